Source: an optimization exercise on an open RTL-to-GDS flow (aim: a short achievable clock period and few clock cycles). Production flows keep margins and buffers that such runs may drop.
Only simulation tests tie the RTL to the original design; equivalence was not proved.
Runs are listed by start time; runs that overlapped did not see each other's results, and the first one shown may already differ from the original design.
The series may have gaps, and a smaller design here may also do less where the tests do not look.
Power and IR drop assume default switching activity.

## flow/design.v

```verilog
package rv_defs;
  typedef enum logic [2:0] {
    MD_MUL    = 3'b000,
    MD_MULH   = 3'b001,
    MD_MULHSU = 3'b010,
    MD_MULHU  = 3'b011,
    MD_DIV    = 3'b100,
    MD_DIVU   = 3'b101,
    MD_REM    = 3'b110,
    MD_REMU   = 3'b111
  } md_fun_e;
  typedef enum logic [2:0] {
    ST_IDLE,
    ST_MUL,
    ST_DIV,
    ST_FIX,
    ST_DONE
  } md_state_e;
  function automatic logic fun_is_div(logic [2:0] f);
    fun_is_div = f[2];
  endfunction
  function automatic logic fun_div_signed(logic [2:0] f);
    fun_div_signed = !f[0];
  endfunction
endpackage
module rv_divider #(
  parameter int g_width = 32
) (
  input  logic               clk_i,
  input  logic               rst_n_i,
  input  logic               load_i,
  input  logic               step_i,
  input  logic               signed_i,
  input  logic               rem_i,
  input  logic [g_width-1:0] a_i,
  input  logic [g_width-1:0] b_i,
  output logic               last_o,
  output logic               special_o,
  output logic [g_width-1:0] result_o
);
  localparam int CntW = $clog2(g_width + 1);
  localparam logic [g_width-1:0] MinVal = {1'b1, {(g_width-1){1'b0}}};
  localparam logic [g_width-1:0] Ones   = '1;
  logic               sign_a, sign_b;
  logic [g_width-1:0] a_q, quo_q, dvs_q, rem_q;
  logic [CntW-1:0]    cnt_q;
  logic               neg_quo_q, neg_rem_q, rem_sel_q, bzero_q, ovf_q;
  logic [g_width:0]   shifted, diff;
  logic [g_width-1:0] quo_d, rem_d, quo_res, rem_res;
  assign sign_a = signed_i & a_i[g_width-1];
  assign sign_b = signed_i & b_i[g_width-1];
  assign shifted = {rem_q, quo_q[g_width-1]};
  assign diff    = shifted - {1'b0, dvs_q};
  assign rem_d   = diff[g_width] ? shifted[g_width-1:0] : diff[g_width-1:0];
  assign quo_d   = {quo_q[g_width-2:0], ~diff[g_width]};
  assign last_o    = (cnt_q == CntW'(1));
  assign special_o = bzero_q | ovf_q;
  always_ff @(posedge clk_i or negedge rst_n_i) begin
    if (!rst_n_i) begin
      a_q       <= '0;
      quo_q     <= '0;
      dvs_q     <= '0;
      rem_q     <= '0;
      cnt_q     <= '0;
      neg_quo_q <= 1'b0;
      neg_rem_q <= 1'b0;
      rem_sel_q <= 1'b0;
      bzero_q   <= 1'b0;
      ovf_q     <= 1'b0;
    end else if (load_i) begin
      a_q       <= a_i;
      quo_q     <= sign_a ? -a_i : a_i;
      dvs_q     <= sign_b ? -b_i : b_i;
      rem_q     <= '0;
      cnt_q     <= CntW'(g_width);
      neg_quo_q <= sign_a ^ sign_b;
      neg_rem_q <= sign_a;
      rem_sel_q <= rem_i;
      bzero_q   <= (b_i == '0);
      ovf_q     <= signed_i && (a_i == MinVal) && (b_i == Ones);
    end else if (step_i && (cnt_q != '0)) begin
      rem_q <= rem_d;
      quo_q <= quo_d;
      cnt_q <= cnt_q - CntW'(1);
    end
  end
  always_comb begin
    quo_res = neg_quo_q ? -quo_q : quo_q;
    rem_res = neg_rem_q ? -rem_q : rem_q;
    if (bzero_q) begin
      quo_res = Ones;
      rem_res = a_q;
    end else if (ovf_q) begin
      quo_res = a_q;
      rem_res = '0;
    end
    result_o = rem_sel_q ? rem_res : quo_res;
  end
endmodule
module rv_muldiv #(
  parameter int g_width         = 32,
  parameter int g_mul_stages    = 2,
  parameter int g_div_early_out = 1
) (
  input  logic               clk_i,
  input  logic               rst_n_i,
  input  logic               x_stall_i,
  input  logic               x_kill_i,
  input  logic               d_valid_i,
  input  logic               d_is_muldiv_i,
  input  logic [2:0]         d_fun_i,
  input  logic [g_width-1:0] d_rs1_i,
  input  logic [g_width-1:0] d_rs2_i,
  output logic               x_stall_req_o,
  output logic [g_width-1:0] x_rd_o,
  output logic               x_done_o
);
  localparam logic [1:0] MulLast  = 2'(g_mul_stages - 1);
  localparam logic       EarlyOut = (g_div_early_out != 0);
  rv_defs::md_state_e            state_q, state_d;
  rv_defs::md_fun_e              fun_q;
  logic [g_width-1:0]   a_q, b_q, rd_q, rd_d;
  logic [1:0]           mul_cnt_q, mul_cnt_d;
  logic                 start;
  logic                 div_last, div_special;
  logic [g_width-1:0]   div_res, mul_res;
  logic                 a_sgn, b_sgn;
  logic [2*g_width-1:0] a_ext, b_ext, prod_c, prod_r;
  assign start = rst_n_i & d_valid_i & d_is_muldiv_i & ~x_kill_i & (state_q == rv_defs::ST_IDLE);
  assign a_sgn  = ((fun_q == rv_defs::MD_MULH) || (fun_q == rv_defs::MD_MULHSU)) & a_q[g_width-1];
  assign b_sgn  = (fun_q == rv_defs::MD_MULH) & b_q[g_width-1];
  assign a_ext  = {{g_width{a_sgn}}, a_q};
  assign b_ext  = {{g_width{b_sgn}}, b_q};
  assign prod_c = a_ext * b_ext;
  generate
    if (g_mul_stages > 1) begin : g_pipe
      logic [2*g_width-1:0] pipe_q [g_mul_stages-1];
      always_ff @(posedge clk_i or negedge rst_n_i) begin
        if (!rst_n_i) begin
          for (int i = 0; i < g_mul_stages - 1; i++) pipe_q[i] <= '0;
        end else begin
          pipe_q[0] <= prod_c;
          for (int i = 1; i < g_mul_stages - 1; i++) pipe_q[i] <= pipe_q[i-1];
        end
      end
      assign prod_r = pipe_q[g_mul_stages-2];
    end else begin : g_comb
      assign prod_r = prod_c;
    end
  endgenerate
  assign mul_res = (fun_q == rv_defs::MD_MUL) ? prod_r[g_width-1:0] : prod_r[2*g_width-1:g_width];
  rv_divider #(.g_width(g_width)) u_divider (
    .clk_i     (clk_i),
    .rst_n_i   (rst_n_i),
    .load_i    (start),
    .step_i    (state_q == rv_defs::ST_DIV),
    .signed_i  (rv_defs::fun_div_signed(d_fun_i)),
    .rem_i     (d_fun_i[1]),
    .a_i       (d_rs1_i),
    .b_i       (d_rs2_i),
    .last_o    (div_last),
    .special_o (div_special),
    .result_o  (div_res)
  );
  always_comb begin
    state_d       = state_q;
    rd_d          = rd_q;
    mul_cnt_d     = mul_cnt_q;
    x_stall_req_o = 1'b0;
    x_done_o      = 1'b0;
    case (state_q)
      rv_defs::ST_IDLE: begin
        if (start) begin
          x_stall_req_o = 1'b1;
          mul_cnt_d     = '0;
          state_d       = rv_defs::fun_is_div(d_fun_i) ? rv_defs::ST_DIV : rv_defs::ST_MUL;
        end
      end
      rv_defs::ST_MUL: begin
        x_stall_req_o = 1'b1;
        mul_cnt_d     = mul_cnt_q + 2'd1;
        if (mul_cnt_q == MulLast) begin
          state_d = rv_defs::ST_DONE;
          rd_d    = mul_res;
        end
      end
      rv_defs::ST_DIV: begin
        x_stall_req_o = 1'b1;
        if (EarlyOut && div_special) begin
          state_d = rv_defs::ST_DONE;
          rd_d    = div_res;
        end else if (div_last) begin
          state_d = rv_defs::ST_FIX;
        end
      end
      rv_defs::ST_FIX: begin
        x_stall_req_o = 1'b1;
        state_d       = rv_defs::ST_DONE;
        rd_d          = div_res;
      end
      rv_defs::ST_DONE: begin
        x_done_o = 1'b1;
        if (!x_stall_i) state_d = rv_defs::ST_IDLE;
      end
      default: state_d = rv_defs::ST_IDLE;
    endcase
    if (x_kill_i) begin
      state_d       = rv_defs::ST_IDLE;
      rd_d          = rd_q;
      x_stall_req_o = 1'b0;
      x_done_o      = 1'b0;
    end
  end
  always_ff @(posedge clk_i or negedge rst_n_i) begin
    if (!rst_n_i) begin
      state_q   <= rv_defs::ST_IDLE;
      fun_q     <= rv_defs::MD_MUL;
      a_q       <= '0;
      b_q       <= '0;
      rd_q      <= '0;
      mul_cnt_q <= '0;
    end else begin
      state_q   <= state_d;
      rd_q      <= rd_d;
      mul_cnt_q <= mul_cnt_d;
      if (start) begin
        fun_q <= rv_defs::md_fun_e'(d_fun_i);
        a_q   <= d_rs1_i;
        b_q   <= d_rs2_i;
      end
    end
  end
  assign x_rd_o = rd_q;
endmodule
```

## flow/run.sh

```bash
#!/bin/bash
# synth_recipe.tcl (not shown) runs the flow's synth.tcl, then flattens the netlist and writes it again
# the make line also repeats each setting of config.mk as NAME=value (left out here)
make -C /OpenROAD-flow-scripts/flow DESIGN_CONFIG=/design/flow/config.mk WORK_HOME=/design/flow/orfs CLKGATE_MAP_FILE= SYNTH_SCRIPT=/design/flow/synth_recipe.tcl finish
```

## flow/config.mk

```make
export PLATFORM = sky130hd
export DESIGN_NAME = rv_muldiv
export DESIGN_NICKNAME = rv_muldiv
export VERILOG_FILES = /design/flow/design.v
export SDC_FILE = /design/flow/constraint.sdc
export NUM_CORES = 4
export LEC_CHECK = 0
export CAP_MARGIN = 20
export CORE_MARGIN = 2
export CORE_UTILIZATION = 40
export SLEW_MARGIN = 20
```

## flow/constraint.sdc

```tcl
create_clock -name core_clock -period 10.0 [get_ports {clk_i}]
set_input_delay 2.0000 -clock core_clock [delete_from_list [all_inputs] [get_ports {clk_i}]]
set_output_delay 2.0000 -clock core_clock [all_outputs]
set_load 0.01 [all_outputs]
```

==> results.txt, run 1 <==
Post-synth EDFFs=0; Sink Count=273; Area Overhead vs Synth=7.68%; die height=370 µm; Setup CP Type=reg2reg; WP data required=10.41 ns; met1 usage=35.3%; routed wire length=173000 µm; final setup TNS=0 ns; core area=0.133 mm²; WP data arrival=9.67 ns; first-pass GRT wire length=270000 µm; CP Launch Type=flip-flop; Slew @ Worst Pin=1.15 ns; routed wire length per instance=22.3 µm; grt met2 use=41.7%; hpwl dp=139000 µm; antenna violations before repair=5; GR Util met3=3.55%; gr ovfl total=0; worst skew pair latency=0.55 ns; fmax=0.108 GHz; leading area contributor after synthesis=fa_1; Cell Rows=134; critical path fanouts, max=9; Layout fillers=13.2k; synth warn=3; Worst R2R Setup Slack=0.74 ns; largest family of logic cells by synthesized area=adder cells; H-tree levels=2; Initial Util=40.2%; status=complete, no violations; CP Capture Type=flip-flop; Final Hold Viols=0; XOR/XNOR Fraction of Synth Area=3.50%; Initial DRC Count=3383; multi-input combinational cell area=0.0407 mm²; Simple-Gate Fraction of Synth Area=16.1%; Async S/R FF share, synth=100%; Die Area=0.137 mm²; fin util=43.3%; clk slew on worst S/H paths=0.05 ns; TritonCTS clock tree=built; clock root cell=clkbuf_16; FF+latch area=0.00684 mm²; most frequent cells after synthesis=inv_1 (1224), nand2_1 (1213), fa_1 (1126), clkbuf_1 (355), and2_1 (302); Period Utilization, post-route=92.6%; cts hold-fix bufs=0; leading post-synthesis cells by cell area=fa_1 (42%), dfrtp_1 (13%), inv_1 (8.6%); Setup Skew=0.0243 ns; max cap viols=0; Final GP Congestion=0.926; RSZ-0062 raised after global routing=false; Die X=370 µm; final setup violation count=0; Slew HR=23.6%; first-pass iteration count of the detailed router=7; vias per cell=5.36; adder-cell share of the synthesized area=48.0%; post-CTS sizing=0; post-synth design cell area=0.0535 mm²; Post-CTS Setup Bufs=0; Antenna Nets Post-Route=0; post-synth top area share=42.1%; share of post-route cells with drive strength above 1=3.75%; Finished Layout Cells=7777; Final min period=9.26 ns; cells after synthesis=6089; largest net degree at the start of global routing=131; TritonCTS buffer count=37; cell total after placement=7714; Post-route DRC=0; Top Usage Layer GRT=met2; post-synthesis cell type count=75; Compound-Gate Fraction of Synth Area=8.00%; Mean Syn Cell Area=8.79 µm²; register bit total from synthesis=273; Top FF cell, synth=dfrtp_1; top-count cell post-synth=inv_1; CTS max path bufs=3; Total Routing Usage GR=25.9%; Port Buffers=106; nets=7437; hold crit path type=reg2reg; mux contribution to synthesized area=0.411%; IO Pins=107; routed vias=41.7k; count of pins over their slew limit=0; sequential fraction of the synthesis area=12.8%; vias in the first global route=44.4k
-- path summary, 6_finish.rpt --
kind,from,endpoint,depth (start not counted)
worst max-delay path,fun_q[0],g_pipe.pipe_q[0][59],26
worst min-delay path,u_divider.dvs_q[18],u_divider.dvs_q[18],2
worst max register to register,fun_q[0],g_pipe.pipe_q[0][59],26
worst min register to register,u_divider.dvs_q[18],u_divider.dvs_q[18],2
max in group asynchronous,rst_n_i,u_divider.a_q[12],2
min in group asynchronous,rst_n_i,u_divider.rem_q[20],1
-- metal layers --
metal  vias to the layer above  wire length, µm
li1                      18094                -
met1                     21699            73100
met2                      1609            80100
met3                       308            11900
met4                         0             8160
met5                         -                0
-- metrics by stage --
stage / hold WS [ns] / setup slack [ns] / area, µm²
after floorplan: 0.450 / 1.81 / 53500
after global placement: 0.464 / 0.799 / 56400
after detailed placement: 0.474 / 0.698 / 56400
after CTS: 0.485 / 0.678 / 57600
after global routing: 0.508 / 0.185 / 57600
final: 0.483 / 0.740 / 57600
-- critical path, cell delays in order, from the launching register on --
cell      delay, ns
dfrtp_1        0.44
xnor2_1        0.17
nor3b_2        0.45
buf_4          0.21
nand2_1        0.08
fa_1           0.51
fa_1           0.52
inv_1          0.07
fa_1           0.86
inv_1          0.30
fa_1           0.96
inv_1          0.39
fa_1           0.55
fa_1           0.51
fa_1           0.49
inv_1          0.06
fa_1           0.47
inv_1          0.04
ha_1           0.35
a21o_1         0.19
a21o_1         0.19
a211oi_1       0.30
nand2_1        0.09
a41oi_1        0.41
or2_2          0.21
o21ai_0        0.11
xor2_1         0.16
-- cells by family after synthesis --
logic type,Yosys count
adders and majority gates,1379
AOI/OAI and AO/OA,683
muxes,22
buffers and inverters,1595
DFF,273
and+or+nand+nor,1923
xor gates and xnor gates,214
-- layout make-up --
cell class / count / share of cell area [%]
Multi-Input combinational cell: 4221 / 70.7
Sequential cell: 273 / 11.9
Inverter: 1226 / 7.99
Tap cell: 1768 / 3.84
Timing Repair Buffer: 226 / 3.54
Clock buffer: 49 / 1.79
Clock inverter: 11 / 0.263
Antenna cell: 3 / 0.0130
-- registers in the layout, summed over array words and instances (netlist names) --
| register | flops |
|---|---|
| b_q | 31 |
| u_divider.cnt_q | 6 |
| mul_cnt_q | 2 |
| u_divider.neg_rem_q | 1 |
| u_divider.dvs_q | 32 |
| g_pipe.pipe_q | 64 |
| fun_q | 3 |
| u_divider.rem_q | 32 |
| u_divider.quo_q | 32 |
| rd_q | 32 |
| u_divider.neg_quo_q | 1 |
| u_divider.ovf_q | 1 |
| u_divider.bzero_q | 1 |
| u_divider.a_q | 32 |
| state_q | 3 |
-- layout by cell type (no fill, tap or decap), types with 14 or more instances in the layout --
master and instances:
a211oi_1 20, a21o_1 47, a21oi_1 195, a31oi_1 41, and2_1 302, and3_1 14
buf_4 114, clkbuf_16 37, clkdlybuf4s50_1 105, dfrtp_1 267, fa_1 1126, ha_1 253
inv_1 1224, mux2i_1 22, nand2_1 1213, nand2b_1 14, nand3_1 61, nand4_1 21
nor2_1 137, nor2b_1 20, nor3_1 40, nor4_1 16, o21a_1 15, o21ai_0 178
o21bai_1 21, o221ai_1 19, o22ai_1 17, o31ai_1 34, o41ai_1 15, or2_2 20
or3_1 22, xnor2_1 128, xor2_1 86
Testbench counts, summed over its fixed seeds: cycles 42,777.
Power of run 1 is left out: the tool's default activity adds up to more than one toggle a clock period on the data nets, which glitch-free logic cannot reach.
## Run 2: large edit since run 1, in outline
flow/design.v: 234 -> 3013 lines; modules unchanged: 0
  rv_divider: edited, 74 -> 89 lines
  rv_div_prep: new, 56 lines
  rv_div_mult: new, 37 lines
  rv_div_step: new, 43 lines
  rv_div_neg: new, 17 lines
  rv_muldiv: edited, 135 -> 77 lines
  rv_mul_s1: new, 2146 lines, shown in part
  rv_mul_s2: new, 523 lines, not shown
==> module rv_divider as of run 2 <==
module rv_divider #(
  parameter int g_width      = 32,
  parameter int g_radix_bits = 4
) (
  input  logic               clk_i,
  input  logic               rst_n_i,
  input  logic               load_i,
  input  logic               step_i,
  input  logic               signed_i,
  input  logic               rem_i,
  input  logic [g_width-1:0] a_i,
  input  logic [g_width-1:0] b_i,
  output logic               none_o,     
  output logic               last_o,     
  output logic [g_width-1:0] result_o
);
  localparam int K    = g_radix_bits;             
  localparam int NO   = 1 << (K - 1);               
  localparam int CMAX = (g_width + K - 1) / K;      
  localparam int AW   = CMAX * K;                   
  localparam int CW   = $clog2(CMAX + 1);
  localparam int YW   = g_width + K + 1;            
  logic               sign_a, sign_b, bzero;
  logic [g_width-1:0] a_abs, p_d, p_next;
  logic [AW-1:0]      arem_d;
  logic [CW-1:0]      ndig;
  logic [NO*YW-1:0]   ym_d, ym_q;
  logic [K-1:0]       digit;
  assign sign_a = signed_i & a_i[g_width-1];
  assign sign_b = signed_i & b_i[g_width-1];
  assign bzero  = (b_i == '0);
  rv_div_prep #(.g_width(g_width), .K(K)) u_prep (
    .a_i    (a_i),
    .b_i    (b_i),
    .sign_a (sign_a),
    .sign_b (sign_b),
    .a_abs  (a_abs),
    .none_o (none_o),
    .ndig   (ndig),
    .p_d    (p_d),
    .arem_d (arem_d)
  );
  rv_div_mult #(.g_width(g_width), .K(K)) u_mult (
    .b_i    (b_i),
    .sign_b (sign_b),
    .ym     (ym_d)
  );
  logic [g_width-1:0] p_q, q_q;
  logic [AW-1:0]      arem_q;
  logic [CW-1:0]      cnt_q;
  logic               cin_q, neg_q, rem_sel_q;
  rv_div_step #(.g_width(g_width), .K(K)) u_step (
    .p_in   ({p_q, arem_q[AW-1 -: K]}),
    .ym     (ym_q),
    .cin    (cin_q),
    .p_next (p_next),
    .digit  (digit)
  );
  assign last_o = (cnt_q == CW'(1));
  always_ff @(posedge clk_i or negedge rst_n_i) begin
    if (!rst_n_i) begin
      cnt_q <= '0;
    end else if (load_i) begin
      cnt_q <= ndig;
    end else if (step_i) begin
      cnt_q <= cnt_q - CW'(1);
    end
  end
  always_ff @(posedge clk_i) begin
    if (load_i) begin
      p_q       <= p_d;
      arem_q    <= arem_d;
      q_q       <= bzero ? '1 : '0;
      cin_q     <= ~sign_b;
      neg_q     <= rem_i ? sign_a : (sign_a ^ sign_b) & ~bzero;
      rem_sel_q <= rem_i;
      ym_q      <= ym_d;
    end else if (step_i) begin
      p_q    <= p_next;
      arem_q <= arem_q << K;
      q_q    <= {q_q[g_width-K-1:0], digit};
    end
  end
  rv_div_neg #(.g_width(g_width)) u_neg (
    .r_i   (rem_sel_q ? p_q : q_q),
    .neg_i (neg_q),
    .res_o (result_o)
  );
endmodule
==> module rv_div_prep as of run 2 <==
module rv_div_prep #(
  parameter int g_width = 32,
  parameter int K       = 5
) (
  input  logic [g_width-1:0]                         a_i,
  input  logic [g_width-1:0]                         b_i,
  input  logic                                       sign_a,
  input  logic                                       sign_b,
  output logic [g_width-1:0]                         a_abs,
  output logic                                       none_o,
  output logic [$clog2((g_width + K - 1) / K + 1)-1:0] ndig,
  output logic [g_width-1:0]                         p_d,
  output logic [((g_width + K - 1) / K)*K-1:0]       arem_d
);
  localparam int CMAX = (g_width + K - 1) / K;
  localparam int AW   = CMAX * K;
  localparam int CW   = $clog2(CMAX + 1);
  assign a_abs = sign_a ? (~a_i + 1'b1) : a_i;
  function automatic logic [g_width-1:0] len_therm(logic [g_width-1:0] x, logic neg);
    logic [g_width-1:0] v, t;
    logic               p2;
    v  = neg ? ~x : x;
    p2 = neg & (&(x[g_width-1:1] | ~x[g_width-2:0]));
    for (int i = 0; i < g_width; i++) t[i] = |(v >> i);
    len_therm = t | ({t[g_width-2:0], 1'b1} & {g_width{p2}});
  endfunction
  logic [g_width-1:0] ta, tb, lb;
  logic [CMAX+1:1]    ge_c;
  logic [CMAX:0]      sel_c;
  logic [AW-1:0]      a_ext;
  assign ta = len_therm(a_i, sign_a);
  assign tb = len_therm(b_i, sign_b);
  assign lb = tb & ~{1'b0, tb[g_width-1:1]};
  always_comb begin
    ge_c = '0;
    for (int c = 1; c <= CMAX; c++)
      for (int j = 0; j + K * (c - 1) < g_width; j++)
        ge_c[c] = ge_c[c] | (lb[j] & ta[j + K * (c - 1)]);
  end
  assign sel_c[0] = ~ge_c[1];
  for (genvar c = 1; c <= CMAX; c++) begin : g_sel
    assign sel_c[c] = ge_c[c] & ~ge_c[c+1];
  end
  assign none_o = ~ge_c[1];
  assign a_ext  = AW'(a_abs);
  always_comb begin
    ndig   = '0;
    p_d    = a_abs & {g_width{sel_c[0]}};
    arem_d = '0;
    for (int c = 1; c <= CMAX; c++) begin
      if (sel_c[c]) ndig = ndig | CW'(c);
      p_d    = p_d | (g_width'(a_ext >> (c * K)) & {g_width{sel_c[c]}});
      arem_d = arem_d | ((a_ext << (AW - c * K)) & {AW{sel_c[c]}});
    end
  end
endmodule
==> module rv_div_mult as of run 2 <==
module rv_div_mult #(
  parameter int g_width = 32,
  parameter int K       = 5
) (
  input  logic [g_width-1:0]                     b_i,
  input  logic                                   sign_b,
  output logic [(1 << (K - 1))*(g_width+K+1)-1:0] ym
);
  localparam int YW = g_width + K + 1;
  localparam int NO = 1 << (K - 1);
  logic [YW-1:0] t;
  logic [NO-1:0][YW-1:0] mb;
  assign t = {{(YW-g_width){sign_b}}, b_i};
  for (genvar i = 0; i < NO; i++) begin : g_m
    case (2 * i + 1)
      1:  begin : g_1  assign mb[i] = t;                            end
      3:  begin : g_3  assign mb[i] = (t << 2) - t;                 end
      5:  begin : g_5  assign mb[i] = (t << 2) + t;                 end
      7:  begin : g_7  assign mb[i] = (t << 3) - t;                 end
      9:  begin : g_9  assign mb[i] = (t << 3) + t;                 end
      11: begin : g_11 assign mb[i] = (t << 3) + (t << 1) + t;      end
      13: begin : g_13 assign mb[i] = (t << 4) - (t << 1) - t;      end
      15: begin : g_15 assign mb[i] = (t << 4) - t;                 end
      17: begin : g_17 assign mb[i] = (t << 4) + t;                 end
      19: begin : g_19 assign mb[i] = (t << 4) + (t << 1) + t;      end
      21: begin : g_21 assign mb[i] = (t << 4) + (t << 2) + t;      end
      23: begin : g_23 assign mb[i] = (t << 4) + (t << 3) - t;      end
      25: begin : g_25 assign mb[i] = (t << 4) + (t << 3) + t;      end
      27: begin : g_27 assign mb[i] = (t << 5) - (t << 2) - t;      end
      29: begin : g_29 assign mb[i] = (t << 5) - (t << 1) - t;      end
      default: begin : g_31 assign mb[i] = (t << 5) - t;            end
    endcase
  end
  for (genvar i = 0; i < NO; i++) begin : g_y
    assign ym[i*YW +: YW] = sign_b ? mb[i] : ~mb[i];
  end
endmodule
==> module rv_div_step as of run 2 <==
module rv_div_step #(
  parameter int g_width = 32,
  parameter int K       = 5
) (
  input  logic [g_width+K-1:0]                    p_in,
  input  logic [(1 << (K - 1))*(g_width+K+1)-1:0] ym,
  input  logic                                    cin,
  output logic [g_width-1:0]                      p_next,
  output logic [K-1:0]                            digit
);
  localparam int NM = (1 << K) - 1;
  localparam int YW = g_width + K + 1;
  logic [NM:0][YW-1:0] ym_all, diff;
  logic [NM:0]         ge, onehot;
  assign ym_all[0] = '0;
  for (genvar m = 1; m <= NM; m = m + 1) begin : g_all
    if (m % 2 == 1) begin : g_odd
      assign ym_all[m] = ym[(m/2)*YW +: YW];
    end else begin : g_even
      localparam int Sh = $clog2(m & -m);
      assign ym_all[m] = {ym_all[m >> Sh][YW-1-Sh:0], {Sh{cin}}};
    end
  end
  assign ge[0]   = 1'b1;
  assign diff[0] = YW'(p_in);
  for (genvar m = 1; m <= NM; m = m + 1) begin : g_cmp
    logic [YW:0] s;
    assign s       = {YW'(p_in), 1'b1} + {ym_all[m], cin};
    assign diff[m] = s[YW:1];
    assign ge[m]   = ~diff[m][YW-1];
  end
  assign onehot = ge & ~{1'b0, ge[NM:1]};
  always_comb begin
    p_next = '0;
    digit  = '0;
    for (int m = 0; m <= NM; m++) begin
      if (onehot[m]) begin
        p_next = p_next | diff[m][g_width-1:0];
        digit  = digit | K'(m);
      end
    end
  end
endmodule
==> module rv_div_neg as of run 2 <==
module rv_div_neg #(
  parameter int g_width = 32
) (
  input  logic [g_width-1:0] r_i,
  input  logic               neg_i,
  output logic [g_width-1:0] res_o
);
  logic [g_width-1:0] below;
  for (genvar i = 0; i < g_width; i++) begin : g_neg
    if (i == 0) begin : g_lsb
      assign below[i] = 1'b0;
    end else begin : g_up
      assign below[i] = |r_i[i-1:0];
    end
  end
  assign res_o = r_i ^ (below & {g_width{neg_i}});
endmodule
==> module rv_muldiv as of run 2 <==
module rv_muldiv #(
  parameter int g_width = 32
) (
  input  logic               clk_i,
  input  logic               rst_n_i,
  input  logic               x_stall_i,
  input  logic               x_kill_i,
  input  logic               d_valid_i,
  input  logic               d_is_muldiv_i,
  input  logic [2:0]         d_fun_i,
  input  logic [g_width-1:0] d_rs1_i,
  input  logic [g_width-1:0] d_rs2_i,
  output logic               x_stall_req_o,
  output logic [g_width-1:0] x_rd_o,
  output logic               x_done_o
);
  localparam int CsBits = 190;
  logic busy_div_q, done_q, idle, start;
  logic res_div_q, res_lo_q;
  logic div_none, div_last;
  logic [g_width-1:0] div_res, mul_res;
  assign idle  = ~busy_div_q & ~done_q;
  assign start = rst_n_i & d_valid_i & d_is_muldiv_i & ~x_kill_i & idle;
  assign x_stall_req_o = ~x_kill_i & (busy_div_q | start);
  assign x_done_o      = ~x_kill_i & done_q;
  always_ff @(posedge clk_i or negedge rst_n_i) begin
    if (!rst_n_i) begin
      busy_div_q <= 1'b0;
      done_q     <= 1'b0;
    end else if (x_kill_i) begin
      busy_div_q <= 1'b0;
      done_q     <= 1'b0;
    end else if (idle) begin
      busy_div_q <= start & rv_defs::fun_is_div(d_fun_i) & ~div_none;
      done_q     <= start & ~(rv_defs::fun_is_div(d_fun_i) & ~div_none);
    end else if (busy_div_q) begin
      busy_div_q <= ~div_last;
      done_q     <= div_last;
    end else begin
      done_q     <= x_stall_i;
    end
  end
  always_ff @(posedge clk_i) begin
    if (idle) begin
      res_div_q <= rv_defs::fun_is_div(d_fun_i);
      res_lo_q  <= (d_fun_i[1:0] == 2'b00);
    end
  end
  logic              a_sgn, b_sgn;
  logic [g_width:0]  mx, my;
  logic [CsBits-1:0] mul_cs_d, mul_cs_q;
  logic [2*g_width-1:0] prod;
  assign a_sgn = (d_fun_i[1:0] == 2'b01) | (d_fun_i[1:0] == 2'b10);
  assign b_sgn = (d_fun_i[1:0] == 2'b01);
  assign mx    = {a_sgn & d_rs1_i[g_width-1], d_rs1_i};
  assign my    = {b_sgn & d_rs2_i[g_width-1], d_rs2_i};
  rv_mul_s1 u_mul_s1 (.x(mx), .y(my), .cs(mul_cs_d));
  always_ff @(posedge clk_i) begin
    if (idle) mul_cs_q <= mul_cs_d;
  end
  rv_mul_s2 u_mul_s2 (.cs(mul_cs_q), .p(prod));
  assign mul_res = res_lo_q ? prod[g_width-1:0] : prod[2*g_width-1:g_width];
  rv_divider #(.g_width(g_width), .g_radix_bits(4)) u_divider (
    .clk_i    (clk_i),
    .rst_n_i  (rst_n_i),
    .load_i   (idle),
    .step_i   (busy_div_q),
    .signed_i (rv_defs::fun_div_signed(d_fun_i)),
    .rem_i    (d_fun_i[1]),
    .a_i      (d_rs1_i),
    .b_i      (d_rs2_i),
    .none_o   (div_none),
    .last_o   (div_last),
    .result_o (div_res)
  );
  assign x_rd_o = res_div_q ? div_res : mul_res;
endmodule
==> module rv_mul_s1 as of run 2, first 36 of 2146 lines <==
module rv_mul_s1 (
  input  logic [32:0] x,
  input  logic [32:0] y,
  output logic [189:0] cs
);
  wire m1_0 = y[1];
  wire m1_1 = y[0] ^ 1'b0;
  wire m1_2 = (y[1] & ~y[0] & ~1'b0) | (~y[1] & y[0] & 1'b0);
  wire m1_3 = ((m1_1 & x[0]) | (m1_2 & 1'b0)) ^ m1_0;
  wire m1_4 = ((m1_1 & x[1]) | (m1_2 & x[0])) ^ m1_0;
  wire m1_5 = ((m1_1 & x[2]) | (m1_2 & x[1])) ^ m1_0;
  wire m1_6 = ((m1_1 & x[3]) | (m1_2 & x[2])) ^ m1_0;
  wire m1_7 = ((m1_1 & x[4]) | (m1_2 & x[3])) ^ m1_0;
  wire m1_8 = ((m1_1 & x[5]) | (m1_2 & x[4])) ^ m1_0;
  wire m1_9 = ((m1_1 & x[6]) | (m1_2 & x[5])) ^ m1_0;
  wire m1_10 = ((m1_1 & x[7]) | (m1_2 & x[6])) ^ m1_0;
  wire m1_11 = ((m1_1 & x[8]) | (m1_2 & x[7])) ^ m1_0;
  wire m1_12 = ((m1_1 & x[9]) | (m1_2 & x[8])) ^ m1_0;
  wire m1_13 = ((m1_1 & x[10]) | (m1_2 & x[9])) ^ m1_0;
  wire m1_14 = ((m1_1 & x[11]) | (m1_2 & x[10])) ^ m1_0;
  wire m1_15 = ((m1_1 & x[12]) | (m1_2 & x[11])) ^ m1_0;
  wire m1_16 = ((m1_1 & x[13]) | (m1_2 & x[12])) ^ m1_0;
  wire m1_17 = ((m1_1 & x[14]) | (m1_2 & x[13])) ^ m1_0;
  wire m1_18 = ((m1_1 & x[15]) | (m1_2 & x[14])) ^ m1_0;
  wire m1_19 = ((m1_1 & x[16]) | (m1_2 & x[15])) ^ m1_0;
  wire m1_20 = ((m1_1 & x[17]) | (m1_2 & x[16])) ^ m1_0;
  wire m1_21 = ((m1_1 & x[18]) | (m1_2 & x[17])) ^ m1_0;
  wire m1_22 = ((m1_1 & x[19]) | (m1_2 & x[18])) ^ m1_0;
  wire m1_23 = ((m1_1 & x[20]) | (m1_2 & x[19])) ^ m1_0;
  wire m1_24 = ((m1_1 & x[21]) | (m1_2 & x[20])) ^ m1_0;
  wire m1_25 = ((m1_1 & x[22]) | (m1_2 & x[21])) ^ m1_0;
  wire m1_26 = ((m1_1 & x[23]) | (m1_2 & x[22])) ^ m1_0;
  wire m1_27 = ((m1_1 & x[24]) | (m1_2 & x[23])) ^ m1_0;
  wire m1_28 = ((m1_1 & x[25]) | (m1_2 & x[24])) ^ m1_0;
  wire m1_29 = ((m1_1 & x[26]) | (m1_2 & x[25])) ^ m1_0;
  wire m1_30 = ((m1_1 & x[27]) | (m1_2 & x[26])) ^ m1_0;
removed: flow/run.sh
==> flow/flow/run.sh (new file) <==
#!/bin/bash
# The standard layout (standard.sh: ORFS synthesis through finish),
# with one change: timing repair may swap a cell for one of another footprint
# (MATCH_CELL_FOOTPRINT=0), so the slow delay buffers that port buffering
# inserts can be replaced by ordinary buffers when they limit timing.
set -uo pipefail
bash standard.sh MATCH_CELL_FOOTPRINT=0 finish > run_standard.log 2>&1
status=$?
tail -20 run_standard.log
exit $status
==> flow/standard.sh (new file) <==
#!/bin/bash
# synth_recipe.tcl (not shown) runs the flow's synth.tcl, then flattens the netlist and writes it again
# the make line also repeats each setting of config.mk as NAME=value (left out here)
make -C /OpenROAD-flow-scripts/flow DESIGN_CONFIG=/design/flow/config.mk WORK_HOME=/design/flow/orfs CLKGATE_MAP_FILE= SYNTH_SCRIPT=/design/flow/synth_recipe.tcl "${@:-finish}"
--- a/flow/config.mk
+++ b/flow/config.mk
@@ -7,5 +7,9 @@
 export LEC_CHECK = 0
 export CAP_MARGIN = 20
 export CORE_MARGIN = 2
-export CORE_UTILIZATION = 40
+export CORE_UTILIZATION = 35
+export PLACE_DENSITY = 0.5
+export SETUP_SLACK_MARGIN = 5
 export SLEW_MARGIN = 20
+export SYNTH_HIERARCHICAL = 1
+export TNS_END_PERCENT = 10
==> run 2 against run 1 <==
Critical path depth shrank 11. Setup slack improved by 3.0 ns. Hold slack improved by 0.053 ns. Global-route usage increased by 7.8 points. Core utilization decreased by 3.2 points. Via count grew to 2.7 times the previous value. Routed wire length rose to 3.3 times the previous value. Synthesized cell count grew 120%. Sequential share of layout area is 2.1 points higher. Critical path type is now in2reg. Largest cell class unchanged. Highest routed layer is now met5.
==> results.txt, run 2 <==
Clk pwr share=6.4%; hpwl dp=414000 µm; routed vias=113k; Period Utilization, post-route=62.3%; FF+latch area=0.0177 mm²; crit-path cells=buf_8 > inv_4 > ha_4 > buf_12 > and2_4 > buf_4 > o21ai_0 > fa_1 > fa_1 > fa_1 > fa_1 > fa_1 > inv_1 > ha_1 > a21o_1; Area Overhead vs Synth=14.1%; share of post-route cells with drive strength above 1=13.3%; CP peak stage delay=0.62 ns; Cell Rows=206; CP Launch Type=primary input; most common cell after layout, fill and taps aside=a21oi_1; count of pins over their slew limit=0; cells after synthesis=13.5k; Sink Count=591; Setup Skew=0.0480 ns; die height=567 µm; cell family with most CP delay=adder cells; max reg flops=296; Initial DRC Count=13.4k; core area=0.315 mm²; first-pass GRT wire length=793000 µm; routed wire length=574000 µm; combinational share of power=81.0%; clk slew on worst S/H paths=0.06 ns; post-synth design cell area=0.111 mm²; pre-CTS WS=1.27 ns; hold crit path type=reg2reg; Layout fillers=32.2k; Die Area=0.321 mm²; most frequent cells in the layout=a21oi_1 (1255), nand2_1 (884), ha_1 (842), inv_1 (714), nor2_1 (659); Final WS setup=3.77 ns; Final min period=6.23 ns; Bufs and invs on worst path=5; WP data arrival=6.75 ns; final setup TNS=0 ns; RSZ-0062 raised after global routing=true; TritonCTS buffer count=78; Slew @ Worst Pin=1.29 ns; CP Capture Type=flip-flop; vias in the first global route=107k; final setup violation count=0; Antenna Nets Post-Route=0; Die X=567 µm; Setup CP Type=in2reg; clock root cell=clkbuf_16; Initial Util=35.2%; Net Switching=25.9 mW; antenna violations before repair=37; Pwr Density=383 mW/mm²; most frequent CP cell=fa_1; multi-input combinational cell area=0.0873 mm²; nets=14.7k; synth warn=10; sequential share of power=12.6%; Worst VDD drop=0.765 mV; routed wire length per instance=32.9 µm; Final Hold Viols=0; slowest cell on the critical path=fa_1; gr ovfl total=0; first-pass iteration count of the detailed router=9; max cap viols=0; Int Pwr=22.5 mW; largest net degree at the start of global routing=174; Total Routing Usage GR=33.7%; worst skew pair latency=0.76 ns; Post-route DRC=0; critical path fanouts, max=8; TritonCTS clock tree=built; largest reg by FF count=u_divider.ym_q; CTS max path bufs=3; H-tree levels=3; Final GP Congestion=1.00; Regs by FF count=u_divider.ym_q x296, mul_cs_q x188; Mean Syn Cell Area=8.19 µm²; Tot Pwr=48.4 mW; fmax=0.160 GHz; static leakage=50.9 nW; sw frac=53.5%; vias per cell=6.47; Slew HR=13.7%; WP data required=10.52 ns; status=complete, no violations; IO Pins=107; Port Buffers=106
==> run 2: worst paths after layout <==
kind / start / endpoint / slack (ns) / depth (start not counted)
min in group asynchronous: rst_n_i / done_q / 1.55 / 1
min: u_divider.arem_q[6] / u_divider.arem_q[10] / 0.54 / 1
max: d_fun_i[0] / mul_cs_q[48] / 3.77 / 15
min reg2reg: u_divider.arem_q[6] / u_divider.arem_q[10] / 0.54 / 1
max in group asynchronous: rst_n_i / busy_div_q / 8.13 / 1
max reg2reg: u_divider.p_q[1] / u_divider.p_q[7] / 3.92 / 17
==> run 2: metal layers <==
metal  up-vias  part of all wire, %  GRT usage (%)
li1      49507                    -              -
met1     55384                   38           41.0
met2      6264                   45           54.6
met3      1720                  8.4           5.07
met4        18                  9.0           23.5
met5         -                0.061              0
==> run 2: layout make-up <==
cell class,instances,share of cell area (%)
sequential,591,14.0
antenna,19,0.0376
inverter,768,2.39
clock inverter,53,0.594
tap,4160,4.12
timing repair inverter,2,0.00792
clock buffer,92,1.59
timing repair buffer,781,8.21
multi-input combinational,10971,69.0
==> run 2: power groups by stage <==
stage | logic (mW) | registers [mW] | clock network [mW]
detailed placement | 34.7 | 6.19 | 0
floorplan | 28.2 | 5.95 | 0
global route | 42.0 | 6.15 | 3.25
finish | 39.2 | 6.09 | 3.12
CTS | 37.4 | 6.07 | 3.17
global placement | 34.8 | 6.19 | 0
==> run 2: what timing repair did <==
action,CTS,global route
gates resized for setup,950,378
endpoints found under the hold margin,0,0
cloned,87,32
pin swaps,133,94
hold buffers,0,0
setup endpoints to repair,415,388
setup buffers,178,115
==> run 2: metrics by stage <==
step | std cells | area [µm²] | util, % | hold WS (ns)
after floorplan | 13539 | 111000 | - | 0.525
after global placement | 16859 | 113000 | 35.9 | 0.530
after detailed placement | 16861 | 113000 | 35.9 | 0.534
after CTS | 17271 | 123000 | 39.0 | 0.525
after global routing | 17428 | 126000 | 40.1 | 0.544
final | 17437 | 126000 | 40.1 | 0.535
Testbench counts for the RTL of run 2, summed over its fixed seeds: cycles 7,866.
==> run 3: changes to the inputs <==
--- a/flow/design.v
+++ b/flow/design.v
@@ -281,11 +281,11 @@
   output logic [g_width-1:0] x_rd_o,
   output logic               x_done_o
 );
-  localparam int CsBits = 190;
+  localparam int CsBits = 128;
   logic busy_div_q, done_q, idle, start;
-  logic res_div_q, res_lo_q;
+  logic sel_div_q, sel_lo_q, sel_hi_q;
   logic div_none, div_last;
-  logic [g_width-1:0] div_res, mul_res;
+  logic [g_width-1:0] div_res;
   assign idle  = ~busy_div_q & ~done_q;
   assign start = rst_n_i & d_valid_i & d_is_muldiv_i & ~x_kill_i & idle;
   assign x_stall_req_o = ~x_kill_i & (busy_div_q | start);
@@ -309,8 +309,9 @@
   end
   always_ff @(posedge clk_i) begin
     if (idle) begin
-      res_div_q <= rv_defs::fun_is_div(d_fun_i);
-      res_lo_q  <= (d_fun_i[1:0] == 2'b00);
+      sel_div_q <= rv_defs::fun_is_div(d_fun_i);
+      sel_lo_q  <= ~rv_defs::fun_is_div(d_fun_i) & (d_fun_i[1:0] == 2'b00);
+      sel_hi_q  <= ~rv_defs::fun_is_div(d_fun_i) & (d_fun_i[1:0] != 2'b00);
     end
   end
   logic              a_sgn, b_sgn;
@@ -326,7 +327,6 @@
     if (idle) mul_cs_q <= mul_cs_d;
   end
   rv_mul_s2 u_mul_s2 (.cs(mul_cs_q), .p(prod));
-  assign mul_res = res_lo_q ? prod[g_width-1:0] : prod[2*g_width-1:g_width];
   rv_divider #(.g_width(g_width), .g_radix_bits(4)) u_divider (
     .clk_i    (clk_i),
     .rst_n_i  (rst_n_i),
@@ -340,12 +340,14 @@
     .last_o   (div_last),
     .result_o (div_res)
   );
-  assign x_rd_o = res_div_q ? div_res : mul_res;
+  assign x_rd_o = ({g_width{sel_lo_q}}  & prod[g_width-1:0])
+                | ({g_width{sel_hi_q}}  & prod[2*g_width-1:g_width])
+                | ({g_width{sel_div_q}} & div_res);
 endmodule
 module rv_mul_s1 (
   input  logic [32:0] x,
   input  logic [32:0] y,
-  output logic [189:0] cs
+  output logic [127:0] cs
 );
   wire m1_0 = y[1];
   wire m1_1 = y[0] ^ 1'b0;
@@ -2172,195 +2174,70 @@
   wire m1_1822 = m1_1693 ^ m1_1692;
   wire m1_1823 = m1_1695 & m1_1694;
   wire m1_1824 = m1_1695 ^ m1_1694;
-  wire m1_1825 = m1_1699 | (m1_1700 & m1_1697);
-  wire m1_1826 = m1_1701 | (m1_1702 & m1_1699);
-  wire m1_1827 = m1_1702 & m1_1700;
-  wire m1_1828 = m1_1703 | (m1_1704 & m1_1701);
-  wire m1_1829 = m1_1704 & m1_1702;
-  wire m1_1830 = m1_1705 | (m1_1706 & m1_1703);
-  wire m1_1831 = m1_1706 & m1_1704;
-  wire m1_1832 = m1_1707 | (m1_1708 & m1_1705);
-  wire m1_1833 = m1_1708 & m1_1706;
-  wire m1_1834 = m1_1709 | (m1_1710 & m1_1707);
-  wire m1_1835 = m1_1710 & m1_1708;
-  wire m1_1836 = m1_1711 | (m1_1712 & m1_1709);
-  wire m1_1837 = m1_1712 & m1_1710;
-  wire m1_1838 = m1_1713 | (m1_1714 & m1_1711);
-  wire m1_1839 = m1_1714 & m1_1712;
-  wire m1_1840 = m1_1715 | (m1_1716 & m1_1713);
-  wire m1_1841 = m1_1716 & m1_1714;
-  wire m1_1842 = m1_1717 | (m1_1718 & m1_1715);
-  wire m1_1843 = m1_1718 & m1_1716;
-  wire m1_1844 = m1_1719 | (m1_1720 & m1_1717);
-  wire m1_1845 = m1_1720 & m1_1718;
-  wire m1_1846 = m1_1721 | (m1_1722 & m1_1719);
-  wire m1_1847 = m1_1722 & m1_1720;
-  wire m1_1848 = m1_1723 | (m1_1724 & m1_1721);
-  wire m1_1849 = m1_1724 & m1_1722;
-  wire m1_1850 = m1_1725 | (m1_1726 & m1_1723);
-  wire m1_1851 = m1_1726 & m1_1724;
-  wire m1_1852 = m1_1727 | (m1_1728 & m1_1725);
-  wire m1_1853 = m1_1728 & m1_1726;
-  wire m1_1854 = m1_1729 | (m1_1730 & m1_1727);
-  wire m1_1855 = m1_1730 & m1_1728;
-  wire m1_1856 = m1_1731 | (m1_1732 & m1_1729);
-  wire m1_1857 = m1_1732 & m1_1730;
-  wire m1_1858 = m1_1733 | (m1_1734 & m1_1731);
-  wire m1_1859 = m1_1734 & m1_1732;
-  wire m1_1860 = m1_1735 | (m1_1736 & m1_1733);
-  wire m1_1861 = m1_1736 & m1_1734;
-  wire m1_1862 = m1_1737 | (m1_1738 & m1_1735);
-  wire m1_1863 = m1_1738 & m1_1736;
-  wire m1_1864 = m1_1739 | (m1_1740 & m1_1737);
-  wire m1_1865 = m1_1740 & m1_1738;
-  wire m1_1866 = m1_1741 | (m1_1742 & m1_1739);
-  wire m1_1867 = m1_1742 & m1_1740;
-  wire m1_1868 = m1_1743 | (m1_1744 & m1_1741);
-  wire m1_1869 = m1_1744 & m1_1742;
-  wire m1_1870 = m1_1745 | (m1_1746 & m1_1743);
-  wire m1_1871 = m1_1746 & m1_1744;
-  wire m1_1872 = m1_1747 | (m1_1748 & m1_1745);
-  wire m1_1873 = m1_1748 & m1_1746;
-  wire m1_1874 = m1_1749 | (m1_1750 & m1_1747);
-  wire m1_1875 = m1_1750 & m1_1748;
-  wire m1_1876 = m1_1751 | (m1_1752 & m1_1749);
-  wire m1_1877 = m1_1752 & m1_1750;
-  wire m1_1878 = m1_1753 | (m1_1754 & m1_1751);
-  wire m1_1879 = m1_1754 & m1_1752;
-  wire m1_1880 = m1_1755 | (m1_1756 & m1_1753);
-  wire m1_1881 = m1_1756 & m1_1754;
-  wire m1_1882 = m1_1757 | (m1_1758 & m1_1755);
-  wire m1_1883 = m1_1758 & m1_1756;
-  wire m1_1884 = m1_1759 | (m1_1760 & m1_1757);
-  wire m1_1885 = m1_1760 & m1_1758;
-  wire m1_1886 = m1_1761 | (m1_1762 & m1_1759);
-  wire m1_1887 = m1_1762 & m1_1760;
-  wire m1_1888 = m1_1763 | (m1_1764 & m1_1761);
-  wire m1_1889 = m1_1764 & m1_1762;
-  wire m1_1890 = m1_1765 | (m1_1766 & m1_1763);
-  wire m1_1891 = m1_1766 & m1_1764;
-  wire m1_1892 = m1_1767 | (m1_1768 & m1_1765);
-  wire m1_1893 = m1_1768 & m1_1766;
-  wire m1_1894 = m1_1769 | (m1_1770 & m1_1767);
-  wire m1_1895 = m1_1770 & m1_1768;
-  wire m1_1896 = m1_1771 | (m1_1772 & m1_1769);
-  wire m1_1897 = m1_1772 & m1_1770;
-  wire m1_1898 = m1_1773 | (m1_1774 & m1_1771);
-  wire m1_1899 = m1_1774 & m1_1772;
-  wire m1_1900 = m1_1775 | (m1_1776 & m1_1773);
-  wire m1_1901 = m1_1776 & m1_1774;
-  wire m1_1902 = m1_1777 | (m1_1778 & m1_1775);
-  wire m1_1903 = m1_1778 & m1_1776;
-  wire m1_1904 = m1_1779 | (m1_1780 & m1_1777);
-  wire m1_1905 = m1_1780 & m1_1778;
-  wire m1_1906 = m1_1781 | (m1_1782 & m1_1779);
-  wire m1_1907 = m1_1782 & m1_1780;
-  wire m1_1908 = m1_1783 | (m1_1784 & m1_1781);
-  wire m1_1909 = m1_1784 & m1_1782;
-  wire m1_1910 = m1_1785 | (m1_1786 & m1_1783);
-  wire m1_1911 = m1_1786 & m1_1784;
-  wire m1_1912 = m1_1787 | (m1_1788 & m1_1785);
-  wire m1_1913 = m1_1788 & m1_1786;
-  wire m1_1914 = m1_1789 | (m1_1790 & m1_1787);
-  wire m1_1915 = m1_1790 & m1_1788;
-  wire m1_1916 = m1_1791 | (m1_1792 & m1_1789);
-  wire m1_1917 = m1_1792 & m1_1790;
-  wire m1_1918 = m1_1793 | (m1_1794 & m1_1791);
-  wire m1_1919 = m1_1794 & m1_1792;
-  wire m1_1920 = m1_1795 | (m1_1796 & m1_1793);
-  wire m1_1921 = m1_1796 & m1_1794;
-  wire m1_1922 = m1_1797 | (m1_1798 & m1_1795);
-  wire m1_1923 = m1_1798 & m1_1796;
-  wire m1_1924 = m1_1799 | (m1_1800 & m1_1797);
-  wire m1_1925 = m1_1800 & m1_1798;
-  wire m1_1926 = m1_1801 | (m1_1802 & m1_1799);
-  wire m1_1927 = m1_1802 & m1_1800;
-  wire m1_1928 = m1_1803 | (m1_1804 & m1_1801);
-  wire m1_1929 = m1_1804 & m1_1802;
-  wire m1_1930 = m1_1805 | (m1_1806 & m1_1803);
-  wire m1_1931 = m1_1806 & m1_1804;
-  wire m1_1932 = m1_1807 | (m1_1808 & m1_1805);
-  wire m1_1933 = m1_1808 & m1_1806;
-  wire m1_1934 = m1_1809 | (m1_1810 & m1_1807);
-  wire m1_1935 = m1_1810 & m1_1808;
-  wire m1_1936 = m1_1811 | (m1_1812 & m1_1809);
-  wire m1_1937 = m1_1812 & m1_1810;
-  wire m1_1938 = m1_1813 | (m1_1814 & m1_1811);
-  wire m1_1939 = m1_1814 & m1_1812;
-  wire m1_1940 = m1_1815 | (m1_1816 & m1_1813);
-  wire m1_1941 = m1_1816 & m1_1814;
-  wire m1_1942 = m1_1817 | (m1_1818 & m1_1815);
-  wire m1_1943 = m1_1818 & m1_1816;
-  wire m1_1944 = m1_1819 | (m1_1820 & m1_1817);
-  wire m1_1945 = m1_1820 & m1_1818;
-  wire m1_1946 = m1_1821 | (m1_1822 & m1_1819);
-  wire m1_1947 = m1_1822 & m1_1820;
-  wire m1_1948 = m1_1823 | (m1_1824 & m1_1821);
-  wire m1_1949 = m1_1824 & m1_1822;
   assign cs[0] = m1_1697;
-  assign cs[1] = m1_1825;
-  assign cs[2] = m1_1826;
-  assign cs[3] = m1_1828;
-  assign cs[4] = m1_1830;
-  assign cs[5] = m1_1832;
-  assign cs[6] = m1_1834;
-  assign cs[7] = m1_1836;
-  assign cs[8] = m1_1838;
-  assign cs[9] = m1_1840;
-  assign cs[10] = m1_1842;
-  assign cs[11] = m1_1844;
-  assign cs[12] = m1_1846;
-  assign cs[13] = m1_1848;
-  assign cs[14] = m1_1850;
-  assign cs[15] = m1_1852;
-  assign cs[16] = m1_1854;
-  assign cs[17] = m1_1856;
-  assign cs[18] = m1_1858;
-  assign cs[19] = m1_1860;
-  assign cs[20] = m1_1862;
-  assign cs[21] = m1_1864;
-  assign cs[22] = m1_1866;
-  assign cs[23] = m1_1868;
-  assign cs[24] = m1_1870;
-  assign cs[25] = m1_1872;
-  assign cs[26] = m1_1874;
-  assign cs[27] = m1_1876;
-  assign cs[28] = m1_1878;
-  assign cs[29] = m1_1880;
-  assign cs[30] = m1_1882;
-  assign cs[31] = m1_1884;
-  assign cs[32] = m1_1886;
-  assign cs[33] = m1_1888;
-  assign cs[34] = m1_1890;
-  assign cs[35] = m1_1892;
-  assign cs[36] = m1_1894;
-  assign cs[37] = m1_1896;
-  assign cs[38] = m1_1898;
-  assign cs[39] = m1_1900;
-  assign cs[40] = m1_1902;
-  assign cs[41] = m1_1904;
-  assign cs[42] = m1_1906;
-  assign cs[43] = m1_1908;
-  assign cs[44] = m1_1910;
-  assign cs[45] = m1_1912;
-  assign cs[46] = m1_1914;
-  assign cs[47] = m1_1916;
-  assign cs[48] = m1_1918;
-  assign cs[49] = m1_1920;
-  assign cs[50] = m1_1922;
-  assign cs[51] = m1_1924;
-  assign cs[52] = m1_1926;
-  assign cs[53] = m1_1928;
-  assign cs[54] = m1_1930;
-  assign cs[55] = m1_1932;
-  assign cs[56] = m1_1934;
-  assign cs[57] = m1_1936;
-  assign cs[58] = m1_1938;
-  assign cs[59] = m1_1940;
-  assign cs[60] = m1_1942;
-  assign cs[61] = m1_1944;
-  assign cs[62] = m1_1946;
-  assign cs[63] = m1_1948;
+  assign cs[1] = m1_1699;
+  assign cs[2] = m1_1701;
+  assign cs[3] = m1_1703;
+  assign cs[4] = m1_1705;
+  assign cs[5] = m1_1707;
+  assign cs[6] = m1_1709;
+  assign cs[7] = m1_1711;
+  assign cs[8] = m1_1713;
+  assign cs[9] = m1_1715;
+  assign cs[10] = m1_1717;
+  assign cs[11] = m1_1719;
+  assign cs[12] = m1_1721;
+  assign cs[13] = m1_1723;
+  assign cs[14] = m1_1725;
+  assign cs[15] = m1_1727;
+  assign cs[16] = m1_1729;
+  assign cs[17] = m1_1731;
+  assign cs[18] = m1_1733;
+  assign cs[19] = m1_1735;
+  assign cs[20] = m1_1737;
+  assign cs[21] = m1_1739;
+  assign cs[22] = m1_1741;
+  assign cs[23] = m1_1743;
+  assign cs[24] = m1_1745;
+  assign cs[25] = m1_1747;
+  assign cs[26] = m1_1749;
+  assign cs[27] = m1_1751;
+  assign cs[28] = m1_1753;
+  assign cs[29] = m1_1755;
+  assign cs[30] = m1_1757;
+  assign cs[31] = m1_1759;
+  assign cs[32] = m1_1761;
+  assign cs[33] = m1_1763;
+  assign cs[34] = m1_1765;
+  assign cs[35] = m1_1767;
+  assign cs[36] = m1_1769;
+  assign cs[37] = m1_1771;
+  assign cs[38] = m1_1773;
+  assign cs[39] = m1_1775;
+  assign cs[40] = m1_1777;
+  assign cs[41] = m1_1779;
+  assign cs[42] = m1_1781;
+  assign cs[43] = m1_1783;
+  assign cs[44] = m1_1785;
+  assign cs[45] = m1_1787;
+  assign cs[46] = m1_1789;
+  assign cs[47] = m1_1791;
+  assign cs[48] = m1_1793;
+  assign cs[49] = m1_1795;
+  assign cs[50] = m1_1797;
+  assign cs[51] = m1_1799;
+  assign cs[52] = m1_1801;
+  assign cs[53] = m1_1803;
+  assign cs[54] = m1_1805;
+  assign cs[55] = m1_1807;
+  assign cs[56] = m1_1809;
+  assign cs[57] = m1_1811;
+  assign cs[58] = m1_1813;
+  assign cs[59] = m1_1815;
+  assign cs[60] = m1_1817;
+  assign cs[61] = m1_1819;
+  assign cs[62] = m1_1821;
+  assign cs[63] = m1_1823;
   assign cs[64] = m1_1698;
   assign cs[65] = m1_1700;
   assign cs[66] = m1_1702;
@@ -2425,589 +2302,652 @@
   assign cs[125] = m1_1820;
   assign cs[126] = m1_1822;
   assign cs[127] = m1_1824;
-  assign cs[128] = m1_1827;
-  assign cs[129] = m1_1829;
-  assign cs[130] = m1_1831;
-  assign cs[131] = m1_1833;
-  assign cs[132] = m1_1835;
-  assign cs[133] = m1_1837;
-  assign cs[134] = m1_1839;
-  assign cs[135] = m1_1841;
-  assign cs[136] = m1_1843;
-  assign cs[137] = m1_1845;
-  assign cs[138] = m1_1847;
-  assign cs[139] = m1_1849;
-  assign cs[140] = m1_1851;
-  assign cs[141] = m1_1853;
-  assign cs[142] = m1_1855;
-  assign cs[143] = m1_1857;
-  assign cs[144] = m1_1859;
-  assign cs[145] = m1_1861;
-  assign cs[146] = m1_1863;
-  assign cs[147] = m1_1865;
-  assign cs[148] = m1_1867;
-  assign cs[149] = m1_1869;
-  assign cs[150] = m1_1871;
-  assign cs[151] = m1_1873;
-  assign cs[152] = m1_1875;
-  assign cs[153] = m1_1877;
-  assign cs[154] = m1_1879;
-  assign cs[155] = m1_1881;
-  assign cs[156] = m1_1883;
-  assign cs[157] = m1_1885;
-  assign cs[158] = m1_1887;
-  assign cs[159] = m1_1889;
-  assign cs[160] = m1_1891;
-  assign cs[161] = m1_1893;
-  assign cs[162] = m1_1895;
-  assign cs[163] = m1_1897;
-  assign cs[164] = m1_1899;
-  assign cs[165] = m1_1901;
-  assign cs[166] = m1_1903;
-  assign cs[167] = m1_1905;
-  assign cs[168] = m1_1907;
-  assign cs[169] = m1_1909;
-  assign cs[170] = m1_1911;
-  assign cs[171] = m1_1913;
-  assign cs[172] = m1_1915;
-  assign cs[173] = m1_1917;
-  assign cs[174] = m1_1919;
-  assign cs[175] = m1_1921;
-  assign cs[176] = m1_1923;
-  assign cs[177] = m1_1925;
-  assign cs[178] = m1_1927;
-  assign cs[179] = m1_1929;
-  assign cs[180] = m1_1931;
-  assign cs[181] = m1_1933;
-  assign cs[182] = m1_1935;
-  assign cs[183] = m1_1937;
-  assign cs[184] = m1_1939;
-  assign cs[185] = m1_1941;
-  assign cs[186] = m1_1943;
-  assign cs[187] = m1_1945;
-  assign cs[188] = m1_1947;
-  assign cs[189] = m1_1949;
 endmodule
 module rv_mul_s2 (
-  input  logic [189:0] cs,
+  input  logic [127:0] cs,
   output logic [63:0] p
 );
-  wire m2_0 = cs[2] | (cs[128] & cs[0]);
-  wire m2_1 = cs[3] | (cs[129] & cs[1]);
-  wire m2_2 = cs[4] | (cs[130] & cs[2]);
-  wire m2_3 = cs[130] & cs[128];
-  wire m2_4 = cs[5] | (cs[131] & cs[3]);
-  wire m2_5 = cs[131] & cs[129];
-  wire m2_6 = cs[6] | (cs[132] & cs[4]);
-  wire m2_7 = cs[132] & cs[130];
-  wire m2_8 = cs[7] | (cs[133] & cs[5]);
-  wire m2_9 = cs[133] & cs[131];
-  wire m2_10 = cs[8] | (cs[134] & cs[6]);
-  wire m2_11 = cs[134] & cs[132];
-  wire m2_12 = cs[9] | (cs[135] & cs[7]);
-  wire m2_13 = cs[135] & cs[133];
-  wire m2_14 = cs[10] | (cs[136] & cs[8]);
-  wire m2_15 = cs[136] & cs[134];
-  wire m2_16 = cs[11] | (cs[137] & cs[9]);
-  wire m2_17 = cs[137] & cs[135];
-  wire m2_18 = cs[12] | (cs[138] & cs[10]);
-  wire m2_19 = cs[138] & cs[136];
-  wire m2_20 = cs[13] | (cs[139] & cs[11]);
-  wire m2_21 = cs[139] & cs[137];
-  wire m2_22 = cs[14] | (cs[140] & cs[12]);
-  wire m2_23 = cs[140] & cs[138];
-  wire m2_24 = cs[15] | (cs[141] & cs[13]);
-  wire m2_25 = cs[141] & cs[139];
-  wire m2_26 = cs[16] | (cs[142] & cs[14]);
-  wire m2_27 = cs[142] & cs[140];
-  wire m2_28 = cs[17] | (cs[143] & cs[15]);
-  wire m2_29 = cs[143] & cs[141];
-  wire m2_30 = cs[18] | (cs[144] & cs[16]);
-  wire m2_31 = cs[144] & cs[142];
-  wire m2_32 = cs[19] | (cs[145] & cs[17]);
-  wire m2_33 = cs[145] & cs[143];
-  wire m2_34 = cs[20] | (cs[146] & cs[18]);
-  wire m2_35 = cs[146] & cs[144];
-  wire m2_36 = cs[21] | (cs[147] & cs[19]);
-  wire m2_37 = cs[147] & cs[145];
-  wire m2_38 = cs[22] | (cs[148] & cs[20]);
-  wire m2_39 = cs[148] & cs[146];
-  wire m2_40 = cs[23] | (cs[149] & cs[21]);
-  wire m2_41 = cs[149] & cs[147];
-  wire m2_42 = cs[24] | (cs[150] & cs[22]);
-  wire m2_43 = cs[150] & cs[148];
-  wire m2_44 = cs[25] | (cs[151] & cs[23]);
-  wire m2_45 = cs[151] & cs[149];
-  wire m2_46 = cs[26] | (cs[152] & cs[24]);
-  wire m2_47 = cs[152] & cs[150];
-  wire m2_48 = cs[27] | (cs[153] & cs[25]);
-  wire m2_49 = cs[153] & cs[151];
-  wire m2_50 = cs[28] | (cs[154] & cs[26]);
-  wire m2_51 = cs[154] & cs[152];
-  wire m2_52 = cs[29] | (cs[155] & cs[27]);
-  wire m2_53 = cs[155] & cs[153];
-  wire m2_54 = cs[30] | (cs[156] & cs[28]);
-  wire m2_55 = cs[156] & cs[154];
-  wire m2_56 = cs[31] | (cs[157] & cs[29]);
-  wire m2_57 = cs[157] & cs[155];
-  wire m2_58 = cs[32] | (cs[158] & cs[30]);
-  wire m2_59 = cs[158] & cs[156];
-  wire m2_60 = cs[33] | (cs[159] & cs[31]);
-  wire m2_61 = cs[159] & cs[157];
-  wire m2_62 = cs[34] | (cs[160] & cs[32]);
-  wire m2_63 = cs[160] & cs[158];
-  wire m2_64 = cs[35] | (cs[161] & cs[33]);
-  wire m2_65 = cs[161] & cs[159];
-  wire m2_66 = cs[36] | (cs[162] & cs[34]);
-  wire m2_67 = cs[162] & cs[160];
-  wire m2_68 = cs[37] | (cs[163] & cs[35]);
-  wire m2_69 = cs[163] & cs[161];
-  wire m2_70 = cs[38] | (cs[164] & cs[36]);
-  wire m2_71 = cs[164] & cs[162];
-  wire m2_72 = cs[39] | (cs[165] & cs[37]);
-  wire m2_73 = cs[165] & cs[163];
-  wire m2_74 = cs[40] | (cs[166] & cs[38]);
-  wire m2_75 = cs[166] & cs[164];
-  wire m2_76 = cs[41] | (cs[167] & cs[39]);
-  wire m2_77 = cs[167] & cs[165];
-  wire m2_78 = cs[42] | (cs[168] & cs[40]);
-  wire m2_79 = cs[168] & cs[166];
-  wire m2_80 = cs[43] | (cs[169] & cs[41]);
-  wire m2_81 = cs[169] & cs[167];
-  wire m2_82 = cs[44] | (cs[170] & cs[42]);
-  wire m2_83 = cs[170] & cs[168];
-  wire m2_84 = cs[45] | (cs[171] & cs[43]);
-  wire m2_85 = cs[171] & cs[169];
-  wire m2_86 = cs[46] | (cs[172] & cs[44]);
-  wire m2_87 = cs[172] & cs[170];
-  wire m2_88 = cs[47] | (cs[173] & cs[45]);
-  wire m2_89 = cs[173] & cs[171];
-  wire m2_90 = cs[48] | (cs[174] & cs[46]);
-  wire m2_91 = cs[174] & cs[172];
-  wire m2_92 = cs[49] | (cs[175] & cs[47]);
-  wire m2_93 = cs[175] & cs[173];
-  wire m2_94 = cs[50] | (cs[176] & cs[48]);
-  wire m2_95 = cs[176] & cs[174];
-  wire m2_96 = cs[51] | (cs[177] & cs[49]);
-  wire m2_97 = cs[177] & cs[175];
-  wire m2_98 = cs[52] | (cs[178] & cs[50]);
-  wire m2_99 = cs[178] & cs[176];
-  wire m2_100 = cs[53] | (cs[179] & cs[51]);
-  wire m2_101 = cs[179] & cs[177];
-  wire m2_102 = cs[54] | (cs[180] & cs[52]);
-  wire m2_103 = cs[180] & cs[178];
-  wire m2_104 = cs[55] | (cs[181] & cs[53]);
-  wire m2_105 = cs[181] & cs[179];
-  wire m2_106 = cs[56] | (cs[182] & cs[54]);
-  wire m2_107 = cs[182] & cs[180];
-  wire m2_108 = cs[57] | (cs[183] & cs[55]);
-  wire m2_109 = cs[183] & cs[181];
-  wire m2_110 = cs[58] | (cs[184] & cs[56]);
-  wire m2_111 = cs[184] & cs[182];
-  wire m2_112 = cs[59] | (cs[185] & cs[57]);
-  wire m2_113 = cs[185] & cs[183];
-  wire m2_114 = cs[60] | (cs[186] & cs[58]);
-  wire m2_115 = cs[186] & cs[184];
-  wire m2_116 = cs[61] | (cs[187] & cs[59]);
-  wire m2_117 = cs[187] & cs[185];
-  wire m2_118 = cs[62] | (cs[188] & cs[60]);
-  wire m2_119 = cs[188] & cs[186];
-  wire m2_120 = cs[63] | (cs[189] & cs[61]);
-  wire m2_121 = cs[189] & cs[187];
-  wire m2_122 = m2_2 | (m2_3 & cs[0]);
-  wire m2_123 = m2_4 | (m2_5 & cs[1]);
-  wire m2_124 = m2_6 | (m2_7 & m2_0);
-  wire m2_125 = m2_8 | (m2_9 & m2_1);
-  wire m2_126 = m2_10 | (m2_11 & m2_2);
-  wire m2_127 = m2_11 & m2_3;
-  wire m2_128 = m2_12 | (m2_13 & m2_4);
-  wire m2_129 = m2_13 & m2_5;
-  wire m2_130 = m2_14 | (m2_15 & m2_6);
-  wire m2_131 = m2_15 & m2_7;
-  wire m2_132 = m2_16 | (m2_17 & m2_8);
-  wire m2_133 = m2_17 & m2_9;
-  wire m2_134 = m2_18 | (m2_19 & m2_10);
-  wire m2_135 = m2_19 & m2_11;
-  wire m2_136 = m2_20 | (m2_21 & m2_12);
-  wire m2_137 = m2_21 & m2_13;
-  wire m2_138 = m2_22 | (m2_23 & m2_14);
-  wire m2_139 = m2_23 & m2_15;
-  wire m2_140 = m2_24 | (m2_25 & m2_16);
-  wire m2_141 = m2_25 & m2_17;
-  wire m2_142 = m2_26 | (m2_27 & m2_18);
-  wire m2_143 = m2_27 & m2_19;
-  wire m2_144 = m2_28 | (m2_29 & m2_20);
-  wire m2_145 = m2_29 & m2_21;
-  wire m2_146 = m2_30 | (m2_31 & m2_22);
-  wire m2_147 = m2_31 & m2_23;
-  wire m2_148 = m2_32 | (m2_33 & m2_24);
-  wire m2_149 = m2_33 & m2_25;
-  wire m2_150 = m2_34 | (m2_35 & m2_26);
-  wire m2_151 = m2_35 & m2_27;
-  wire m2_152 = m2_36 | (m2_37 & m2_28);
-  wire m2_153 = m2_37 & m2_29;
-  wire m2_154 = m2_38 | (m2_39 & m2_30);
-  wire m2_155 = m2_39 & m2_31;
-  wire m2_156 = m2_40 | (m2_41 & m2_32);
-  wire m2_157 = m2_41 & m2_33;
-  wire m2_158 = m2_42 | (m2_43 & m2_34);
-  wire m2_159 = m2_43 & m2_35;
-  wire m2_160 = m2_44 | (m2_45 & m2_36);
-  wire m2_161 = m2_45 & m2_37;
-  wire m2_162 = m2_46 | (m2_47 & m2_38);
-  wire m2_163 = m2_47 & m2_39;
-  wire m2_164 = m2_48 | (m2_49 & m2_40);
-  wire m2_165 = m2_49 & m2_41;
-  wire m2_166 = m2_50 | (m2_51 & m2_42);
-  wire m2_167 = m2_51 & m2_43;
-  wire m2_168 = m2_52 | (m2_53 & m2_44);
-  wire m2_169 = m2_53 & m2_45;
-  wire m2_170 = m2_54 | (m2_55 & m2_46);
-  wire m2_171 = m2_55 & m2_47;
-  wire m2_172 = m2_56 | (m2_57 & m2_48);
-  wire m2_173 = m2_57 & m2_49;
-  wire m2_174 = m2_58 | (m2_59 & m2_50);
-  wire m2_175 = m2_59 & m2_51;
-  wire m2_176 = m2_60 | (m2_61 & m2_52);
-  wire m2_177 = m2_61 & m2_53;
-  wire m2_178 = m2_62 | (m2_63 & m2_54);
-  wire m2_179 = m2_63 & m2_55;
-  wire m2_180 = m2_64 | (m2_65 & m2_56);
-  wire m2_181 = m2_65 & m2_57;
-  wire m2_182 = m2_66 | (m2_67 & m2_58);
-  wire m2_183 = m2_67 & m2_59;
-  wire m2_184 = m2_68 | (m2_69 & m2_60);
-  wire m2_185 = m2_69 & m2_61;
-  wire m2_186 = m2_70 | (m2_71 & m2_62);
-  wire m2_187 = m2_71 & m2_63;
-  wire m2_188 = m2_72 | (m2_73 & m2_64);
-  wire m2_189 = m2_73 & m2_65;
-  wire m2_190 = m2_74 | (m2_75 & m2_66);
-  wire m2_191 = m2_75 & m2_67;
-  wire m2_192 = m2_76 | (m2_77 & m2_68);
-  wire m2_193 = m2_77 & m2_69;
-  wire m2_194 = m2_78 | (m2_79 & m2_70);
-  wire m2_195 = m2_79 & m2_71;
-  wire m2_196 = m2_80 | (m2_81 & m2_72);
-  wire m2_197 = m2_81 & m2_73;
-  wire m2_198 = m2_82 | (m2_83 & m2_74);
-  wire m2_199 = m2_83 & m2_75;
-  wire m2_200 = m2_84 | (m2_85 & m2_76);
-  wire m2_201 = m2_85 & m2_77;
-  wire m2_202 = m2_86 | (m2_87 & m2_78);
-  wire m2_203 = m2_87 & m2_79;
-  wire m2_204 = m2_88 | (m2_89 & m2_80);
-  wire m2_205 = m2_89 & m2_81;
-  wire m2_206 = m2_90 | (m2_91 & m2_82);
-  wire m2_207 = m2_91 & m2_83;
-  wire m2_208 = m2_92 | (m2_93 & m2_84);
-  wire m2_209 = m2_93 & m2_85;
-  wire m2_210 = m2_94 | (m2_95 & m2_86);
-  wire m2_211 = m2_95 & m2_87;
-  wire m2_212 = m2_96 | (m2_97 & m2_88);
-  wire m2_213 = m2_97 & m2_89;
-  wire m2_214 = m2_98 | (m2_99 & m2_90);
-  wire m2_215 = m2_99 & m2_91;
-  wire m2_216 = m2_100 | (m2_101 & m2_92);
-  wire m2_217 = m2_101 & m2_93;
-  wire m2_218 = m2_102 | (m2_103 & m2_94);
-  wire m2_219 = m2_103 & m2_95;
-  wire m2_220 = m2_104 | (m2_105 & m2_96);
-  wire m2_221 = m2_105 & m2_97;
-  wire m2_222 = m2_106 | (m2_107 & m2_98);
-  wire m2_223 = m2_107 & m2_99;
-  wire m2_224 = m2_108 | (m2_109 & m2_100);
-  wire m2_225 = m2_109 & m2_101;
-  wire m2_226 = m2_110 | (m2_111 & m2_102);
-  wire m2_227 = m2_111 & m2_103;
-  wire m2_228 = m2_112 | (m2_113 & m2_104);
-  wire m2_229 = m2_113 & m2_105;
-  wire m2_230 = m2_114 | (m2_115 & m2_106);
-  wire m2_231 = m2_115 & m2_107;
-  wire m2_232 = m2_116 | (m2_117 & m2_108);
-  wire m2_233 = m2_117 & m2_109;
-  wire m2_234 = m2_118 | (m2_119 & m2_110);
-  wire m2_235 = m2_119 & m2_111;
-  wire m2_236 = m2_120 | (m2_121 & m2_112);
-  wire m2_237 = m2_121 & m2_113;
-  wire m2_238 = m2_126 | (m2_127 & cs[0]);
-  wire m2_239 = m2_128 | (m2_129 & cs[1]);
-  wire m2_240 = m2_130 | (m2_131 & m2_0);
-  wire m2_241 = m2_132 | (m2_133 & m2_1);
-  wire m2_242 = m2_134 | (m2_135 & m2_122);
-  wire m2_243 = m2_136 | (m2_137 & m2_123);
-  wire m2_244 = m2_138 | (m2_139 & m2_124);
-  wire m2_245 = m2_140 | (m2_141 & m2_125);
-  wire m2_246 = m2_142 | (m2_143 & m2_126);
-  wire m2_247 = m2_143 & m2_127;
-  wire m2_248 = m2_144 | (m2_145 & m2_128);
-  wire m2_249 = m2_145 & m2_129;
-  wire m2_250 = m2_146 | (m2_147 & m2_130);
-  wire m2_251 = m2_147 & m2_131;
-  wire m2_252 = m2_148 | (m2_149 & m2_132);
-  wire m2_253 = m2_149 & m2_133;
-  wire m2_254 = m2_150 | (m2_151 & m2_134);
-  wire m2_255 = m2_151 & m2_135;
-  wire m2_256 = m2_152 | (m2_153 & m2_136);
-  wire m2_257 = m2_153 & m2_137;
-  wire m2_258 = m2_154 | (m2_155 & m2_138);
-  wire m2_259 = m2_155 & m2_139;
-  wire m2_260 = m2_156 | (m2_157 & m2_140);
-  wire m2_261 = m2_157 & m2_141;
-  wire m2_262 = m2_158 | (m2_159 & m2_142);
-  wire m2_263 = m2_159 & m2_143;
-  wire m2_264 = m2_160 | (m2_161 & m2_144);
-  wire m2_265 = m2_161 & m2_145;
-  wire m2_266 = m2_162 | (m2_163 & m2_146);
-  wire m2_267 = m2_163 & m2_147;
-  wire m2_268 = m2_164 | (m2_165 & m2_148);
-  wire m2_269 = m2_165 & m2_149;
-  wire m2_270 = m2_166 | (m2_167 & m2_150);
-  wire m2_271 = m2_167 & m2_151;
-  wire m2_272 = m2_168 | (m2_169 & m2_152);
-  wire m2_273 = m2_169 & m2_153;
-  wire m2_274 = m2_170 | (m2_171 & m2_154);
-  wire m2_275 = m2_171 & m2_155;
-  wire m2_276 = m2_172 | (m2_173 & m2_156);
-  wire m2_277 = m2_173 & m2_157;
-  wire m2_278 = m2_174 | (m2_175 & m2_158);
-  wire m2_279 = m2_175 & m2_159;
-  wire m2_280 = m2_176 | (m2_177 & m2_160);
-  wire m2_281 = m2_177 & m2_161;
-  wire m2_282 = m2_178 | (m2_179 & m2_162);
-  wire m2_283 = m2_179 & m2_163;
-  wire m2_284 = m2_180 | (m2_181 & m2_164);
-  wire m2_285 = m2_181 & m2_165;
-  wire m2_286 = m2_182 | (m2_183 & m2_166);
-  wire m2_287 = m2_183 & m2_167;
-  wire m2_288 = m2_184 | (m2_185 & m2_168);
-  wire m2_289 = m2_185 & m2_169;
-  wire m2_290 = m2_186 | (m2_187 & m2_170);
-  wire m2_291 = m2_187 & m2_171;
-  wire m2_292 = m2_188 | (m2_189 & m2_172);
-  wire m2_293 = m2_189 & m2_173;
-  wire m2_294 = m2_190 | (m2_191 & m2_174);
-  wire m2_295 = m2_191 & m2_175;
-  wire m2_296 = m2_192 | (m2_193 & m2_176);
-  wire m2_297 = m2_193 & m2_177;
-  wire m2_298 = m2_194 | (m2_195 & m2_178);
-  wire m2_299 = m2_195 & m2_179;
-  wire m2_300 = m2_196 | (m2_197 & m2_180);
-  wire m2_301 = m2_197 & m2_181;
-  wire m2_302 = m2_198 | (m2_199 & m2_182);
-  wire m2_303 = m2_199 & m2_183;
-  wire m2_304 = m2_200 | (m2_201 & m2_184);
-  wire m2_305 = m2_201 & m2_185;
-  wire m2_306 = m2_202 | (m2_203 & m2_186);
-  wire m2_307 = m2_203 & m2_187;
-  wire m2_308 = m2_204 | (m2_205 & m2_188);
-  wire m2_309 = m2_205 & m2_189;
-  wire m2_310 = m2_206 | (m2_207 & m2_190);
-  wire m2_311 = m2_207 & m2_191;
-  wire m2_312 = m2_208 | (m2_209 & m2_192);
-  wire m2_313 = m2_209 & m2_193;
-  wire m2_314 = m2_210 | (m2_211 & m2_194);
-  wire m2_315 = m2_211 & m2_195;
-  wire m2_316 = m2_212 | (m2_213 & m2_196);
-  wire m2_317 = m2_213 & m2_197;
-  wire m2_318 = m2_214 | (m2_215 & m2_198);
-  wire m2_319 = m2_215 & m2_199;
-  wire m2_320 = m2_216 | (m2_217 & m2_200);
-  wire m2_321 = m2_217 & m2_201;
-  wire m2_322 = m2_218 | (m2_219 & m2_202);
-  wire m2_323 = m2_219 & m2_203;
-  wire m2_324 = m2_220 | (m2_221 & m2_204);
-  wire m2_325 = m2_221 & m2_205;
-  wire m2_326 = m2_222 | (m2_223 & m2_206);
-  wire m2_327 = m2_223 & m2_207;
-  wire m2_328 = m2_224 | (m2_225 & m2_208);
-  wire m2_329 = m2_225 & m2_209;
-  wire m2_330 = m2_226 | (m2_227 & m2_210);
-  wire m2_331 = m2_227 & m2_211;
-  wire m2_332 = m2_228 | (m2_229 & m2_212);
-  wire m2_333 = m2_229 & m2_213;
-  wire m2_334 = m2_230 | (m2_231 & m2_214);
-  wire m2_335 = m2_231 & m2_215;
-  wire m2_336 = m2_232 | (m2_233 & m2_216);
-  wire m2_337 = m2_233 & m2_217;
-  wire m2_338 = m2_234 | (m2_235 & m2_218);
-  wire m2_339 = m2_235 & m2_219;
-  wire m2_340 = m2_236 | (m2_237 & m2_220);
-  wire m2_341 = m2_237 & m2_221;
-  wire m2_342 = m2_246 | (m2_247 & cs[0]);
-  wire m2_343 = m2_248 | (m2_249 & cs[1]);
-  wire m2_344 = m2_250 | (m2_251 & m2_0);
-  wire m2_345 = m2_252 | (m2_253 & m2_1);
-  wire m2_346 = m2_254 | (m2_255 & m2_122);
-  wire m2_347 = m2_256 | (m2_257 & m2_123);
-  wire m2_348 = m2_258 | (m2_259 & m2_124);
-  wire m2_349 = m2_260 | (m2_261 & m2_125);
-  wire m2_350 = m2_262 | (m2_263 & m2_238);
-  wire m2_351 = m2_264 | (m2_265 & m2_239);
-  wire m2_352 = m2_266 | (m2_267 & m2_240);
-  wire m2_353 = m2_268 | (m2_269 & m2_241);
-  wire m2_354 = m2_270 | (m2_271 & m2_242);
-  wire m2_355 = m2_272 | (m2_273 & m2_243);
-  wire m2_356 = m2_274 | (m2_275 & m2_244);
-  wire m2_357 = m2_276 | (m2_277 & m2_245);
-  wire m2_358 = m2_278 | (m2_279 & m2_246);
-  wire m2_359 = m2_279 & m2_247;
-  wire m2_360 = m2_280 | (m2_281 & m2_248);
-  wire m2_361 = m2_281 & m2_249;
-  wire m2_362 = m2_282 | (m2_283 & m2_250);
-  wire m2_363 = m2_283 & m2_251;
-  wire m2_364 = m2_284 | (m2_285 & m2_252);
-  wire m2_365 = m2_285 & m2_253;
-  wire m2_366 = m2_286 | (m2_287 & m2_254);
-  wire m2_367 = m2_287 & m2_255;
-  wire m2_368 = m2_288 | (m2_289 & m2_256);
-  wire m2_369 = m2_289 & m2_257;
-  wire m2_370 = m2_290 | (m2_291 & m2_258);
-  wire m2_371 = m2_291 & m2_259;
-  wire m2_372 = m2_292 | (m2_293 & m2_260);
-  wire m2_373 = m2_293 & m2_261;
-  wire m2_374 = m2_294 | (m2_295 & m2_262);
-  wire m2_375 = m2_295 & m2_263;
-  wire m2_376 = m2_296 | (m2_297 & m2_264);
-  wire m2_377 = m2_297 & m2_265;
-  wire m2_378 = m2_298 | (m2_299 & m2_266);
-  wire m2_379 = m2_299 & m2_267;
-  wire m2_380 = m2_300 | (m2_301 & m2_268);
-  wire m2_381 = m2_301 & m2_269;
-  wire m2_382 = m2_302 | (m2_303 & m2_270);
-  wire m2_383 = m2_303 & m2_271;
-  wire m2_384 = m2_304 | (m2_305 & m2_272);
-  wire m2_385 = m2_305 & m2_273;
-  wire m2_386 = m2_306 | (m2_307 & m2_274);
-  wire m2_387 = m2_307 & m2_275;
-  wire m2_388 = m2_308 | (m2_309 & m2_276);
-  wire m2_389 = m2_309 & m2_277;
-  wire m2_390 = m2_310 | (m2_311 & m2_278);
-  wire m2_391 = m2_311 & m2_279;
-  wire m2_392 = m2_312 | (m2_313 & m2_280);
-  wire m2_393 = m2_313 & m2_281;
-  wire m2_394 = m2_314 | (m2_315 & m2_282);
-  wire m2_395 = m2_315 & m2_283;
-  wire m2_396 = m2_316 | (m2_317 & m2_284);
-  wire m2_397 = m2_317 & m2_285;
-  wire m2_398 = m2_318 | (m2_319 & m2_286);
-  wire m2_399 = m2_319 & m2_287;
-  wire m2_400 = m2_320 | (m2_321 & m2_288);
-  wire m2_401 = m2_321 & m2_289;
-  wire m2_402 = m2_322 | (m2_323 & m2_290);
-  wire m2_403 = m2_323 & m2_291;
-  wire m2_404 = m2_324 | (m2_325 & m2_292);
-  wire m2_405 = m2_325 & m2_293;
-  wire m2_406 = m2_326 | (m2_327 & m2_294);
-  wire m2_407 = m2_327 & m2_295;
-  wire m2_408 = m2_328 | (m2_329 & m2_296);
-  wire m2_409 = m2_329 & m2_297;
-  wire m2_410 = m2_330 | (m2_331 & m2_298);
-  wire m2_411 = m2_331 & m2_299;
-  wire m2_412 = m2_332 | (m2_333 & m2_300);
-  wire m2_413 = m2_333 & m2_301;
-  wire m2_414 = m2_334 | (m2_335 & m2_302);
-  wire m2_415 = m2_335 & m2_303;
-  wire m2_416 = m2_336 | (m2_337 & m2_304);
-  wire m2_417 = m2_337 & m2_305;
-  wire m2_418 = m2_338 | (m2_339 & m2_306);
-  wire m2_419 = m2_339 & m2_307;
-  wire m2_420 = m2_340 | (m2_341 & m2_308);
-  wire m2_421 = m2_341 & m2_309;
-  wire m2_422 = m2_358 | (m2_359 & cs[0]);
-  wire m2_423 = m2_360 | (m2_361 & cs[1]);
-  wire m2_424 = m2_362 | (m2_363 & m2_0);
-  wire m2_425 = m2_364 | (m2_365 & m2_1);
-  wire m2_426 = m2_366 | (m2_367 & m2_122);
-  wire m2_427 = m2_368 | (m2_369 & m2_123);
-  wire m2_428 = m2_370 | (m2_371 & m2_124);
-  wire m2_429 = m2_372 | (m2_373 & m2_125);
-  wire m2_430 = m2_374 | (m2_375 & m2_238);
-  wire m2_431 = m2_376 | (m2_377 & m2_239);
-  wire m2_432 = m2_378 | (m2_379 & m2_240);
-  wire m2_433 = m2_380 | (m2_381 & m2_241);
-  wire m2_434 = m2_382 | (m2_383 & m2_242);
-  wire m2_435 = m2_384 | (m2_385 & m2_243);
-  wire m2_436 = m2_386 | (m2_387 & m2_244);
-  wire m2_437 = m2_388 | (m2_389 & m2_245);
-  wire m2_438 = m2_390 | (m2_391 & m2_342);
-  wire m2_439 = m2_392 | (m2_393 & m2_343);
-  wire m2_440 = m2_394 | (m2_395 & m2_344);
-  wire m2_441 = m2_396 | (m2_397 & m2_345);
-  wire m2_442 = m2_398 | (m2_399 & m2_346);
-  wire m2_443 = m2_400 | (m2_401 & m2_347);
-  wire m2_444 = m2_402 | (m2_403 & m2_348);
-  wire m2_445 = m2_404 | (m2_405 & m2_349);
-  wire m2_446 = m2_406 | (m2_407 & m2_350);
-  wire m2_447 = m2_408 | (m2_409 & m2_351);
-  wire m2_448 = m2_410 | (m2_411 & m2_352);
-  wire m2_449 = m2_412 | (m2_413 & m2_353);
-  wire m2_450 = m2_414 | (m2_415 & m2_354);
-  wire m2_451 = m2_416 | (m2_417 & m2_355);
-  wire m2_452 = m2_418 | (m2_419 & m2_356);
-  wire m2_453 = m2_420 | (m2_421 & m2_357);
+  wire m2_0 = cs[1] | (cs[65] & cs[0]);
+  wire m2_1 = cs[2] | (cs[66] & cs[1]);
+  wire m2_2 = cs[66] & cs[65];
+  wire m2_3 = cs[3] | (cs[67] & cs[2]);
+  wire m2_4 = cs[67] & cs[66];
+  wire m2_5 = cs[4] | (cs[68] & cs[3]);
+  wire m2_6 = cs[68] & cs[67];
+  wire m2_7 = cs[5] | (cs[69] & cs[4]);
+  wire m2_8 = cs[69] & cs[68];
+  wire m2_9 = cs[6] | (cs[70] & cs[5]);
+  wire m2_10 = cs[70] & cs[69];
+  wire m2_11 = cs[7] | (cs[71] & cs[6]);
+  wire m2_12 = cs[71] & cs[70];
+  wire m2_13 = cs[8] | (cs[72] & cs[7]);
+  wire m2_14 = cs[72] & cs[71];
+  wire m2_15 = cs[9] | (cs[73] & cs[8]);
+  wire m2_16 = cs[73] & cs[72];
+  wire m2_17 = cs[10] | (cs[74] & cs[9]);
+  wire m2_18 = cs[74] & cs[73];
+  wire m2_19 = cs[11] | (cs[75] & cs[10]);
+  wire m2_20 = cs[75] & cs[74];
+  wire m2_21 = cs[12] | (cs[76] & cs[11]);
+  wire m2_22 = cs[76] & cs[75];
+  wire m2_23 = cs[13] | (cs[77] & cs[12]);
+  wire m2_24 = cs[77] & cs[76];
+  wire m2_25 = cs[14] | (cs[78] & cs[13]);
+  wire m2_26 = cs[78] & cs[77];
+  wire m2_27 = cs[15] | (cs[79] & cs[14]);
+  wire m2_28 = cs[79] & cs[78];
+  wire m2_29 = cs[16] | (cs[80] & cs[15]);
+  wire m2_30 = cs[80] & cs[79];
+  wire m2_31 = cs[17] | (cs[81] & cs[16]);
+  wire m2_32 = cs[81] & cs[80];
+  wire m2_33 = cs[18] | (cs[82] & cs[17]);
+  wire m2_34 = cs[82] & cs[81];
+  wire m2_35 = cs[19] | (cs[83] & cs[18]);
+  wire m2_36 = cs[83] & cs[82];
+  wire m2_37 = cs[20] | (cs[84] & cs[19]);
+  wire m2_38 = cs[84] & cs[83];
+  wire m2_39 = cs[21] | (cs[85] & cs[20]);
+  wire m2_40 = cs[85] & cs[84];
+  wire m2_41 = cs[22] | (cs[86] & cs[21]);
+  wire m2_42 = cs[86] & cs[85];
+  wire m2_43 = cs[23] | (cs[87] & cs[22]);
+  wire m2_44 = cs[87] & cs[86];
+  wire m2_45 = cs[24] | (cs[88] & cs[23]);
+  wire m2_46 = cs[88] & cs[87];
+  wire m2_47 = cs[25] | (cs[89] & cs[24]);
+  wire m2_48 = cs[89] & cs[88];
+  wire m2_49 = cs[26] | (cs[90] & cs[25]);
+  wire m2_50 = cs[90] & cs[89];
+  wire m2_51 = cs[27] | (cs[91] & cs[26]);
+  wire m2_52 = cs[91] & cs[90];
+  wire m2_53 = cs[28] | (cs[92] & cs[27]);
+  wire m2_54 = cs[92] & cs[91];
+  wire m2_55 = cs[29] | (cs[93] & cs[28]);
+  wire m2_56 = cs[93] & cs[92];
+  wire m2_57 = cs[30] | (cs[94] & cs[29]);
+  wire m2_58 = cs[94] & cs[93];
+  wire m2_59 = cs[31] | (cs[95] & cs[30]);
+  wire m2_60 = cs[95] & cs[94];
+  wire m2_61 = cs[32] | (cs[96] & cs[31]);
+  wire m2_62 = cs[96] & cs[95];
+  wire m2_63 = cs[33] | (cs[97] & cs[32]);
+  wire m2_64 = cs[97] & cs[96];
+  wire m2_65 = cs[34] | (cs[98] & cs[33]);
+  wire m2_66 = cs[98] & cs[97];
+  wire m2_67 = cs[35] | (cs[99] & cs[34]);
+  wire m2_68 = cs[99] & cs[98];
+  wire m2_69 = cs[36] | (cs[100] & cs[35]);
+  wire m2_70 = cs[100] & cs[99];
+  wire m2_71 = cs[37] | (cs[101] & cs[36]);
+  wire m2_72 = cs[101] & cs[100];
+  wire m2_73 = cs[38] | (cs[102] & cs[37]);
+  wire m2_74 = cs[102] & cs[101];
+  wire m2_75 = cs[39] | (cs[103] & cs[38]);
+  wire m2_76 = cs[103] & cs[102];
+  wire m2_77 = cs[40] | (cs[104] & cs[39]);
+  wire m2_78 = cs[104] & cs[103];
+  wire m2_79 = cs[41] | (cs[105] & cs[40]);
+  wire m2_80 = cs[105] & cs[104];
+  wire m2_81 = cs[42] | (cs[106] & cs[41]);
+  wire m2_82 = cs[106] & cs[105];
+  wire m2_83 = cs[43] | (cs[107] & cs[42]);
+  wire m2_84 = cs[107] & cs[106];
+  wire m2_85 = cs[44] | (cs[108] & cs[43]);
+  wire m2_86 = cs[108] & cs[107];
+  wire m2_87 = cs[45] | (cs[109] & cs[44]);
+  wire m2_88 = cs[109] & cs[108];
+  wire m2_89 = cs[46] | (cs[110] & cs[45]);
+  wire m2_90 = cs[110] & cs[109];
+  wire m2_91 = cs[47] | (cs[111] & cs[46]);
+  wire m2_92 = cs[111] & cs[110];
+  wire m2_93 = cs[48] | (cs[112] & cs[47]);
+  wire m2_94 = cs[112] & cs[111];
+  wire m2_95 = cs[49] | (cs[113] & cs[48]);
+  wire m2_96 = cs[113] & cs[112];
+  wire m2_97 = cs[50] | (cs[114] & cs[49]);
+  wire m2_98 = cs[114] & cs[113];
+  wire m2_99 = cs[51] | (cs[115] & cs[50]);
+  wire m2_100 = cs[115] & cs[114];
+  wire m2_101 = cs[52] | (cs[116] & cs[51]);
+  wire m2_102 = cs[116] & cs[115];
+  wire m2_103 = cs[53] | (cs[117] & cs[52]);
+  wire m2_104 = cs[117] & cs[116];
+  wire m2_105 = cs[54] | (cs[118] & cs[53]);
+  wire m2_106 = cs[118] & cs[117];
+  wire m2_107 = cs[55] | (cs[119] & cs[54]);
+  wire m2_108 = cs[119] & cs[118];
+  wire m2_109 = cs[56] | (cs[120] & cs[55]);
+  wire m2_110 = cs[120] & cs[119];
+  wire m2_111 = cs[57] | (cs[121] & cs[56]);
+  wire m2_112 = cs[121] & cs[120];
+  wire m2_113 = cs[58] | (cs[122] & cs[57]);
+  wire m2_114 = cs[122] & cs[121];
+  wire m2_115 = cs[59] | (cs[123] & cs[58]);
+  wire m2_116 = cs[123] & cs[122];
+  wire m2_117 = cs[60] | (cs[124] & cs[59]);
+  wire m2_118 = cs[124] & cs[123];
+  wire m2_119 = cs[61] | (cs[125] & cs[60]);
+  wire m2_120 = cs[125] & cs[124];
+  wire m2_121 = cs[62] | (cs[126] & cs[61]);
+  wire m2_122 = cs[126] & cs[125];
+  wire m2_123 = cs[63] | (cs[127] & cs[62]);
+  wire m2_124 = cs[127] & cs[126];
+  wire m2_125 = m2_1 | (m2_2 & cs[0]);
+  wire m2_126 = m2_3 | (m2_4 & m2_0);
+  wire m2_127 = m2_5 | (m2_6 & m2_1);
+  wire m2_128 = m2_6 & m2_2;
+  wire m2_129 = m2_7 | (m2_8 & m2_3);
+  wire m2_130 = m2_8 & m2_4;
+  wire m2_131 = m2_9 | (m2_10 & m2_5);
+  wire m2_132 = m2_10 & m2_6;
+  wire m2_133 = m2_11 | (m2_12 & m2_7);
+  wire m2_134 = m2_12 & m2_8;
+  wire m2_135 = m2_13 | (m2_14 & m2_9);
+  wire m2_136 = m2_14 & m2_10;
+  wire m2_137 = m2_15 | (m2_16 & m2_11);
+  wire m2_138 = m2_16 & m2_12;
+  wire m2_139 = m2_17 | (m2_18 & m2_13);
+  wire m2_140 = m2_18 & m2_14;
+  wire m2_141 = m2_19 | (m2_20 & m2_15);
+  wire m2_142 = m2_20 & m2_16;
+  wire m2_143 = m2_21 | (m2_22 & m2_17);
+  wire m2_144 = m2_22 & m2_18;
+  wire m2_145 = m2_23 | (m2_24 & m2_19);
+  wire m2_146 = m2_24 & m2_20;
+  wire m2_147 = m2_25 | (m2_26 & m2_21);
+  wire m2_148 = m2_26 & m2_22;
+  wire m2_149 = m2_27 | (m2_28 & m2_23);
+  wire m2_150 = m2_28 & m2_24;
+  wire m2_151 = m2_29 | (m2_30 & m2_25);
+  wire m2_152 = m2_30 & m2_26;
+  wire m2_153 = m2_31 | (m2_32 & m2_27);
+  wire m2_154 = m2_32 & m2_28;
+  wire m2_155 = m2_33 | (m2_34 & m2_29);
+  wire m2_156 = m2_34 & m2_30;
+  wire m2_157 = m2_35 | (m2_36 & m2_31);
+  wire m2_158 = m2_36 & m2_32;
+  wire m2_159 = m2_37 | (m2_38 & m2_33);
+  wire m2_160 = m2_38 & m2_34;
+  wire m2_161 = m2_39 | (m2_40 & m2_35);
+  wire m2_162 = m2_40 & m2_36;
+  wire m2_163 = m2_41 | (m2_42 & m2_37);
+  wire m2_164 = m2_42 & m2_38;
+  wire m2_165 = m2_43 | (m2_44 & m2_39);
+  wire m2_166 = m2_44 & m2_40;
+  wire m2_167 = m2_45 | (m2_46 & m2_41);
+  wire m2_168 = m2_46 & m2_42;
+  wire m2_169 = m2_47 | (m2_48 & m2_43);
+  wire m2_170 = m2_48 & m2_44;
+  wire m2_171 = m2_49 | (m2_50 & m2_45);
+  wire m2_172 = m2_50 & m2_46;
+  wire m2_173 = m2_51 | (m2_52 & m2_47);
+  wire m2_174 = m2_52 & m2_48;
+  wire m2_175 = m2_53 | (m2_54 & m2_49);
+  wire m2_176 = m2_54 & m2_50;
+  wire m2_177 = m2_55 | (m2_56 & m2_51);
+  wire m2_178 = m2_56 & m2_52;
+  wire m2_179 = m2_57 | (m2_58 & m2_53);
+  wire m2_180 = m2_58 & m2_54;
+  wire m2_181 = m2_59 | (m2_60 & m2_55);
+  wire m2_182 = m2_60 & m2_56;
+  wire m2_183 = m2_61 | (m2_62 & m2_57);
+  wire m2_184 = m2_62 & m2_58;
+  wire m2_185 = m2_63 | (m2_64 & m2_59);
+  wire m2_186 = m2_64 & m2_60;
+  wire m2_187 = m2_65 | (m2_66 & m2_61);
+  wire m2_188 = m2_66 & m2_62;
+  wire m2_189 = m2_67 | (m2_68 & m2_63);
+  wire m2_190 = m2_68 & m2_64;
+  wire m2_191 = m2_69 | (m2_70 & m2_65);
+  wire m2_192 = m2_70 & m2_66;
+  wire m2_193 = m2_71 | (m2_72 & m2_67);
+  wire m2_194 = m2_72 & m2_68;
+  wire m2_195 = m2_73 | (m2_74 & m2_69);
+  wire m2_196 = m2_74 & m2_70;
+  wire m2_197 = m2_75 | (m2_76 & m2_71);
+  wire m2_198 = m2_76 & m2_72;
+  wire m2_199 = m2_77 | (m2_78 & m2_73);
+  wire m2_200 = m2_78 & m2_74;
+  wire m2_201 = m2_79 | (m2_80 & m2_75);
+  wire m2_202 = m2_80 & m2_76;
+  wire m2_203 = m2_81 | (m2_82 & m2_77);
+  wire m2_204 = m2_82 & m2_78;
+  wire m2_205 = m2_83 | (m2_84 & m2_79);
+  wire m2_206 = m2_84 & m2_80;
+  wire m2_207 = m2_85 | (m2_86 & m2_81);
+  wire m2_208 = m2_86 & m2_82;
+  wire m2_209 = m2_87 | (m2_88 & m2_83);
+  wire m2_210 = m2_88 & m2_84;
+  wire m2_211 = m2_89 | (m2_90 & m2_85);
+  wire m2_212 = m2_90 & m2_86;
+  wire m2_213 = m2_91 | (m2_92 & m2_87);
+  wire m2_214 = m2_92 & m2_88;
+  wire m2_215 = m2_93 | (m2_94 & m2_89);
+  wire m2_216 = m2_94 & m2_90;
+  wire m2_217 = m2_95 | (m2_96 & m2_91);
+  wire m2_218 = m2_96 & m2_92;
+  wire m2_219 = m2_97 | (m2_98 & m2_93);
+  wire m2_220 = m2_98 & m2_94;
+  wire m2_221 = m2_99 | (m2_100 & m2_95);
+  wire m2_222 = m2_100 & m2_96;
+  wire m2_223 = m2_101 | (m2_102 & m2_97);
+  wire m2_224 = m2_102 & m2_98;
+  wire m2_225 = m2_103 | (m2_104 & m2_99);
+  wire m2_226 = m2_104 & m2_100;
+  wire m2_227 = m2_105 | (m2_106 & m2_101);
+  wire m2_228 = m2_106 & m2_102;
+  wire m2_229 = m2_107 | (m2_108 & m2_103);
+  wire m2_230 = m2_108 & m2_104;
+  wire m2_231 = m2_109 | (m2_110 & m2_105);
+  wire m2_232 = m2_110 & m2_106;
+  wire m2_233 = m2_111 | (m2_112 & m2_107);
+  wire m2_234 = m2_112 & m2_108;
+  wire m2_235 = m2_113 | (m2_114 & m2_109);
+  wire m2_236 = m2_114 & m2_110;
+  wire m2_237 = m2_115 | (m2_116 & m2_111);
+  wire m2_238 = m2_116 & m2_112;
+  wire m2_239 = m2_117 | (m2_118 & m2_113);
+  wire m2_240 = m2_118 & m2_114;
+  wire m2_241 = m2_119 | (m2_120 & m2_115);
+  wire m2_242 = m2_120 & m2_116;
+  wire m2_243 = m2_121 | (m2_122 & m2_117);
+  wire m2_244 = m2_122 & m2_118;
+  wire m2_245 = m2_123 | (m2_124 & m2_119);
+  wire m2_246 = m2_124 & m2_120;
+  wire m2_247 = m2_127 | (m2_128 & cs[0]);
+  wire m2_248 = m2_129 | (m2_130 & m2_0);
+  wire m2_249 = m2_131 | (m2_132 & m2_125);
+  wire m2_250 = m2_133 | (m2_134 & m2_126);
+  wire m2_251 = m2_135 | (m2_136 & m2_127);
+  wire m2_252 = m2_136 & m2_128;
+  wire m2_253 = m2_137 | (m2_138 & m2_129);
+  wire m2_254 = m2_138 & m2_130;
+  wire m2_255 = m2_139 | (m2_140 & m2_131);
+  wire m2_256 = m2_140 & m2_132;
+  wire m2_257 = m2_141 | (m2_142 & m2_133);
+  wire m2_258 = m2_142 & m2_134;
+  wire m2_259 = m2_143 | (m2_144 & m2_135);
+  wire m2_260 = m2_144 & m2_136;
+  wire m2_261 = m2_145 | (m2_146 & m2_137);
+  wire m2_262 = m2_146 & m2_138;
+  wire m2_263 = m2_147 | (m2_148 & m2_139);
+  wire m2_264 = m2_148 & m2_140;
+  wire m2_265 = m2_149 | (m2_150 & m2_141);
+  wire m2_266 = m2_150 & m2_142;
+  wire m2_267 = m2_151 | (m2_152 & m2_143);
+  wire m2_268 = m2_152 & m2_144;
+  wire m2_269 = m2_153 | (m2_154 & m2_145);
+  wire m2_270 = m2_154 & m2_146;
+  wire m2_271 = m2_155 | (m2_156 & m2_147);
+  wire m2_272 = m2_156 & m2_148;
+  wire m2_273 = m2_157 | (m2_158 & m2_149);
+  wire m2_274 = m2_158 & m2_150;
+  wire m2_275 = m2_159 | (m2_160 & m2_151);
+  wire m2_276 = m2_160 & m2_152;
+  wire m2_277 = m2_161 | (m2_162 & m2_153);
+  wire m2_278 = m2_162 & m2_154;
+  wire m2_279 = m2_163 | (m2_164 & m2_155);
+  wire m2_280 = m2_164 & m2_156;
+  wire m2_281 = m2_165 | (m2_166 & m2_157);
+  wire m2_282 = m2_166 & m2_158;
+  wire m2_283 = m2_167 | (m2_168 & m2_159);
+  wire m2_284 = m2_168 & m2_160;
+  wire m2_285 = m2_169 | (m2_170 & m2_161);
+  wire m2_286 = m2_170 & m2_162;
+  wire m2_287 = m2_171 | (m2_172 & m2_163);
+  wire m2_288 = m2_172 & m2_164;
+  wire m2_289 = m2_173 | (m2_174 & m2_165);
+  wire m2_290 = m2_174 & m2_166;
+  wire m2_291 = m2_175 | (m2_176 & m2_167);
+  wire m2_292 = m2_176 & m2_168;
+  wire m2_293 = m2_177 | (m2_178 & m2_169);
+  wire m2_294 = m2_178 & m2_170;
+  wire m2_295 = m2_179 | (m2_180 & m2_171);
+  wire m2_296 = m2_180 & m2_172;
+  wire m2_297 = m2_181 | (m2_182 & m2_173);
+  wire m2_298 = m2_182 & m2_174;
+  wire m2_299 = m2_183 | (m2_184 & m2_175);
+  wire m2_300 = m2_184 & m2_176;
+  wire m2_301 = m2_185 | (m2_186 & m2_177);
+  wire m2_302 = m2_186 & m2_178;
+  wire m2_303 = m2_187 | (m2_188 & m2_179);
+  wire m2_304 = m2_188 & m2_180;
+  wire m2_305 = m2_189 | (m2_190 & m2_181);
+  wire m2_306 = m2_190 & m2_182;
+  wire m2_307 = m2_191 | (m2_192 & m2_183);
+  wire m2_308 = m2_192 & m2_184;
+  wire m2_309 = m2_193 | (m2_194 & m2_185);
+  wire m2_310 = m2_194 & m2_186;
+  wire m2_311 = m2_195 | (m2_196 & m2_187);
+  wire m2_312 = m2_196 & m2_188;
+  wire m2_313 = m2_197 | (m2_198 & m2_189);
+  wire m2_314 = m2_198 & m2_190;
+  wire m2_315 = m2_199 | (m2_200 & m2_191);
+  wire m2_316 = m2_200 & m2_192;
+  wire m2_317 = m2_201 | (m2_202 & m2_193);
+  wire m2_318 = m2_202 & m2_194;
+  wire m2_319 = m2_203 | (m2_204 & m2_195);
+  wire m2_320 = m2_204 & m2_196;
+  wire m2_321 = m2_205 | (m2_206 & m2_197);
+  wire m2_322 = m2_206 & m2_198;
+  wire m2_323 = m2_207 | (m2_208 & m2_199);
+  wire m2_324 = m2_208 & m2_200;
+  wire m2_325 = m2_209 | (m2_210 & m2_201);
+  wire m2_326 = m2_210 & m2_202;
+  wire m2_327 = m2_211 | (m2_212 & m2_203);
+  wire m2_328 = m2_212 & m2_204;
+  wire m2_329 = m2_213 | (m2_214 & m2_205);
+  wire m2_330 = m2_214 & m2_206;
+  wire m2_331 = m2_215 | (m2_216 & m2_207);
+  wire m2_332 = m2_216 & m2_208;
+  wire m2_333 = m2_217 | (m2_218 & m2_209);
+  wire m2_334 = m2_218 & m2_210;
+  wire m2_335 = m2_219 | (m2_220 & m2_211);
+  wire m2_336 = m2_220 & m2_212;
+  wire m2_337 = m2_221 | (m2_222 & m2_213);
+  wire m2_338 = m2_222 & m2_214;
+  wire m2_339 = m2_223 | (m2_224 & m2_215);
+  wire m2_340 = m2_224 & m2_216;
+  wire m2_341 = m2_225 | (m2_226 & m2_217);
+  wire m2_342 = m2_226 & m2_218;
+  wire m2_343 = m2_227 | (m2_228 & m2_219);
+  wire m2_344 = m2_228 & m2_220;
+  wire m2_345 = m2_229 | (m2_230 & m2_221);
+  wire m2_346 = m2_230 & m2_222;
+  wire m2_347 = m2_231 | (m2_232 & m2_223);
+  wire m2_348 = m2_232 & m2_224;
+  wire m2_349 = m2_233 | (m2_234 & m2_225);
+  wire m2_350 = m2_234 & m2_226;
+  wire m2_351 = m2_235 | (m2_236 & m2_227);
+  wire m2_352 = m2_236 & m2_228;
+  wire m2_353 = m2_237 | (m2_238 & m2_229);
+  wire m2_354 = m2_238 & m2_230;
+  wire m2_355 = m2_239 | (m2_240 & m2_231);
+  wire m2_356 = m2_240 & m2_232;
+  wire m2_357 = m2_241 | (m2_242 & m2_233);
+  wire m2_358 = m2_242 & m2_234;
+  wire m2_359 = m2_243 | (m2_244 & m2_235);
+  wire m2_360 = m2_244 & m2_236;
+  wire m2_361 = m2_245 | (m2_246 & m2_237);
+  wire m2_362 = m2_246 & m2_238;
+  wire m2_363 = m2_251 | (m2_252 & cs[0]);
+  wire m2_364 = m2_253 | (m2_254 & m2_0);
+  wire m2_365 = m2_255 | (m2_256 & m2_125);
+  wire m2_366 = m2_257 | (m2_258 & m2_126);
+  wire m2_367 = m2_259 | (m2_260 & m2_247);
+  wire m2_368 = m2_261 | (m2_262 & m2_248);
+  wire m2_369 = m2_263 | (m2_264 & m2_249);
+  wire m2_370 = m2_265 | (m2_266 & m2_250);
+  wire m2_371 = m2_267 | (m2_268 & m2_251);
+  wire m2_372 = m2_268 & m2_252;
+  wire m2_373 = m2_269 | (m2_270 & m2_253);
+  wire m2_374 = m2_270 & m2_254;
+  wire m2_375 = m2_271 | (m2_272 & m2_255);
+  wire m2_376 = m2_272 & m2_256;
+  wire m2_377 = m2_273 | (m2_274 & m2_257);
+  wire m2_378 = m2_274 & m2_258;
+  wire m2_379 = m2_275 | (m2_276 & m2_259);
+  wire m2_380 = m2_276 & m2_260;
+  wire m2_381 = m2_277 | (m2_278 & m2_261);
+  wire m2_382 = m2_278 & m2_262;
+  wire m2_383 = m2_279 | (m2_280 & m2_263);
+  wire m2_384 = m2_280 & m2_264;
+  wire m2_385 = m2_281 | (m2_282 & m2_265);
+  wire m2_386 = m2_282 & m2_266;
+  wire m2_387 = m2_283 | (m2_284 & m2_267);
+  wire m2_388 = m2_284 & m2_268;
+  wire m2_389 = m2_285 | (m2_286 & m2_269);
+  wire m2_390 = m2_286 & m2_270;
+  wire m2_391 = m2_287 | (m2_288 & m2_271);
+  wire m2_392 = m2_288 & m2_272;
+  wire m2_393 = m2_289 | (m2_290 & m2_273);
+  wire m2_394 = m2_290 & m2_274;
+  wire m2_395 = m2_291 | (m2_292 & m2_275);
+  wire m2_396 = m2_292 & m2_276;
+  wire m2_397 = m2_293 | (m2_294 & m2_277);
+  wire m2_398 = m2_294 & m2_278;
+  wire m2_399 = m2_295 | (m2_296 & m2_279);
+  wire m2_400 = m2_296 & m2_280;
+  wire m2_401 = m2_297 | (m2_298 & m2_281);
+  wire m2_402 = m2_298 & m2_282;
+  wire m2_403 = m2_299 | (m2_300 & m2_283);
+  wire m2_404 = m2_300 & m2_284;
+  wire m2_405 = m2_301 | (m2_302 & m2_285);
+  wire m2_406 = m2_302 & m2_286;
+  wire m2_407 = m2_303 | (m2_304 & m2_287);
+  wire m2_408 = m2_304 & m2_288;
+  wire m2_409 = m2_305 | (m2_306 & m2_289);
+  wire m2_410 = m2_306 & m2_290;
+  wire m2_411 = m2_307 | (m2_308 & m2_291);
+  wire m2_412 = m2_308 & m2_292;
+  wire m2_413 = m2_309 | (m2_310 & m2_293);
+  wire m2_414 = m2_310 & m2_294;
+  wire m2_415 = m2_311 | (m2_312 & m2_295);
+  wire m2_416 = m2_312 & m2_296;
+  wire m2_417 = m2_313 | (m2_314 & m2_297);
+  wire m2_418 = m2_314 & m2_298;
+  wire m2_419 = m2_315 | (m2_316 & m2_299);
+  wire m2_420 = m2_316 & m2_300;
+  wire m2_421 = m2_317 | (m2_318 & m2_301);
+  wire m2_422 = m2_318 & m2_302;
+  wire m2_423 = m2_319 | (m2_320 & m2_303);
+  wire m2_424 = m2_320 & m2_304;
+  wire m2_425 = m2_321 | (m2_322 & m2_305);
+  wire m2_426 = m2_322 & m2_306;
+  wire m2_427 = m2_323 | (m2_324 & m2_307);
+  wire m2_428 = m2_324 & m2_308;
+  wire m2_429 = m2_325 | (m2_326 & m2_309);
+  wire m2_430 = m2_326 & m2_310;
+  wire m2_431 = m2_327 | (m2_328 & m2_311);
+  wire m2_432 = m2_328 & m2_312;
+  wire m2_433 = m2_329 | (m2_330 & m2_313);
+  wire m2_434 = m2_330 & m2_314;
+  wire m2_435 = m2_331 | (m2_332 & m2_315);
+  wire m2_436 = m2_332 & m2_316;
+  wire m2_437 = m2_333 | (m2_334 & m2_317);
+  wire m2_438 = m2_334 & m2_318;
+  wire m2_439 = m2_335 | (m2_336 & m2_319);
+  wire m2_440 = m2_336 & m2_320;
+  wire m2_441 = m2_337 | (m2_338 & m2_321);
+  wire m2_442 = m2_338 & m2_322;
+  wire m2_443 = m2_339 | (m2_340 & m2_323);
+  wire m2_444 = m2_340 & m2_324;
+  wire m2_445 = m2_341 | (m2_342 & m2_325);
+  wire m2_446 = m2_342 & m2_326;
+  wire m2_447 = m2_343 | (m2_344 & m2_327);
+  wire m2_448 = m2_344 & m2_328;
+  wire m2_449 = m2_345 | (m2_346 & m2_329);
+  wire m2_450 = m2_346 & m2_330;
+  wire m2_451 = m2_347 | (m2_348 & m2_331);
+  wire m2_452 = m2_348 & m2_332;
+  wire m2_453 = m2_349 | (m2_350 & m2_333);
+  wire m2_454 = m2_350 & m2_334;
+  wire m2_455 = m2_351 | (m2_352 & m2_335);
+  wire m2_456 = m2_352 & m2_336;
+  wire m2_457 = m2_353 | (m2_354 & m2_337);
+  wire m2_458 = m2_354 & m2_338;
+  wire m2_459 = m2_355 | (m2_356 & m2_339);
+  wire m2_460 = m2_356 & m2_340;
+  wire m2_461 = m2_357 | (m2_358 & m2_341);
+  wire m2_462 = m2_358 & m2_342;
+  wire m2_463 = m2_359 | (m2_360 & m2_343);
+  wire m2_464 = m2_360 & m2_344;
+  wire m2_465 = m2_361 | (m2_362 & m2_345);
+  wire m2_466 = m2_362 & m2_346;
+  wire m2_467 = m2_371 | (m2_372 & cs[0]);
+  wire m2_468 = m2_373 | (m2_374 & m2_0);
+  wire m2_469 = m2_375 | (m2_376 & m2_125);
+  wire m2_470 = m2_377 | (m2_378 & m2_126);
+  wire m2_471 = m2_379 | (m2_380 & m2_247);
+  wire m2_472 = m2_381 | (m2_382 & m2_248);
+  wire m2_473 = m2_383 | (m2_384 & m2_249);
+  wire m2_474 = m2_385 | (m2_386 & m2_250);
+  wire m2_475 = m2_387 | (m2_388 & m2_363);
+  wire m2_476 = m2_389 | (m2_390 & m2_364);
+  wire m2_477 = m2_391 | (m2_392 & m2_365);
+  wire m2_478 = m2_393 | (m2_394 & m2_366);
+  wire m2_479 = m2_395 | (m2_396 & m2_367);
+  wire m2_480 = m2_397 | (m2_398 & m2_368);
+  wire m2_481 = m2_399 | (m2_400 & m2_369);
+  wire m2_482 = m2_401 | (m2_402 & m2_370);
+  wire m2_483 = m2_403 | (m2_404 & m2_371);
+  wire m2_484 = m2_404 & m2_372;
+  wire m2_485 = m2_405 | (m2_406 & m2_373);
+  wire m2_486 = m2_406 & m2_374;
+  wire m2_487 = m2_407 | (m2_408 & m2_375);
+  wire m2_488 = m2_408 & m2_376;
+  wire m2_489 = m2_409 | (m2_410 & m2_377);
+  wire m2_490 = m2_410 & m2_378;
+  wire m2_491 = m2_411 | (m2_412 & m2_379);
+  wire m2_492 = m2_412 & m2_380;
+  wire m2_493 = m2_413 | (m2_414 & m2_381);
+  wire m2_494 = m2_414 & m2_382;
+  wire m2_495 = m2_415 | (m2_416 & m2_383);
+  wire m2_496 = m2_416 & m2_384;
+  wire m2_497 = m2_417 | (m2_418 & m2_385);
+  wire m2_498 = m2_418 & m2_386;
+  wire m2_499 = m2_419 | (m2_420 & m2_387);
+  wire m2_500 = m2_420 & m2_388;
+  wire m2_501 = m2_421 | (m2_422 & m2_389);
+  wire m2_502 = m2_422 & m2_390;
+  wire m2_503 = m2_423 | (m2_424 & m2_391);
+  wire m2_504 = m2_424 & m2_392;
+  wire m2_505 = m2_425 | (m2_426 & m2_393);
+  wire m2_506 = m2_426 & m2_394;
+  wire m2_507 = m2_427 | (m2_428 & m2_395);
+  wire m2_508 = m2_428 & m2_396;
+  wire m2_509 = m2_429 | (m2_430 & m2_397);
+  wire m2_510 = m2_430 & m2_398;
+  wire m2_511 = m2_431 | (m2_432 & m2_399);
+  wire m2_512 = m2_432 & m2_400;
+  wire m2_513 = m2_433 | (m2_434 & m2_401);
+  wire m2_514 = m2_434 & m2_402;
+  wire m2_515 = m2_435 | (m2_436 & m2_403);
+  wire m2_516 = m2_436 & m2_404;
+  wire m2_517 = m2_437 | (m2_438 & m2_405);
+  wire m2_518 = m2_438 & m2_406;
+  wire m2_519 = m2_439 | (m2_440 & m2_407);
+  wire m2_520 = m2_440 & m2_408;
+  wire m2_521 = m2_441 | (m2_442 & m2_409);
+  wire m2_522 = m2_442 & m2_410;
+  wire m2_523 = m2_443 | (m2_444 & m2_411);
+  wire m2_524 = m2_444 & m2_412;
+  wire m2_525 = m2_445 | (m2_446 & m2_413);
+  wire m2_526 = m2_446 & m2_414;
+  wire m2_527 = m2_447 | (m2_448 & m2_415);
+  wire m2_528 = m2_448 & m2_416;
+  wire m2_529 = m2_449 | (m2_450 & m2_417);
+  wire m2_530 = m2_450 & m2_418;
+  wire m2_531 = m2_451 | (m2_452 & m2_419);
+  wire m2_532 = m2_452 & m2_420;
+  wire m2_533 = m2_453 | (m2_454 & m2_421);
+  wire m2_534 = m2_454 & m2_422;
+  wire m2_535 = m2_455 | (m2_456 & m2_423);
+  wire m2_536 = m2_456 & m2_424;
+  wire m2_537 = m2_457 | (m2_458 & m2_425);
+  wire m2_538 = m2_458 & m2_426;
+  wire m2_539 = m2_459 | (m2_460 & m2_427);
+  wire m2_540 = m2_460 & m2_428;
+  wire m2_541 = m2_461 | (m2_462 & m2_429);
+  wire m2_542 = m2_462 & m2_430;
+  wire m2_543 = m2_463 | (m2_464 & m2_431);
+  wire m2_544 = m2_464 & m2_432;
+  wire m2_545 = m2_465 | (m2_466 & m2_433);
+  wire m2_546 = m2_466 & m2_434;
+  wire m2_547 = m2_483 | (m2_484 & cs[0]);
+  wire m2_548 = m2_485 | (m2_486 & m2_0);
+  wire m2_549 = m2_487 | (m2_488 & m2_125);
+  wire m2_550 = m2_489 | (m2_490 & m2_126);
+  wire m2_551 = m2_491 | (m2_492 & m2_247);
+  wire m2_552 = m2_493 | (m2_494 & m2_248);
+  wire m2_553 = m2_495 | (m2_496 & m2_249);
+  wire m2_554 = m2_497 | (m2_498 & m2_250);
+  wire m2_555 = m2_499 | (m2_500 & m2_363);
+  wire m2_556 = m2_501 | (m2_502 & m2_364);
+  wire m2_557 = m2_503 | (m2_504 & m2_365);
+  wire m2_558 = m2_505 | (m2_506 & m2_366);
+  wire m2_559 = m2_507 | (m2_508 & m2_367);
+  wire m2_560 = m2_509 | (m2_510 & m2_368);
+  wire m2_561 = m2_511 | (m2_512 & m2_369);
+  wire m2_562 = m2_513 | (m2_514 & m2_370);
+  wire m2_563 = m2_515 | (m2_516 & m2_467);
+  wire m2_564 = m2_517 | (m2_518 & m2_468);
+  wire m2_565 = m2_519 | (m2_520 & m2_469);
+  wire m2_566 = m2_521 | (m2_522 & m2_470);
+  wire m2_567 = m2_523 | (m2_524 & m2_471);
+  wire m2_568 = m2_525 | (m2_526 & m2_472);
+  wire m2_569 = m2_527 | (m2_528 & m2_473);
+  wire m2_570 = m2_529 | (m2_530 & m2_474);
+  wire m2_571 = m2_531 | (m2_532 & m2_475);
+  wire m2_572 = m2_533 | (m2_534 & m2_476);
+  wire m2_573 = m2_535 | (m2_536 & m2_477);
+  wire m2_574 = m2_537 | (m2_538 & m2_478);
+  wire m2_575 = m2_539 | (m2_540 & m2_479);
+  wire m2_576 = m2_541 | (m2_542 & m2_480);
+  wire m2_577 = m2_543 | (m2_544 & m2_481);
+  wire m2_578 = m2_545 | (m2_546 & m2_482);
   assign p[0] = cs[64];
   assign p[1] = cs[65] ^ cs[0];
-  assign p[2] = cs[66] ^ cs[1];
-  assign p[3] = cs[67] ^ m2_0;
-  assign p[4] = cs[68] ^ m2_1;
-  assign p[5] = cs[69] ^ m2_122;
-  assign p[6] = cs[70] ^ m2_123;
-  assign p[7] = cs[71] ^ m2_124;
-  assign p[8] = cs[72] ^ m2_125;
-  assign p[9] = cs[73] ^ m2_238;
-  assign p[10] = cs[74] ^ m2_239;
-  assign p[11] = cs[75] ^ m2_240;
-  assign p[12] = cs[76] ^ m2_241;
-  assign p[13] = cs[77] ^ m2_242;
-  assign p[14] = cs[78] ^ m2_243;
-  assign p[15] = cs[79] ^ m2_244;
-  assign p[16] = cs[80] ^ m2_245;
-  assign p[17] = cs[81] ^ m2_342;
-  assign p[18] = cs[82] ^ m2_343;
-  assign p[19] = cs[83] ^ m2_344;
-  assign p[20] = cs[84] ^ m2_345;
-  assign p[21] = cs[85] ^ m2_346;
-  assign p[22] = cs[86] ^ m2_347;
-  assign p[23] = cs[87] ^ m2_348;
-  assign p[24] = cs[88] ^ m2_349;
-  assign p[25] = cs[89] ^ m2_350;
-  assign p[26] = cs[90] ^ m2_351;
-  assign p[27] = cs[91] ^ m2_352;
-  assign p[28] = cs[92] ^ m2_353;
-  assign p[29] = cs[93] ^ m2_354;
-  assign p[30] = cs[94] ^ m2_355;
-  assign p[31] = cs[95] ^ m2_356;
-  assign p[32] = cs[96] ^ m2_357;
-  assign p[33] = cs[97] ^ m2_422;
-  assign p[34] = cs[98] ^ m2_423;
-  assign p[35] = cs[99] ^ m2_424;
-  assign p[36] = cs[100] ^ m2_425;
-  assign p[37] = cs[101] ^ m2_426;
-  assign p[38] = cs[102] ^ m2_427;
-  assign p[39] = cs[103] ^ m2_428;
-  assign p[40] = cs[104] ^ m2_429;
-  assign p[41] = cs[105] ^ m2_430;
-  assign p[42] = cs[106] ^ m2_431;
-  assign p[43] = cs[107] ^ m2_432;
-  assign p[44] = cs[108] ^ m2_433;
-  assign p[45] = cs[109] ^ m2_434;
-  assign p[46] = cs[110] ^ m2_435;
-  assign p[47] = cs[111] ^ m2_436;
-  assign p[48] = cs[112] ^ m2_437;
-  assign p[49] = cs[113] ^ m2_438;
-  assign p[50] = cs[114] ^ m2_439;
-  assign p[51] = cs[115] ^ m2_440;
-  assign p[52] = cs[116] ^ m2_441;
-  assign p[53] = cs[117] ^ m2_442;
-  assign p[54] = cs[118] ^ m2_443;
-  assign p[55] = cs[119] ^ m2_444;
-  assign p[56] = cs[120] ^ m2_445;
-  assign p[57] = cs[121] ^ m2_446;
-  assign p[58] = cs[122] ^ m2_447;
-  assign p[59] = cs[123] ^ m2_448;
-  assign p[60] = cs[124] ^ m2_449;
-  assign p[61] = cs[125] ^ m2_450;
-  assign p[62] = cs[126] ^ m2_451;
-  assign p[63] = cs[127] ^ m2_452;
+  assign p[2] = cs[66] ^ m2_0;
+  assign p[3] = cs[67] ^ m2_125;
+  assign p[4] = cs[68] ^ m2_126;
+  assign p[5] = cs[69] ^ m2_247;
+  assign p[6] = cs[70] ^ m2_248;
+  assign p[7] = cs[71] ^ m2_249;
+  assign p[8] = cs[72] ^ m2_250;
+  assign p[9] = cs[73] ^ m2_363;
+  assign p[10] = cs[74] ^ m2_364;
+  assign p[11] = cs[75] ^ m2_365;
+  assign p[12] = cs[76] ^ m2_366;
+  assign p[13] = cs[77] ^ m2_367;
+  assign p[14] = cs[78] ^ m2_368;
+  assign p[15] = cs[79] ^ m2_369;
+  assign p[16] = cs[80] ^ m2_370;
+  assign p[17] = cs[81] ^ m2_467;
+  assign p[18] = cs[82] ^ m2_468;
+  assign p[19] = cs[83] ^ m2_469;
+  assign p[20] = cs[84] ^ m2_470;
+  assign p[21] = cs[85] ^ m2_471;
+  assign p[22] = cs[86] ^ m2_472;
+  assign p[23] = cs[87] ^ m2_473;
+  assign p[24] = cs[88] ^ m2_474;
+  assign p[25] = cs[89] ^ m2_475;
+  assign p[26] = cs[90] ^ m2_476;
+  assign p[27] = cs[91] ^ m2_477;
+  assign p[28] = cs[92] ^ m2_478;
+  assign p[29] = cs[93] ^ m2_479;
+  assign p[30] = cs[94] ^ m2_480;
+  assign p[31] = cs[95] ^ m2_481;
+  assign p[32] = cs[96] ^ m2_482;
+  assign p[33] = cs[97] ^ m2_547;
+  assign p[34] = cs[98] ^ m2_548;
+  assign p[35] = cs[99] ^ m2_549;
+  assign p[36] = cs[100] ^ m2_550;
+  assign p[37] = cs[101] ^ m2_551;
+  assign p[38] = cs[102] ^ m2_552;
+  assign p[39] = cs[103] ^ m2_553;
+  assign p[40] = cs[104] ^ m2_554;
+  assign p[41] = cs[105] ^ m2_555;
+  assign p[42] = cs[106] ^ m2_556;
+  assign p[43] = cs[107] ^ m2_557;
+  assign p[44] = cs[108] ^ m2_558;
+  assign p[45] = cs[109] ^ m2_559;
+  assign p[46] = cs[110] ^ m2_560;
+  assign p[47] = cs[111] ^ m2_561;
+  assign p[48] = cs[112] ^ m2_562;
+  assign p[49] = cs[113] ^ m2_563;
+  assign p[50] = cs[114] ^ m2_564;
+  assign p[51] = cs[115] ^ m2_565;
+  assign p[52] = cs[116] ^ m2_566;
+  assign p[53] = cs[117] ^ m2_567;
+  assign p[54] = cs[118] ^ m2_568;
+  assign p[55] = cs[119] ^ m2_569;
+  assign p[56] = cs[120] ^ m2_570;
+  assign p[57] = cs[121] ^ m2_571;
+  assign p[58] = cs[122] ^ m2_572;
+  assign p[59] = cs[123] ^ m2_573;
+  assign p[60] = cs[124] ^ m2_574;
+  assign p[61] = cs[125] ^ m2_575;
+  assign p[62] = cs[126] ^ m2_576;
+  assign p[63] = cs[127] ^ m2_577;
 endmodule
==> run 3 against run 2 <==
Still clean on timing, DRC and antenna. Clock power decreased by 5%. Sequential share of layout area decreased by 1.5 points. Critical path depth decreased by 1. First-iteration DRC count increased by 13%. Non-clock buffer count increased by 164. Setup slack improved by 0.040 ns. Synthesized cell count decreased by 0.85%. Routed wire length increased by 2.6%. Sequential cell count decreased by 60. Critical endpoint is now mul_cs_q[101].
==> results.txt, run 3 <==
hold crit path type=reg2reg; Mean Syn Cell Area=8.07 µm²; slowest cell on the critical path=fa_2; most frequent cells in the layout=a21oi_1 (1363), nand2_1 (880), ha_1 (829), inv_1 (740), o21ai_0 (640); Stages on worst setup path=14; most common cell after layout, fill and taps aside=a21oi_1; RSZ-0062 raised after global routing=true; fmax=0.161 GHz; Int Pwr=17.9 mW; static leakage=51.1 nW; Worst Setup EP=mul_cs_q[101]; largest reg by FF count=u_divider.ym_q; CTS max path bufs=3; worst skew pair latency=0.73 ns; Die X=560 µm; Total Routing Usage GR=34.5%; die height=560 µm; reg-to-reg startpoint=u_divider.p_q[20]; Pwr Density=316 mW/mm²; gr ovfl total=0; IO Pins=107; Final GP Congestion=1.03; Slew HR=18.7%; H-tree levels=3; Slew @ Worst Pin=1.22 ns; FF-to-FF path depth=15; sequential share of power=12.4%; sw frac=55.3%; Area Overhead vs Synth=17.3%; Worst R2R Setup Slack=4.11 ns; routed vias=115k; Sink Count=531; first-pass iteration count of the detailed router=13; critical path fanouts, max=36; Bufs and invs on worst path=4; Cell Rows=204; share of post-route cells with drive strength above 1=15.8%; Initial DRC Count=15.1k; Final min period=6.19 ns; max cap viols=0; combinational share of power=80.2%; Setup Skew=0.0506 ns; vias per cell=6.58; Clk pwr share=7.4%; Die Area=0.314 mm²; most frequent CP cell=fa_1; Setup CP Type=in2reg; cells after synthesis=13.4k; Period Utilization, post-route=61.9%; clock root cell=clkbuf_16; antenna violations before repair=29; WP data arrival=6.66 ns; fin util=41.2%; max reg flops=296; Regs by FF count=u_divider.ym_q x296, mul_cs_q x127; cell family with most CP delay=adder cells; Final Hold Viols=0; first-pass GRT wire length=795000 µm; Net Switching=22.2 mW; routed wire length=588000 µm; Worst VDD drop=0.423 mV; largest net degree at the start of global routing=128; nets=14.7k; CP Capture Type=flip-flop; core area=0.308 mm²; status=complete, no violations; count of pins over their slew limit=0; clk slew on worst S/H paths=0.06 ns; post-synth design cell area=0.108 mm²; final setup violation count=0; final setup TNS=0 ns; TritonCTS buffer count=78; Post-route DRC=0; cts hold-fix bufs=0; Reg2Reg Capture Point=u_divider.p_q[17]; Initial Util=35.1%; CP Launch Type=primary input; hpwl dp=408000 µm; routed wire length per instance=33.7 µm; crit-path cells=buf_12 > buf_16 > maj3_1 > o22ai_1 > a21oi_1 > fa_1 > inv_1 > fa_2 > fa_1 > fa_1 > fa_1 > fa_1 > inv_1 > ha_1; Antenna Nets Post-Route=0; Port Buffers=106; synth warn=10; WP data required=10.46 ns; CP peak stage delay=0.60 ns; TritonCTS clock tree=built; vias in the first global route=107k; worst setup path startpoint=d_rs2_i[19]
==> run 3: worst min path at each step <==
stage,from,to,slack (ns),depth (start not counted)
global route,u_divider.arem_q[8],u_divider.arem_q[12],0.56,1
CTS,u_divider.arem_q[19],u_divider.arem_q[23],0.53,1
floorplan,u_divider.arem_q[11],u_divider.arem_q[15],0.52,1
finish,u_divider.arem_q[19],u_divider.arem_q[23],0.53,1
global placement,u_divider.arem_q[16],u_divider.arem_q[20],0.53,1
detailed placement,u_divider.arem_q[18],u_divider.arem_q[22],0.53,1
==> run 3: metal layers <==
metal / routed length, µm / vias to the layer above / share of wire [%] / track usage (%)
met5: 253 / - / 0.043 / 0
li1: - / 49621 / - / -
met1: 215000 / 55889 / 37 / 41.7
met3: 58100 / 2071 / 9.9 / 5.93
met2: 259000 / 7197 / 44 / 55.9
met4: 56000 / 10 / 9.5 / 23.7
==> run 3: power by group through the flow <==
stage	Combinational [mW]	Clock [mW]	Sequential (mW)
after floorplan	21.7	0	4.68
after global placement	28.4	0	5.05
after detailed placement	28.4	0	5.04
after CTS	29.6	3.01	4.94
after global routing	34.3	3.07	5.02
final	32.1	2.97	4.98
==> run 3: layout make-up <==
cell class	instances	area (µm²)
Clock inverter	44	477
Antenna cell	14	35.0
Timing Repair inverter	3	23.8
Multi-Input combinational cell	10896	87700
Inverter	804	3150
Clock buffer	100	2100
Fill cell	31498	181000
Tap cell	4120	5150
Sequential cell	531	15900
Timing Repair Buffer	945	12400
==> run 3: worst reg2reg max path: stages (launching register included) <==
cell and delay (ns):
edfxtp_1 0.55, buf_8 0.25, ha_1 0.40, and2_1 0.24, a2111oi_1 0.42, a21oi_1 0.12
a211o_1 0.34, or4_1 0.48, nand4_1 0.11, buf_4 0.30, nor2_4 0.22, buf_4 0.27
a221o_1 0.33, a211oi_1 0.53, nand4_1 0.59, mux2_2 0.48
==> run 3: metrics by stage <==
step           instance area, µm²  instances  setup slack, ns  power [mW]  hold slack [ns]
3_5_place_dp               111000      16740             1.51        33.4            0.533
2_1_floorplan              108000      13424             1.50        26.3            0.525
4_1_cts                    121000      17210             3.77        37.5            0.531
3_3_place_gp               111000      16740             1.48        33.5            0.528
5_1_grt                    127000      17444             3.71        42.4            0.559
6_report                   127000      17457             3.81        40.1            0.534
==> run 3: repair_timing <==
action	in CTS	in global routing
endpoints found under the setup margin	473	389
gates resized for setup	1055	750
pin swaps	202	258
gates cloned	83	52
setup buffers	243	180
Testbench counts for the RTL of run 3, summed over its fixed seeds: cycles 7,866.
==> run 4: changes to the inputs <==
==> flow/design.v: back to that of run 2 <==
--- a/flow/config.mk
+++ b/flow/config.mk
@@ -12,4 +12,4 @@
 export SETUP_SLACK_MARGIN = 5
 export SLEW_MARGIN = 20
 export SYNTH_HIERARCHICAL = 1
-export TNS_END_PERCENT = 10
+export TNS_END_PERCENT = 100
==> run 4 against run 3 <==
Combinational power up about 40%. Register-to-register slack better by 0.14 ns. Global-route usage up 1.0 points. Largest cell class unchanged. Still clean. Critical path depth up 2. Die area up 2.4%. Clock skew up 0.016 ns.
==> results.txt, run 4 <==
status=complete, no violations; RSZ-0062 raised after global routing=true; FF+latch area=0.0177 mm²; Period Utilization, post-route=63.9%; Final min period=6.39 ns; antenna violations before repair=37; nets=15.1k; largest reg by FF count=u_divider.ym_q; combinational share of power=82.7%; Port Buffers=106; CP Launch Type=primary input; vias in the first global route=112k; worst skew pair latency=0.77 ns; Slew @ Worst Pin=1.43 ns; most frequent cells in the layout=a21oi_1 (1191), nand2_1 (861), ha_1 (753), buf_4 (665), nor2_1 (637); Setup CP Type=in2reg; core area=0.315 mm²; Cells on Worst Hold Path=1; CTS max path bufs=3; max cap viols=0; static leakage=54.3 nW; Sink Count=591; multi-input combinational cell area=0.0926 mm²; TritonCTS clock tree=built; post-synth design cell area=0.111 mm²; critical path fanouts, max=6; count of pins over their slew limit=0; Initial Util=35.2%; worst setup path startpoint=d_rs2_i[5]; Worst R2R Setup Slack=4.25 ns; routed vias=117k; sequential share of power=11.3%; routed wire length per instance=33.7 µm; clock root cell=clkbuf_16; Cell Rows=206; Final GP Congestion=1.00; IO Pins=107; TritonCTS buffer count=82; Reg2Reg Capture Point=u_divider.p_q[27]; cts hold-fix bufs=0; Antenna Nets Post-Route=0; reg-to-reg startpoint=u_divider.arem_q[28]; Die X=567 µm; Int Pwr=25.9 mW; synth warn=10; Hold Startpoint=u_divider.arem_q[7]; vias per cell=6.53; first-pass iteration count of the detailed router=9; Final Hold Viols=0; H-tree levels=3; die height=567 µm; share of post-route cells with drive strength above 1=22.3%; sw frac=52.1%; Post-route DRC=0; fmax=0.156 GHz; Worst VDD drop=0.924 mV; Tot Pwr=54.2 mW; Setup Skew=0.0664 ns; Pwr Density=397 mW/mm²; largest net degree at the start of global routing=162; hpwl dp=419000 µm; WP data required=10.52 ns; WP data arrival=6.91 ns; CP Capture Type=flip-flop; most common cell after layout, fill and taps aside=a21oi_1; Net Switching=28.2 mW; Worst Hold Endpoint=u_divider.arem_q[11]; cells after synthesis=13.5k; Area Overhead vs Synth=23.0%; hold crit path type=reg2reg; routed wire length=603000 µm; final setup violation count=0; Total Routing Usage GR=35.5%; max reg flops=296; FF-to-FF path depth=16; Die Area=0.321 mm²; Regs by FF count=u_divider.ym_q x296, mul_cs_q x188; Mean Syn Cell Area=8.19 µm²; first-pass GRT wire length=831000 µm; gr ovfl total=0; final setup TNS=0 ns; Initial DRC Count=13.4k; Layout fillers=31.4k; Clk pwr share=6.0%; Slew HR=3.67%; clk slew on worst S/H paths=0.06 ns
## run 4: how the worst max path moves through the flow
| stage | slack, ns | cells after the start | to |
|---|---|---|---|
| 6_report | 3.61 | 16 | mul_cs_q[147] |
| 5_1_grt | 3.57 | 16 | mul_cs_q[20] |
| 4_1_cts | 3.80 | 16 | mul_cs_q[40] |
| 3_5_place_dp | 0.95 | 16 | u_divider.p_q[17] |
| 3_3_place_gp | 0.88 | 16 | u_divider.p_q[16] |
| 2_1_floorplan | 0.60 | 4 | u_divider.arem_q[0] |
## run 4: layer usage
metal / vias up / global-route usage, % / wire (µm)
li1: 50436 / - / -
met1: 57373 / 41.9 / 224000
met2: 6890 / 56.0 / 264000
met3: 2093 / 7.15 / 54500
met4: 10 / 29.1 / 60100
met5: - / 0 / 69
## run 4: worst max-delay path, cell delays in order
cell      delay (ns)
buf_16          0.15
buf_16          0.14
nor2b_4         0.13
buf_6           0.12
a211oi_4        0.71
o22ai_2         0.21
fa_1            0.53
inv_1           0.05
fa_2            0.53
inv_2           0.04
fa_2            0.54
fa_2            0.47
fa_2            0.76
inv_2           0.08
ha_4            0.24
and2_1          0.15
## run 4: final cells by class
cell class / instances / share of cell area (%)
Tap cell: 4160 / 3.82
Sequential cell: 591 / 13.0
Multi-Input combinational cell: 10980 / 67.9
Clock inverter: 57 / 0.564
Clock buffer: 94 / 1.55
Antenna cell: 22 / 0.0404
Timing Repair inverter: 5 / 0.0321
Inverter: 768 / 2.26
Timing Repair Buffer: 1212 / 10.8
## run 4: metrics by stage
stage	util, %	cell area (µm²)	instances	setup slack [ns]	hold WS, ns
6_report	43.3	136000	17889	3.61	0.542
5_1_grt	43.3	136000	17870	3.57	0.555
4_1_cts	41.1	129000	17537	3.80	0.541
3_5_place_dp	36.0	113000	16892	0.949	0.534
3_3_place_gp	36.0	113000	16891	0.880	0.529
2_1_floorplan	-	111000	13539	0.601	0.525
## run 4: power by group through the flow
stage / clock, mW / combinational (mW) / sequential (mW)
global route: 3.38 / 47.4 / 6.19
global placement: 0 / 36.1 / 6.17
detailed placement: 0 / 36.1 / 6.16
CTS: 3.30 / 41.4 / 6.07
floorplan: 0 / 28.9 / 5.95
finish: 3.25 / 44.8 / 6.13
## run 4: repair_timing
item                        CTS  global route
pin swaps                   381           420
setup buffers               384           303
resized for setup          1902           894
gates cloned                110            27
setup endpoints to repair   487           334
Testbench counts for the RTL of run 4, summed over its fixed seeds: cycles 7,866.
==> run 5: changes to the inputs <==
==> flow/design.v: back to that of run 3 <==
--- a/flow/config.mk
+++ b/flow/config.mk
@@ -7,7 +7,7 @@
 export LEC_CHECK = 0
 export CAP_MARGIN = 20
 export CORE_MARGIN = 2
-export CORE_UTILIZATION = 35
+export CORE_UTILIZATION = 40
 export PLACE_DENSITY = 0.5
 export SETUP_SLACK_MARGIN = 5
 export SLEW_MARGIN = 20
==> run 5 against run 4 <==
First-iteration DRC count is 22% higher. Clock power is 4% lower. Still clean. Highest routed layer unchanged. Cell count is 3.1% lower. Routed wire length is 8.9% higher. Critical endpoint is now u_divider.p_q[13]. Hold slack improved by 0.0078 ns. Maximum frequency is 0.73% higher. Synthesized cell count down 0.85%.
==> results.txt, run 5 <==
status=complete, no violations; Tot Pwr=44.1 mW; CP Capture Type=flip-flop; largest net degree at the start of global routing=121; gr ovfl total=0; most common cell after layout, fill and taps aside=a21oi_1; Period Utilization, post-route=63.5%; max cap viols=0; critical path fanouts, max=13; FF+latch area=0.0159 mm²; Slew HR=22.6%; TritonCTS buffer count=78; IO Pins=107; core area=0.269 mm²; Pwr Density=328 mW/mm²; Cells on Worst Hold Path=1; nets=15.2k; cts hold-fix bufs=0; Setup Skew=0.0416 ns; count of pins over their slew limit=0; Layout fillers=25.3k; final setup TNS=0 ns; die height=524 µm; routed wire length per instance=37.8 µm; most frequent cells in the layout=a21oi_1 (1294), nand2_1 (861), ha_1 (765), buf_4 (742), inv_1 (635); Worst R2R Setup Slack=3.84 ns; Initial Util=40.3%; Worst Hold Endpoint=u_divider.arem_q[19]; largest reg by FF count=u_divider.ym_q; RSZ-0062 raised after global routing=true; first-pass GRT wire length=889000 µm; Die Area=0.275 mm²; reg-to-reg startpoint=u_divider.cin_q; share of post-route cells with drive strength above 1=23.3%; CP Launch Type=primary input; Post-route DRC=0; routed wire length=656000 µm; synth warn=10; Die X=524 µm; fmax=0.158 GHz; clk slew on worst S/H paths=0.07 ns; FF-to-FF path depth=18; post-synth design cell area=0.108 mm²; TritonCTS clock tree=built; Final GP Congestion=1.06; Antenna Nets Post-Route=0; Hold Startpoint=u_divider.arem_q[15]; hpwl dp=440000 µm; vias in the first global route=115k; max reg flops=296; static leakage=54.2 nW; first-pass iteration count of the detailed router=12; worst skew pair latency=0.75 ns; routed wl met2=284000 µm; highest routed layer=met5; met3 WL post-DR=69600 µm; DRT met1 WL=232000 µm; Total Routing Usage GR=45.5%; routed vias=121k; Cell Rows=190; Port Buffers=106; WP data required=10.48 ns; Final min period=6.35 ns; Initial DRC Count=16.3k; final setup violation count=0; CTS max path bufs=3; Reg2Reg Capture Point=u_divider.p_q[27]; multi-input combinational cell area=0.0915 mm²; Final Hold Viols=0; Sink Count=531; vias per cell=6.95; Area Overhead vs Synth=24.4%; hold crit path type=reg2reg; clock root cell=clkbuf_16; Mean Syn Cell Area=8.07 µm²; Regs by FF count=u_divider.ym_q x296, mul_cs_q x127; H-tree levels=3; cells after synthesis=13.4k; Slew @ Worst Pin=1.15 ns; Setup CP Type=in2reg; WP data arrival=6.83 ns; Worst VDD drop=0.318 mV; antenna violations before repair=52
run 5: changes by cell type in the layout (fill, tap and decap cells not counted), moves of 31 or more:
cell,before,now
a21o_1,490,427
a21oi_1,1191,1294
and2_1,122,84
a222oi_1,37,69
o21ai_1,133,99
edfxtp_1,585,525
buf_4,665,742
nor2_1,637,606
buf_6,150,224
o21a_1,142,106
run 5: what timing repair did:
item,in CTS,in global routing
resized for setup,2202,725
setup buffers,610,193
gates cloned,140,7
endpoints found under the setup margin,357,270
pin swaps,516,439
run 5: final cells by class:
cell class              instances  share of cell area, %
diodes                         29                 0.0539
clock buffers                  90                   1.51
repair buffers               1369                   12.4
clock inverters                54                  0.481
repair inverters                7                 0.0622
inverters                     804                   2.41
flip-flops and latches        531                   11.8
well taps                    3552                   3.30
multi-input cells           10904                   67.9
run 5: worst max-delay path by stage:
stage,startpoint,endpoint,slack [ns],cells after the start
global route,mul_cs_q[79],x_rd_o[24],3.63,14
detailed placement,d_fun_i[0],u_divider.p_q[18],1.13,17
finish,d_fun_i[0],u_divider.p_q[13],3.65,20
global placement,d_fun_i[0],u_divider.p_q[17],1.18,17
CTS,mul_cs_q[69],x_rd_o[10],3.80,16
floorplan,busy_div_q,u_divider.arem_q[0],1.50,4
run 5: metrics by stage:
stage | std cells | instance area [µm²] | hold slack (ns) | worst slack [ns] | utilization, %
final | 17340 | 135000 | 0.550 | 3.65 | 50.1
after global routing | 17312 | 135000 | 0.565 | 3.63 | 50.1
after CTS | 17109 | 130000 | 0.550 | 3.80 | 48.3
after detailed placement | 16215 | 111000 | 0.534 | 1.13 | 41.2
after global placement | 16213 | 111000 | 0.528 | 1.18 | 41.2
after floorplan | 13424 | 109000 | 0.525 | 1.50 | -
run 5: metal layers:
| layer | GRT usage, % | vias to the layer above |
|---|---|---|
| li1 | - | 50462 |
| met1 | 52.5 | 58946 |
| met2 | 71.1 | 8520 |
| met3 | 11.1 | 2595 |
| met4 | 37.9 | 24 |
| met5 | 0.277 | - |
run 5: power by group:
part / internal [mW] / switching [mW] / total, mW
clock: 1.79 / 1.33 / 3.11
sequential: 4.18 / 0.856 / 5.04
combinational: 13.5 / 22.4 / 36.0
total: 19.5 / 24.6 / 44.1
run 5: critical path, stage by stage:
cell and delay [ns]:
buf_8 0.09, clkinv_8 0.05, buf_8 0.13, buf_6 0.11
and2_4 0.16, buf_12 0.15, or4_4 0.54, nor3_4 0.25
o211ai_4 0.15, buf_6 0.15, nor3b_4 0.26, o21ai_4 0.15
a222oi_1 0.91, and4bb_2 0.41, nand3_4 0.16, and2_4 0.23
buf_12 0.15, a222oi_1 0.35, nand2_1 0.12, mux2_2 0.27
Testbench counts for the RTL of run 5, summed over its fixed seeds: cycles 7,866.

-- re-timing with driven ports --
How much do the figures lean on ideal ports? The routed layouts below were timed once more, with nothing changed but the port constraints.
Step 1, drivers: a clkbuf_16 drives clk_i and a buf_2 each remaining input, both assumed.
Step 2, shift: input delay + t, output delay - t, t = (earliest + latest rising clock arrival at the registers) / 2. This alone moves slack from input paths to output paths.
Three values: no drivers, after step 1, after step 2; two values: the first two.
run	t (ns)	setup WS [ns]	hold slack, ns	worst data-port slew with drivers (ns)
run 1	0.603	0.740 / 0.740 / 0.740	0.483 / 0.483 / 0.483	0.05
run 2	0.836	3.768 / 3.467 / 2.631	0.535 / 0.535 / 0.535	0.55
run 3	0.818	3.808 / 3.603 / 2.785	0.534 / 0.534 / 0.534	0.57
run 4	0.828	3.607 / 3.360 / 2.532	0.542 / 0.542 / 0.542	0.62
run 5	0.807	3.654 / 3.453 / 2.646	0.550 / 0.550 / 0.550	0.58
After both steps setup and hold are still met in every run listed. For run 2, which loses most, drivers alone change the setup slack by -0.301 ns; drivers and shift together by -1.137 ns.
